This is an optimization exercise on Yosys and OpenROAD, whose aim is small area, not a production implementation.
At most, simulation tests tie the RTL to the original design; equivalence was not proved.
Order is by start time. A run may have started before the one above it ended, and the first run may already hold edits.
The series may have gaps, and a smaller design here may also do less where the tests do not look.
No functional check of the RTL was part of run 1.
Power and IR drop assume default switching activity. No driver is modelled on the clock port, so clocking that relies on it looks cheaper here than on a real chip.

## run.sh

```bash
#!/bin/bash
# synth_recipe.tcl (not shown) runs the flow's synth.tcl, then flattens the netlist and writes it again
# the make line also repeats each setting of config.mk as NAME=value (left out here)
make -C /OpenROAD-flow-scripts/flow DESIGN_CONFIG=/design/flow/config.mk WORK_HOME=/design/flow/orfs CLKGATE_MAP_FILE= SYNTH_SCRIPT=/design/flow/synth_recipe.tcl finish
```

## config.mk

```make
export PLATFORM = sky130hd
export DESIGN_NAME = resize_top
export DESIGN_NICKNAME = resize_top
export VERILOG_FILES = /design/flow/design.v
export SDC_FILE = /design/flow/constraint.sdc
export NUM_CORES = 4
export LEC_CHECK = 0
export CAP_MARGIN = 20
export CORE_MARGIN = 2
export CORE_UTILIZATION = 40
export SLEW_MARGIN = 20
```

## constraint.sdc

```tcl
create_clock -name core_clock -period 6.0 [get_ports {clk}]
set_input_delay 1.2000 -clock core_clock [delete_from_list [all_inputs] [get_ports {clk}]]
set_output_delay 1.2000 -clock core_clock [all_outputs]
set_load 0.01 [all_outputs]
```

## design.v

```verilog
`default_nettype none
package resize_pkg;
  typedef logic [8-1:0] pixel_t;
  typedef logic [16-1:0] coord_t;
  typedef logic [15:0] step_t;
  typedef struct packed {
    pixel_t data;                        
    coord_t x;                           
    coord_t y;                           
  } fifo_item_t;
endpackage
`default_nettype wire
`timescale 1ns/1ps
`default_nettype none
import resize_pkg::*;
module resize_regs
(
  input  logic                          clk,
  input  logic                          rst_n,
  input  logic                          psel,
  input  logic                          penable,
  input  logic                          pwrite,
  input  logic [8-1:0]     paddr,
  input  logic [31:0]                   pwdata,
  output logic [31:0]                   prdata,
  output logic                          pready,
  output logic                          pslverr,
  input  logic [5-1:0] fifo_level,
  input  logic                          fifo_ovf,
  output logic                          enable,
  output resize_pkg::coord_t                        src_w,
  output resize_pkg::coord_t                        src_h,
  output resize_pkg::step_t                         x_step,
  output resize_pkg::step_t                         y_step,
  output logic                          ovf_clear
);
  logic        access;                   
  logic        wr_en;                    
  logic        hit_ctrl;
  logic        hit_size;
  logic        hit_step;
  logic        hit_status;
  logic        mapped;                   
  logic [31:0] status_word;
  assign access     = psel & penable;
  assign wr_en      = access & pwrite;
  assign hit_ctrl   = (paddr == 8'h00);
  assign hit_size   = (paddr == 8'h04);
  assign hit_step   = (paddr == 8'h08);
  assign hit_status = (paddr == 8'h0C);
  assign mapped     = hit_ctrl | hit_size | hit_step | hit_status;
  assign pready     = 1'b1;              
  assign pslverr    = access & ~mapped;  
  assign ovf_clear  = wr_en & hit_status & pwdata[8];
  assign status_word = {23'd0, fifo_ovf,
                        {(8 - 5){1'b0}}, fifo_level};
  always_ff @(posedge clk)
  begin
    if (!rst_n)
    begin
      enable <= 1'b0;                    
      src_w  <= '0;
      src_h  <= '0;
      x_step <= 16'h0100;        
      y_step <= 16'h0100;
    end
    else if (wr_en)
    begin
      if (hit_ctrl)
        enable <= pwdata[0];
      if (hit_size)
      begin
        src_w <= pwdata[15:0];           
        src_h <= pwdata[31:16];          
      end
      if (hit_step)
      begin
        x_step <= pwdata[15:0];
        y_step <= pwdata[31:16];
      end
    end
  end
  always_comb
  begin
    prdata = '0;
    if (psel && !pwrite)
    begin
      case (paddr)
        8'h00:     prdata = {31'd0, enable};
        8'h04: prdata = {src_h, src_w};
        8'h08:     prdata = {y_step, x_step};
        8'h0C:   prdata = status_word;
        default:              prdata = '0;            
      endcase
    end
  end
endmodule
`default_nettype wire
`timescale 1ns/1ps
`default_nettype none
import resize_pkg::*;
module resize_coord_map
(
  input  logic   clk,
  input  logic   rst_n,
  input  logic   enable,
  input  resize_pkg::coord_t src_w,
  input  resize_pkg::coord_t src_h,
  input  resize_pkg::step_t  x_step,
  input  resize_pkg::step_t  y_step,
  input  logic   pix_valid,
  input  resize_pkg::pixel_t pix_data,
  input  resize_pkg::coord_t pix_x,
  input  resize_pkg::coord_t pix_y,
  output logic   keep_valid,
  output resize_pkg::pixel_t keep_data,
  output resize_pkg::coord_t keep_x,
  output resize_pkg::coord_t keep_y,
  output logic   frame_done
);
  localparam int FRAC_W = 8;                         
  localparam int ACC_W  = 16 + FRAC_W;  
  typedef logic [ACC_W-1:0] acc_t;
  acc_t   x_acc;                         
  acc_t   y_acc;                         
  resize_pkg::coord_t dst_x;                         
  resize_pkg::coord_t dst_y;                         
  resize_pkg::coord_t row_y;                         
  logic   row_kept;                      
  logic   row_start;                     
  logic   frame_start;                   
  acc_t   x_acc_cur;
  acc_t   y_acc_cur;
  resize_pkg::coord_t dst_x_cur;
  resize_pkg::coord_t dst_y_cur;
  resize_pkg::coord_t row_y_cur;
  logic   row_keep_cur;
  acc_t   x_step_ext;
  acc_t   y_step_ext;
  logic   col_hit;                       
  logic   hit;                           
  logic   keep;                          
  resize_pkg::coord_t last_x;
  resize_pkg::coord_t last_y;
  logic   last_pix;
  assign row_start   = (pix_x == '0);
  assign frame_start = row_start && (pix_y == '0);
  assign x_step_ext  = acc_t'(x_step);   
  assign y_step_ext  = acc_t'(y_step);
  always_comb
  begin
    x_acc_cur = row_start ? '0 : x_acc;
    dst_x_cur = row_start ? '0 : dst_x;
    y_acc_cur = frame_start ? '0 : y_acc;
    dst_y_cur = frame_start ? '0 : dst_y;
    if (row_start)
    begin
      row_keep_cur = (pix_y == y_acc_cur[ACC_W-1:FRAC_W]);   
      row_y_cur    = dst_y_cur;
    end
    else
    begin
      row_keep_cur = row_kept;           
      row_y_cur    = row_y;
    end
  end
  assign col_hit = (pix_x == x_acc_cur[ACC_W-1:FRAC_W]);
  assign hit     = pix_valid & row_keep_cur & col_hit;
  assign keep    = hit & enable;         
  assign last_x   = src_w - resize_pkg::coord_t'(1);
  assign last_y   = src_h - resize_pkg::coord_t'(1);
  assign last_pix = pix_valid && (pix_x == last_x) && (pix_y == last_y);
  always_ff @(posedge clk)
  begin
    if (!rst_n)
    begin
      x_acc    <= '0;
      y_acc    <= '0;
      dst_x    <= '0;
      dst_y    <= '0;
      row_y    <= '0;
      row_kept <= 1'b0;
    end
    else if (pix_valid)
    begin
      if (row_start)
      begin
        row_kept <= row_keep_cur;
        row_y    <= row_y_cur;
        if (row_keep_cur)
        begin
          y_acc <= y_acc_cur + y_step_ext;   
          dst_y <= dst_y_cur + resize_pkg::coord_t'(1);
        end
        else
        begin
          y_acc <= y_acc_cur;            
          dst_y <= dst_y_cur;
        end
      end
      if (hit)
      begin
        x_acc <= x_acc_cur + x_step_ext;
        dst_x <= dst_x_cur + resize_pkg::coord_t'(1);
      end
      else
      begin
        x_acc <= x_acc_cur;              
        dst_x <= dst_x_cur;
      end
    end
  end
  always_ff @(posedge clk)
  begin
    if (!rst_n)
    begin
      keep_valid <= 1'b0;
      frame_done <= 1'b0;
    end
    else
    begin
      keep_valid <= keep;
      frame_done <= last_pix;            
    end
  end
  always_ff @(posedge clk)
  begin
    if (keep)
    begin
      keep_data <= pix_data;
      keep_x    <= dst_x_cur;
      keep_y    <= row_y_cur;
    end
  end
endmodule
`default_nettype wire
`timescale 1ns/1ps
`default_nettype none
import resize_pkg::*;
module pixel_fifo
#(
  parameter int DEPTH = 16   
)
(
  input  logic                          clk,
  input  logic                          rst_n,
  input  logic                          wr_valid,
  input  resize_pkg::fifo_item_t                    wr_item,
  input  logic                          rd_ready,
  input  logic                          ovf_clear,
  output logic                          rd_valid,
  output resize_pkg::fifo_item_t                    rd_item,
  output logic [5-1:0] level,
  output logic                          ovf
);
  localparam int AW    = $clog2(DEPTH);
  localparam int LVL_W = 5;
  typedef logic [LVL_W-1:0] lvl_t;
  localparam int ITEM_W = 8 + 2 * 16;   
  logic [ITEM_W-1:0] mem [0:DEPTH-1];     
  logic [AW-1:0] wr_ptr;
  logic [AW-1:0] rd_ptr;
  lvl_t          mem_cnt;                
  logic full;
  logic pop;                             
  logic out_free;                        
  logic mem_empty;
  logic wr_ok;                           
  logic bypass;                          
  logic mem_wr;
  logic mem_rd;
  assign level     = mem_cnt + lvl_t'(rd_valid);
  assign full      = (level == lvl_t'(DEPTH));
  assign pop       = rd_valid & rd_ready;
  assign out_free  = ~rd_valid | pop;
  assign mem_empty = (mem_cnt == '0);
  assign wr_ok     = wr_valid & ~full;   
  assign bypass    = wr_ok & out_free & mem_empty;
  assign mem_wr    = wr_ok & ~bypass;
  assign mem_rd    = out_free & ~mem_empty;
  always_ff @(posedge clk)
  begin
    if (!rst_n)
    begin
      wr_ptr   <= '0;
      rd_ptr   <= '0;
      mem_cnt  <= '0;
      rd_valid <= 1'b0;
      ovf      <= 1'b0;
    end
    else
    begin
      if (mem_wr)
        wr_ptr <= wr_ptr + 1'b1;         
      if (mem_rd)
        rd_ptr <= rd_ptr + 1'b1;
      if (mem_wr && !mem_rd)
        mem_cnt <= mem_cnt + lvl_t'(1);
      else if (mem_rd && !mem_wr)
        mem_cnt <= mem_cnt - lvl_t'(1);
      if (out_free)
        rd_valid <= mem_rd | bypass;     
      if (wr_valid && full)
        ovf <= 1'b1;                     
      else if (ovf_clear)
        ovf <= 1'b0;
    end
  end
  always_ff @(posedge clk)
  begin
    if (mem_wr)
      mem[wr_ptr] <= wr_item;
    if (mem_rd)
      rd_item <= mem[rd_ptr];            
    else if (bypass)
      rd_item <= wr_item;                
  end
endmodule
`default_nettype wire
`timescale 1ns/1ps
`default_nettype none
import resize_pkg::*;
module resize_top
(
  input  logic                      clk,
  input  logic                      rst_n,
  input  logic                      psel,
  input  logic                      penable,
  input  logic                      pwrite,
  input  logic [8-1:0] paddr,
  input  logic [31:0]               pwdata,
  output logic [31:0]               prdata,
  output logic                      pready,
  output logic                      pslverr,
  input  logic                      pix_valid,
  input  resize_pkg::pixel_t                    pix_data,
  input  resize_pkg::coord_t                    pix_x,
  input  resize_pkg::coord_t                    pix_y,
  output logic                      out_valid,
  input  logic                      out_ready,
  output resize_pkg::pixel_t                    out_data,
  output resize_pkg::coord_t                    out_x,
  output resize_pkg::coord_t                    out_y,
  output logic                      frame_done
);
  logic   enable;
  resize_pkg::coord_t src_w;
  resize_pkg::coord_t src_h;
  resize_pkg::step_t  x_step;
  resize_pkg::step_t  y_step;
  logic   ovf_clear;                     
  logic   fifo_ovf;
  logic [5-1:0] fifo_level;
  logic       keep_valid;
  resize_pkg::pixel_t     keep_data;
  resize_pkg::coord_t     keep_x;
  resize_pkg::coord_t     keep_y;
  resize_pkg::fifo_item_t keep_item;                 
  resize_pkg::fifo_item_t out_item;
  resize_regs u_regs (
    .clk        (clk),
    .rst_n      (rst_n),
    .psel       (psel),
    .penable    (penable),
    .pwrite     (pwrite),
    .paddr      (paddr),
    .pwdata     (pwdata),
    .prdata     (prdata),
    .pready     (pready),
    .pslverr    (pslverr),
    .fifo_level (fifo_level),
    .fifo_ovf   (fifo_ovf),
    .enable     (enable),
    .src_w      (src_w),
    .src_h      (src_h),
    .x_step     (x_step),
    .y_step     (y_step),
    .ovf_clear  (ovf_clear)
  );
  resize_coord_map u_map (
    .clk        (clk),
    .rst_n      (rst_n),
    .enable     (enable),
    .src_w      (src_w),
    .src_h      (src_h),
    .x_step     (x_step),
    .y_step     (y_step),
    .pix_valid  (pix_valid),
    .pix_data   (pix_data),
    .pix_x      (pix_x),
    .pix_y      (pix_y),
    .keep_valid (keep_valid),
    .keep_data  (keep_data),
    .keep_x     (keep_x),
    .keep_y     (keep_y),
    .frame_done (frame_done)
  );
  assign keep_item = {keep_data, keep_x, keep_y};   
  pixel_fifo #(
    .DEPTH (16)
  ) u_fifo (
    .clk       (clk),
    .rst_n     (rst_n),
    .wr_valid  (keep_valid),
    .wr_item   (keep_item),
    .rd_ready  (out_ready),
    .ovf_clear (ovf_clear),
    .rd_valid  (out_valid),
    .rd_item   (out_item),
    .level     (fifo_level),
    .ovf       (fifo_ovf)
  );
  assign out_data = out_item.data;
  assign out_x    = out_item.x;
  assign out_y    = out_item.y;
endmodule
`default_nettype wire
```

==> results.yml, run 1 <==
timing:
  slew_headroom_pct: 26.0
  setup_viol: 0
  finalMaxSlewViolations: 0
  period_needed_ns: 5.34
  hold_viol_final: 0
  finClkSkew_ns: 0.0289
  final.period_utilization_pct: 89.0
  worstMarginPinSlew_ns: 1.10
  grt_setup_unrepaired: "false"
  fin_hold_ws_ns: 0.453
  fmax_mhz: 187
  fin_ws_ns: 0.659
worst_setup_path:
  startpoint_type: "primary input"
  required_ns: 6.53
  r2r_slack_ns: 2.16
  cp_max_fo: 6
  rr_worst_depth: 11
  worstSetupEndpointType: "flop"
  crit_type: "in -> reg"
  arrival_ns: 5.87
  reg2reg_from: "u_fifo.mem_cnt[0]"
  r2r-end: "u_fifo.mem[15][39]"
detailed_routing:
  vias: 23000
  drc: 0
  ant_nets: 0
  avgViaCountPerCell: 5.61
  first_pass_iters: 5
  wl_microns: 96600
  routedWlPerCell_microns: 23.6
  drtIter0Drc: 2050
logic_synthesis:
  yosysMostFrequentCell: "edfxtp_1"
  synthFlopType: "edfxtp_1"
  syn_nets: 2734
  synth-edff-count: 720
  synth_common_cells: "edfxtp_1 (720), nand2_1 (294), mux4_2 (201)"
  ys_types: 90
  synth_area_leaders: "edfxtp_1 (56%), mux4_2 (12%), dfxtp_1 (9.5%)"
  syn_avg_cell_area_sq_um: 14.9
  synth_seq_cells: 903
  syn_area_sq_um: 38600
  yosys.area.top_type: "edfxtp_1"
  synthCells: 2598
  ys_warn_count: 3
  yosys.area.top_type_share_pct: 56.0
  async_reset_ff_share_pct: 0
  ys_seq_area_share_pct: 65.5
outcome:
  status: "finished clean"
die:
  start_util_pct: 40.5
  core_sq_um: 95300
  die_x_microns: 315
  rows: 113
  die-area_sq_um: 99100
  io_pins: 163
  die_h_microns: 315
clock_tree:
  cts_tree: "done"
  clk_latency_ns: 0.65
  ctsHoldBuffers: 0
  cts_setup_buffers: 0
  cts_root_buffer: "clkbuf_16"
  cts_max_level: 3
  cts_resized: 0
  clk_path_buf_depth: 3
  clk_pin_slew_ns: 0.06
  clock-sinks: 903
  numCtsBuffers: 92
grt:
  grt_usage_pct: 19.5
  grt_overflow: 0
  grt_pass1_vias: 23300
  grt_pass1_wl_microns: 145000
  grt_max_degree: 161
  antenna_found_initial: 1
placement:
  dp_cells: 3925
  hpwl_microns: 54400
  place_congestion: 0.898
  pre_cts_slack_ns: 0.0401
  io_buffers: 161
min_path:
  min_path_cells: 2
  min_from: "u_map.row_y[14]"
  holdCritPathClass: "reg -> reg"
  min_to: "u_map.row_y[14]"
job:
  drv_cap: 0
cells_and_area:
  fin_cells: 4097
  nets: 2891
  diodes: 0
  final_util_pct: 46.9
  syn_to_final_growth_pct: 15.8
  drive_gt1_share_pct: 16.5
==> routing by layer <==
| layer | track usage [%] | wire length (microns) | up-vias |
|---|---|---|---|
| li1 | - | - | 10300 |
| met1 | 26.6 | 42100 | 11800 |
| met2 | 32.7 | 47300 | 761 |
| met3 | 2.53 | 4900 | 147 |
| met4 | 5.47 | 2290 | 2 |
| met5 | 0 | 13 | - |
==> final cells by class <==
type | instances | area [sq um]
tap | 1265 | 1580
multi-input combinational | 1514 | 12700
timing repair buffer | 207 | 2000
inverter | 37 | 141
clock inverter | 50 | 464
fill | 8227 | 50600
sequential | 903 | 25300
clock buffer | 121 | 2500
==> worst max-delay path by stage <==
stage,from,end,slack (ns)
final,pix_x[3],u_map.x_acc[22],0.66
after global routing,pix_x[3],u_map.x_acc[22],0.54
after CTS,pix_x[3],u_map.x_acc[22],0.71
after detailed placement,pix_x[3],u_map.x_acc[22],0.04
after global placement,pix_x[3],u_map.x_acc[22],0.1
after floorplan,out_ready,u_fifo.mem[3][0],-0.12
==> flip-flops by register name (all words and copies together) (netlist names), named ones only <==
register / count
u_map.row_kept: 1
u_fifo.rd_item: 40
u_map.x_acc: 24
u_fifo.rd_ptr: 4
u_map.keep_valid: 1
u_fifo.mem: 640
u_map.y_acc: 24
u_fifo.mem_cnt: 5
u_map.keep_data: 8
u_regs.src_h: 16
u_fifo.rd_valid: 1
u_regs.x_step: 16
u_regs.enable: 1
u_regs.y_step: 16
u_map.dst_x: 16
u_map.dst_y: 16
u_regs.src_w: 16
u_fifo.ovf: 1
u_map.row_y: 16
u_fifo.wr_ptr: 4
u_map.keep_y: 16
u_map.frame_done: 1
u_map.keep_x: 16
==> worst max-delay path, cell delays in order <==
cell and delay [ns]:
clkdlybuf4s50_1 0.52, or4_1 0.63, or4_2 0.81, and2_1 0.22, ha_1 0.21, inv_1 0.09, fa_1 0.19, nor2b_1 0.07
o31a_1 0.29, o311ai_0 0.54, nand4_1 0.26, a311oi_1 0.34, buf_4 0.18, nor4_1 0.05, xnor2_1 0.12, and2_1 0.15
==> cell usage in the layout (no fill, tap or decap), types with 8 or more instances in the layout <==
master	count
a211oi_1	10
a21o_1	16
a21oi_1	130
a22oi_1	32
a31oi_1	9
and2_1	56
and2_4	8
and3_1	18
buf_4	41
clkbuf_1	22
clkbuf_16	94
clkdlybuf4s50_1	160
clkinv_1	19
clkinv_2	18
dfxtp_1	179
edfxtp_1	720
ha_1	46
inv_1	34
mux2_2	43
mux2i_1	24
mux4_2	201
nand2_1	293
nand2b_1	15
nand3_1	72
nand4_1	21
nor2_1	138
nor2b_1	12
nor3_1	40
nor4_1	20
o2111ai_1	10
o21a_1	10
o21ai_0	33
o31ai_1	9
or4_1	12
xnor2_1	74
xor2_1	42
==> metrics by stage <==
step	TNS [ns]	area, sq um
after floorplan	-18.49	38600
after global placement	0	41800
after detailed placement	0	41800
after CTS	0	44700
after global routing	0	44700
final	0	44700
==> logic make-up (layout without fill, tap and decap cells) <==
kind of cell    count (synthesis)  count (layout)  share of synthesized area, %
compound gates                325             325                          5.50
mux                           269             269                          13.6
simple gates                  754             754                          9.27
flops                         903             903                          65.5
fa+ha+maj                      49              49                          1.65
xor+xnor                      116             116                          2.63
buf+inv                       181             415                          1.85
other cells                     1               1                       0.00971
Power of run 1 is not shown: the default activity estimate is doubtful for this run.
==> run 2: changes to the inputs <==
==> design.v (replaced) <==
`default_nettype none
package resize_pkg;
  typedef logic [8-1:0] pixel_t;
  typedef logic [16-1:0] coord_t;
  typedef logic [15:0] step_t;
  typedef struct packed {
    pixel_t data;                        
    coord_t x;                           
    coord_t y;                           
  } fifo_item_t;
endpackage
`default_nettype wire
`timescale 1ns/1ps
`default_nettype none
import resize_pkg::*;
module resize_regs
(
  input  logic                          clk,
  input  logic                          rst_n,
  input  logic                          psel,
  input  logic                          penable,
  input  logic                          pwrite,
  input  logic [8-1:0]     paddr,
  input  logic [31:0]                   pwdata,
  output logic [31:0]                   prdata,
  output logic                          pready,
  output logic                          pslverr,
  input  logic [5-1:0] fifo_level,
  input  logic                          fifo_ovf,
  output logic                          enable,
  output resize_pkg::coord_t            src_w,
  output resize_pkg::coord_t            src_h,
  output resize_pkg::step_t             x_step,
  output resize_pkg::step_t             y_step,
  output logic                          ovf_clear
);
  logic        wr_en;                    
  logic        hit_ctrl;
  logic        hit_size;
  logic        hit_step;
  logic        hit_status;
  assign wr_en      = psel & penable & pwrite;
  assign hit_ctrl   = (paddr == 8'h00);
  assign hit_size   = (paddr == 8'h04);
  assign hit_step   = (paddr == 8'h08);
  assign hit_status = (paddr == 8'h0C);
  assign pready     = 1'b1;              
  assign pslverr    = ~(hit_ctrl | hit_size | hit_step | hit_status);
  assign ovf_clear  = wr_en & hit_status & pwdata[8];
  always_ff @(posedge clk)
  begin
    if (!rst_n)
    begin
      enable <= 1'b0;
      src_w  <= '0;
      src_h  <= '0;
      x_step <= 16'h0100;
      y_step <= 16'h0100;
    end
    else if (wr_en)
    begin
      if (hit_ctrl)
        enable <= pwdata[0];
      if (hit_size)
      begin
        src_w <= pwdata[15:0];
        src_h <= pwdata[31:16];
      end
      if (hit_step)
      begin
        x_step <= pwdata[15:0];
        y_step <= pwdata[31:16];
      end
    end
  end
  always_comb
  begin
    prdata = ({32{hit_ctrl}}   & {31'd0, enable})
           | ({32{hit_size}}   & {src_h, src_w})
           | ({32{hit_step}}   & {y_step, x_step})
           | ({32{hit_status}} & {23'd0, fifo_ovf, 3'd0, fifo_level});
  end
endmodule
`default_nettype wire
`timescale 1ns/1ps
`default_nettype none
import resize_pkg::*;
module resize_coord_map
(
  input  logic               clk,
  input  logic               rst_n,
  input  logic               enable,
  input  resize_pkg::coord_t src_w,
  input  resize_pkg::coord_t src_h,
  input  resize_pkg::step_t  x_step,
  input  resize_pkg::step_t  y_step,
  input  logic               pix_valid,
  input  resize_pkg::pixel_t pix_data,
  input  resize_pkg::coord_t pix_x,
  input  resize_pkg::coord_t pix_y,
  output logic               keep_valid,   
  output resize_pkg::pixel_t keep_data,    
  output resize_pkg::coord_t keep_x,
  output resize_pkg::coord_t keep_y,
  output logic               frame_done
);
  localparam int FRAC_W = 8;
  localparam int ACC_W  = 16 + FRAC_W;
  typedef logic [ACC_W-1:0] acc_t;
  acc_t               x_acc;
  acc_t               y_acc;
  resize_pkg::coord_t dst_x;
  resize_pkg::coord_t row_y;             
  logic               row_kept;          
  logic               row_start;
  logic               y_zero;
  logic               frame_start;
  logic               row_keep_new;      
  logic               row_keep_cur;
  logic               col_hit;
  logic               hit;
  logic               keep;
  resize_pkg::coord_t dst_y;
  resize_pkg::coord_t dst_y_cur;
  resize_pkg::coord_t row_y_cur;
  resize_pkg::coord_t dst_x_cur;
  logic               last_pix;
  assign row_start   = (pix_x == '0);
  assign y_zero      = (pix_y == '0);
  assign frame_start = row_start & y_zero;
  assign row_keep_new = y_zero | (pix_y == y_acc[ACC_W-1:FRAC_W]);
  assign row_keep_cur = row_start ? row_keep_new : row_kept;
  assign col_hit      = row_start | (pix_x == x_acc[ACC_W-1:FRAC_W]);
  assign hit          = pix_valid & row_keep_cur & col_hit;
  assign keep         = hit & enable;
  assign dst_y     = row_y + resize_pkg::coord_t'(row_kept);
  assign dst_y_cur = frame_start ? '0 : dst_y;
  assign row_y_cur = row_start ? dst_y_cur : row_y;
  assign dst_x_cur = row_start ? '0 : dst_x;
  assign keep_data = pix_data;
  assign keep_x    = dst_x_cur;
  assign keep_y    = row_y_cur;
  assign last_pix = pix_valid && (pix_x == src_w - resize_pkg::coord_t'(1))
                              && (pix_y == src_h - resize_pkg::coord_t'(1));
  always_ff @(posedge clk)
  begin
    if (!rst_n)
    begin
      x_acc    <= '0;
      y_acc    <= '0;
      dst_x    <= '0;
      row_y    <= '0;
      row_kept <= 1'b0;
    end
    else if (pix_valid)
    begin
      if (row_start)
      begin
        row_kept <= row_keep_new;
        row_y    <= dst_y_cur;
        y_acc    <= (frame_start ? acc_t'(0) : y_acc)
                  + (row_keep_new ? acc_t'(y_step) : acc_t'(0));
      end
      x_acc <= (row_start ? acc_t'(0) : x_acc) + (hit ? acc_t'(x_step) : acc_t'(0));
      dst_x <= dst_x_cur + resize_pkg::coord_t'(hit);
    end
  end
  always_ff @(posedge clk)
  begin
    if (!rst_n)
    begin
      keep_valid <= 1'b0;
      frame_done <= 1'b0;
    end
    else
    begin
      keep_valid <= keep;
      frame_done <= last_pix;
    end
  end
endmodule
`default_nettype wire
`timescale 1ns/1ps
`default_nettype none
import resize_pkg::*;
module pixel_fifo
#(
  parameter int DEPTH = 16   
)
(
  input  logic                          clk,
  input  logic                          rst_n,
  input  logic                          wr_valid,   
  input  resize_pkg::fifo_item_t        wr_item,    
  input  logic                          rd_ready,
  input  logic                          ovf_clear,
  output logic                          rd_valid,
  output resize_pkg::fifo_item_t        rd_item,
  output logic [5-1:0] level,
  output logic                          ovf
);
  localparam int AW     = $clog2(DEPTH);
  localparam int ITEM_W = 8 + 2 * 16;
  logic [ITEM_W-1:0] mem [0:DEPTH-1];
  logic [AW-1:0]     wr_ptr;
  logic [AW-1:0]     rd_ptr;
  logic              full;
  logic              pop;
  logic              wr_ok;
  logic [AW-1:0]     wr_ptr_nx;
  logic [AW-1:0]     rd_ptr_nx;
  logic              full_nx;
  assign level    = {full, wr_ptr - rd_ptr};
  assign rd_valid = full | (wr_ptr != rd_ptr);
  always_comb
  begin
    rd_item = '0;
    for (int i = 0; i < DEPTH; i++)
      rd_item = rd_item | ({ITEM_W{rd_ptr == AW'(i)}} & mem[i]);
  end
  assign pop       = rd_valid & rd_ready;
  assign wr_ok     = wr_valid & ~full;
  assign wr_ptr_nx = wr_ptr + AW'(wr_ok);
  assign rd_ptr_nx = rd_ptr + AW'(pop);
  assign full_nx   = ~pop & (full | (wr_ok & (wr_ptr_nx == rd_ptr)));
  always_ff @(posedge clk)
  begin
    if (!rst_n)
    begin
      wr_ptr <= '0;
      rd_ptr <= '0;
      full   <= 1'b0;
      ovf    <= 1'b0;
    end
    else
    begin
      wr_ptr <= wr_ptr_nx;
      rd_ptr <= rd_ptr_nx;
      full   <= full_nx;
      if (wr_valid && full)
        ovf <= 1'b1;
      else if (ovf_clear)
        ovf <= 1'b0;
    end
  end
  always_ff @(posedge clk)
  begin
    if (!full_nx)
      mem[wr_ptr_nx] <= wr_item;
  end
endmodule
`default_nettype wire
`timescale 1ns/1ps
`default_nettype none
import resize_pkg::*;
module resize_top
(
  input  logic                      clk,
  input  logic                      rst_n,
  input  logic                      psel,
  input  logic                      penable,
  input  logic                      pwrite,
  input  logic [8-1:0] paddr,
  input  logic [31:0]               pwdata,
  output logic [31:0]               prdata,
  output logic                      pready,
  output logic                      pslverr,
  input  logic                      pix_valid,
  input  resize_pkg::pixel_t                    pix_data,
  input  resize_pkg::coord_t                    pix_x,
  input  resize_pkg::coord_t                    pix_y,
  output logic                      out_valid,
  input  logic                      out_ready,
  output resize_pkg::pixel_t                    out_data,
  output resize_pkg::coord_t                    out_x,
  output resize_pkg::coord_t                    out_y,
  output logic                      frame_done
);
  logic   enable;
  resize_pkg::coord_t src_w;
  resize_pkg::coord_t src_h;
  resize_pkg::step_t  x_step;
  resize_pkg::step_t  y_step;
  logic   ovf_clear;
  logic   fifo_ovf;
  logic [5-1:0] fifo_level;
  logic       keep_valid;
  resize_pkg::pixel_t     keep_data;
  resize_pkg::coord_t     keep_x;
  resize_pkg::coord_t     keep_y;
  resize_pkg::fifo_item_t keep_item;
  resize_pkg::fifo_item_t out_item;
  resize_regs u_regs (
    .clk        (clk),
    .rst_n      (rst_n),
    .psel       (psel),
    .penable    (penable),
    .pwrite     (pwrite),
    .paddr      (paddr),
    .pwdata     (pwdata),
    .prdata     (prdata),
    .pready     (pready),
    .pslverr    (pslverr),
    .fifo_level (fifo_level),
    .fifo_ovf   (fifo_ovf),
    .enable     (enable),
    .src_w      (src_w),
    .src_h      (src_h),
    .x_step     (x_step),
    .y_step     (y_step),
    .ovf_clear  (ovf_clear)
  );
  resize_coord_map u_map (
    .clk        (clk),
    .rst_n      (rst_n),
    .enable     (enable),
    .src_w      (src_w),
    .src_h      (src_h),
    .x_step     (x_step),
    .y_step     (y_step),
    .pix_valid  (pix_valid),
    .pix_data   (pix_data),
    .pix_x      (pix_x),
    .pix_y      (pix_y),
    .keep_valid (keep_valid),
    .keep_data  (keep_data),
    .keep_x     (keep_x),
    .keep_y     (keep_y),
    .frame_done (frame_done)
  );
  assign keep_item = {keep_data, keep_x, keep_y};   
  pixel_fifo #(
    .DEPTH (16)
  ) u_fifo (
    .clk       (clk),
    .rst_n     (rst_n),
    .wr_valid  (keep_valid),
    .wr_item   (keep_item),
    .rd_ready  (out_ready),
    .ovf_clear (ovf_clear),
    .rd_valid  (out_valid),
    .rd_item   (out_item),
    .level     (fifo_level),
    .ovf       (fifo_ovf)
  );
  assign out_data = out_item.data;
  assign out_x    = out_item.x;
  assign out_y    = out_item.y;
endmodule
`default_nettype wire
==> results.yml, run 2 <==
outcome:
  status: "finished clean"
grt:
  grt_overflow: 0
  antenna_found_initial: 2
  grt_pass1_vias: 23100
  grt.busiest_layer: "met2"
  grt_max_degree: 56
  grt_usage_pct: 23.2
  grt_util_met3_pct: 3.85
  grt_util_met2_pct: 38.6
  met1_usage_pct: 31.7
  grt_pass1_wl_microns: 149000
worst_setup_path:
  r2r_slack_ns: 1.64
  arrival_ns: 5.85
  cp_max_fo: 7
  startpoint_type: "primary input"
  slowest_stage: "or4_2"
  worstSetupEndpointType: "flop"
  path_cells: "clkdlybuf4s50_1 > or4_1 > or4_2 > nand4_1 > a21oi_1 > and2_1 > ha_1 > a21o_1 > a2111oi_0 > a21oi_1 > a21oi_1 > a31oi_1 > buf_4 > a21o_1 > a31oi_1"
  crit_type: "in -> reg"
  required_ns: 6.55
  cpPeakStageDelay_ns: 0.76
  rr_worst_depth: 15
  crit_top_cell: "a21oi_1"
clock_tree:
  clk_pin_slew_ns: 0.05
  cts_root_buffer: "clkbuf_16"
  cts_tree: "done"
  cts_max_level: 3
  cts_setup_buffers: 0
  ctsHoldBuffers: 0
  clock-sinks: 798
  numCtsBuffers: 85
  cts_resized: 0
  clk_latency_ns: 0.65
  clk_path_buf_depth: 3
detailed_routing:
  drc: 0
  vias: 23400
  routedWlPerCell_microns: 25.7
  first_pass_iters: 6
  wl_microns: 102000
  drtIter0Drc: 2403
  ant_nets: 0
  avgViaCountPerCell: 5.91
timing:
  fmax_mhz: 189
  hold_viol_final: 0
  grt_setup_unrepaired: "false"
  slew_headroom_pct: 24.4
  setup_viol: 0
  final.period_utilization_pct: 88.4
  period_needed_ns: 5.30
  setup_tns_ns: 0
  finClkSkew_ns: 0.0446
  finalMaxSlewViolations: 0
  worstMarginPinSlew_ns: 1.13
power_and_ir_drop:
  max-vdd-ir-drop_mv: 0.230
  p_per_area_nw_per_um2: 288
  p_leak_nw: 13.1
cells_and_area:
  syn_to_final_growth_pct: 19.0
  mostFrequentLayoutCells: "edfxtp_1 (640), nand2_1 (275), clkdlybuf4s50_1 (159), dfxtp_1 (155), a21oi_1 (141)"
  regMostFlops: "u_fifo.mem"
  largest_reg_flops: 640
  mostFrequentLayoutCell: "edfxtp_1"
  fin_area_sq_um: 39900
  top_regs: "u_fifo.mem (640), u_map.x_acc (24), u_map.y_acc (24)"
  nets: 2939
  drive_gt1_share_pct: 10.3
die:
  die_x_microns: 294
  die_h_microns: 294
  rows: 106
  start_util_pct: 40.3
  die-area_sq_um: 86200
  core_sq_um: 83300
  io_pins: 163
logic_synthesis:
  yosys.area.top_type_share_pct: 57.3
  async_reset_ff_share_pct: 0
  synthCells: 2593
  synthFlopType: "edfxtp_1"
  syn_nets: 2728
  synth_seq_cells: 798
  syn_area_sq_um: 33600
  ys_warn_count: 3
  yosys.area.top_type: "edfxtp_1"
  ys_types: 70
  syn_avg_cell_area_sq_um: 12.9
  synth_common_cells: "edfxtp_1 (640), nand2_1 (275), dfxtp_1 (158)"
  synth_area_leaders: "edfxtp_1 (57%), dfxtp_1 (9.4%), nand2_1 (3.1%)"
  yosysMostFrequentCell: "edfxtp_1"
  synth-edff-count: 640
  ys_seq_area_share_pct: 66.7
min_path:
  holdCritPathClass: "reg -> reg"
  min_path_cells: 2
job:
  drv_cap: 0
placement:
  io_buffers: 161
  hpwl_microns: 62100
  place_congestion: 0.894
  dpl_cell_area_sq_um: 37100
run 2: worst paths after layout:
| path | start | to |
|---|---|---|
| setup / recovery | pix_x[8] | u_map.x_acc[21] |
| hold / removal | u_map.y_acc[6] | u_map.y_acc[6] |
| setup reg to reg | u_map.x_acc[21] | u_map.x_acc[21] |
| hold reg to reg | u_map.y_acc[6] | u_map.y_acc[6] |
run 2: cell type report:
class                      count  area, sq um
inverter                      25         96.3
clock buffer                 106         2250
tap                         1080         1350
clock inverter                49          601
fill                        7249        43400
sequential                   798        22400
multi-input combinational   1629        10800
timing repair buffer         265         2440
antenna                        1         2.50
run 2: worst max-delay path: cells and delay by family:
kind	cells	cell delay, ns
and+or+nand+nor	4	1.67
buffers and inverters	2	0.63
adders and majority gates	1	0.33
AOI/OAI and AO/OA	8	2.02
run 2: per-stage QoR:
step / cells / util [%] / hold slack (ns) / worst slack (ns) / power, mW
floorplan: 2593 / - / 0.427 / 0.871 / 6.13
global placement: 3797 / 44.5 / 0.439 / 0.271 / 6.26
detailed placement: 3797 / 44.5 / 0.445 / 0.0901 / 6.27
CTS: 3952 / 47.9 / 0.456 / 0.697 / 11.6
global route: 3952 / 47.9 / 0.479 / 0.426 / 11.8
finish: 3953 / 47.9 / 0.458 / 0.698 / 11.5
run 2: cell families after synthesis:
group	synth area share (%)
DFF	66.7
adders and majority gates	1.86
other	0.0112
AOI/OAI and AO/OA	13.5
buffers and inverters	1.87
muxes	1.21
and+or+nand+nor	11.9
xor gates and xnor gates	2.98
run 2: metal layers:
metal,share of wire [%],up-vias
li1,-,10500
met1,41,11700
met2,48,1067
met3,8.0,149
met4,2.3,2
met5,0.011,-
run 2: power by group:
group          total [mW]  internal, mW  leakage (nW)  switching (mW)
registers            5.93          5.92          6.90         0.00449
logic               0.222         0.100          4.85           0.122
clock network        5.35          3.12          1.38            2.23
total                11.5          9.14          13.1            2.35
==> run 3: changes to the inputs <==
--- a/design.v
+++ b/design.v
@@ -125,6 +125,11 @@
   resize_pkg::coord_t row_y_cur;
   resize_pkg::coord_t dst_x_cur;
   logic               last_pix;
+  logic               clr_row;           
+  logic               clr_frame;         
+  logic               new_row;           
+  logic               hit_r;
+  logic               row_add;           
   assign row_start   = (pix_x == '0);
   assign y_zero      = (pix_y == '0);
   assign frame_start = row_start & y_zero;
@@ -142,27 +147,20 @@
   assign keep_y    = row_y_cur;
   assign last_pix = pix_valid && (pix_x == src_w - resize_pkg::coord_t'(1))
                               && (pix_y == src_h - resize_pkg::coord_t'(1));
+  assign new_row   = pix_valid & row_start;
+  assign clr_row   = new_row | ~rst_n;
+  assign clr_frame = (new_row & y_zero) | ~rst_n;
+  assign hit_r     = hit & rst_n;
+  assign row_add   = new_row & row_keep_new & rst_n;
   always_ff @(posedge clk)
   begin
-    if (!rst_n)
+    x_acc <= (clr_row ? acc_t'(0) : x_acc) + (hit_r ? acc_t'(x_step) : acc_t'(0));
+    dst_x <= (clr_row ? '0 : dst_x) + resize_pkg::coord_t'(hit_r);
+    y_acc <= (clr_frame ? acc_t'(0) : y_acc) + (row_add ? acc_t'(y_step) : acc_t'(0));
+    if (clr_row)
     begin
-      x_acc    <= '0;
-      y_acc    <= '0;
-      dst_x    <= '0;
-      row_y    <= '0;
-      row_kept <= 1'b0;
-    end
-    else if (pix_valid)
-    begin
-      if (row_start)
-      begin
-        row_kept <= row_keep_new;
-        row_y    <= dst_y_cur;
-        y_acc    <= (frame_start ? acc_t'(0) : y_acc)
-                  + (row_keep_new ? acc_t'(y_step) : acc_t'(0));
-      end
-      x_acc <= (row_start ? acc_t'(0) : x_acc) + (hit ? acc_t'(x_step) : acc_t'(0));
-      dst_x <= dst_x_cur + resize_pkg::coord_t'(hit);
+      row_kept <= row_add;
+      row_y    <= clr_frame ? '0 : dst_y;
     end
   end
   always_ff @(posedge clk)
--- a/config.mk
+++ b/config.mk
@@ -8,4 +8,6 @@
 export CAP_MARGIN = 20
 export CORE_MARGIN = 2
 export CORE_UTILIZATION = 40
+export CTS_BUF_LIST = sky130_fd_sc_hd__clkbuf_8
+export CTS_CLUSTER_SIZE = 30
 export SLEW_MARGIN = 20
==> results.yml, run 3 <==
min_path:
  min_path_cells: 2
  holdCritPathClass: "reg -> reg"
  min_from: "u_fifo.ovf"
detailed_routing:
  ant_nets: 0
  drc: 0
  routedWlPerCell_microns: 25.9
  first_pass_iters: 6
  avgViaCountPerCell: 5.79
  vias: 22500
  drtIter0Drc: 2399
  wl_microns: 101000
logic_synthesis:
  synth-edff-count: 657
  syn_avg_cell_area_sq_um: 13.4
  yosysMostFrequentCell: "edfxtp_1"
  async_reset_ff_share_pct: 0
  ys_seq_area_share_pct: 68.1
  synth_common_cells: "edfxtp_1 (657), nand2_1 (218), dfxtp_1 (141)"
  ys_types: 80
  synth_seq_cells: 798
  synthFlopType: "edfxtp_1"
  synth_area_leaders: "edfxtp_1 (60%), dfxtp_1 (8.5%), a22oi_1 (3.0%)"
  syn_area_sq_um: 33100
  yosys.area.top_type: "edfxtp_1"
  synthCells: 2465
  syn_nets: 2600
  yosys.area.top_type_share_pct: 59.5
  ys_warn_count: 3
grt:
  grt_max_degree: 44
  grt_util_met3_pct: 4.07
  grt_usage_pct: 23.3
  antenna_found_initial: 2
  grt_pass1_vias: 22400
  grt_pass1_wl_microns: 146000
  grt.busiest_layer: "met2"
  grt_overflow: 0
  met1_usage_pct: 30.9
  grt_util_met2_pct: 39.2
timing:
  final.period_utilization_pct: 92.6
  fmax_mhz: 180
  slew_headroom_pct: 36.1
  grt_setup_unrepaired: "false"
  worstMarginPinSlew_ns: 0.955
  setup_tns_ns: 0
  finalMaxSlewViolations: 0
  setup_viol: 0
  finClkSkew_ns: 0.0476
  hold_viol_final: 0
  fin_ws_ns: 0.446
  period_needed_ns: 5.55
worst_setup_path:
  crit_start: "u_fifo.rd_ptr[0]"
  arrival_ns: 4.35
  slowest_stage: "nor2_1"
  rr_worst_depth: 11
  path_cells: "nand2_1 > nor2_1 > buf_4 > nand2_1 > nand4_1 > nor2_1 > o21ai_0 > clkdlybuf4s50_1"
  crit_type: "reg -> out"
  cp_max_fo: 20
  reg2reg_from: "u_fifo.rd_ptr[1]"
  r2r_slack_ns: 1.74
  cpPeakStageDelay_ns: 0.79
  worstSetupEndpointType: "output port"
  startpoint_type: "flop"
  required_ns: 4.80
cells_and_area:
  syn_to_final_growth_pct: 18.1
  nets: 2849
  mostFrequentLayoutCells: "edfxtp_1 (657), nand2_1 (218), clkdlybuf4s50_1 (161), clkbuf_8 (142), dfxtp_1 (140)"
  mostFrequentLayoutCell: "edfxtp_1"
  drive_gt1_share_pct: 11.4
  top_regs: "u_fifo.mem (640), u_map.x_acc (24), u_map.y_acc (24)"
  regMostFlops: "u_fifo.mem"
  fin_area_sq_um: 39100
  largest_reg_flops: 640
  fillers: 7178
placement:
  pre_cts_slack_ns: 0.569
  io_buffers: 161
  place_congestion: 0.880
  dpl_cell_area_sq_um: 36600
  hpwl_microns: 61800
die:
  die-area_sq_um: 85200
  rows: 105
  core_sq_um: 82100
  die_h_microns: 292
  die_x_microns: 292
  start_util_pct: 40.4
  io_pins: 163
power_and_ir_drop:
  p_per_area_nw_per_um2: 276
  max-vdd-ir-drop_mv: 0.178
  p_leak_nw: 12.9
clock_tree:
  ctsHoldBuffers: 0
  clk_pin_slew_ns: 0.05
  cts_max_level: 4
  numCtsBuffers: 135
  cts_tree: "done"
  cts_root_buffer: "clkbuf_8"
  cts_resized: 0
  clock-sinks: 798
  clk_latency_ns: 0.79
  cts_setup_buffers: 0
  clk_path_buf_depth: 3
job:
  drv_cap: 0
outcome:
  status: "finished clean"
run 3: cell types whose count changed after synthesis, moves of 17 or more:
cell / delta
dfxtp_1: -17
clkbuf_1: -24
a21oi_1: -23
xnor2_1: +27
nand3_1: -20
nor3_1: -18
a221oi_1: -19
nand2_1: -57
edfxtp_1: +17
run 3: metal layers:
layer / vias up / wire, microns
met5: - / 13
met4: 2 / 1950
met3: 156 / 8000
met2: 1048 / 49300
met1: 11200 / 41300
li1: 10000 / -
run 3: cell type report:
| cell class | count | area [sq um] | area share (%) |
|---|---|---|---|
| Clock buffer | 142 | 1950 | 5.00 |
| Inverter | 34 | 128 | 0.326 |
| Antenna cell | 1 | 2.50 | 0.00640 |
| Multi-Input combinational cell | 1496 | 10100 | 25.9 |
| Tap cell | 1070 | 1340 | 3.42 |
| Timing Repair Buffer | 249 | 2470 | 6.33 |
| Sequential cell | 798 | 22600 | 57.7 |
| Clock inverter | 94 | 526 | 1.34 |
run 3: worst paths after layout:
path,to
setup / recovery,out_x[12]
hold / removal,u_fifo.ovf
setup reg to reg,u_fifo.mem[2][8]
hold reg to reg,u_fifo.ovf
run 3: cells by family after synthesis:
family,after synthesis,share of synthesized area (%)
mux,30,0.933
buf+inv,171,2.05
other cells,1,0.0113
compound gates,601,13.2
simple gates,670,10.0
xor+xnor,146,3.86
flops,798,68.1
fa+ha+maj,48,1.88
run 3: stage by stage:
| stage | total power, mW | utilization, % | hold slack (ns) | cells |
|---|---|---|---|---|
| 6_report | 10.8 | 47.6 | 0.479 | 3884 |
| 3_3_place_gp | 6.37 | 44.5 | 0.462 | 3645 |
| 2_1_floorplan | 6.21 | - | 0.432 | 2465 |
| 5_1_grt | 11.2 | 47.6 | 0.507 | 3884 |
| 3_5_place_dp | 6.38 | 44.6 | 0.468 | 3647 |
| 4_1_cts | 10.9 | 47.6 | 0.476 | 3883 |
run 3: worst max-delay path, delay by kind of cell, from the launching register on:
family,cells,cell delay (ns)
compound gates,1,0.19
buf+inv,2,1.00
flops,1,0.74
simple gates,5,1.64
run 3: report_power, final:
part | total, mW | leakage (nW) | internal (mW) | switching [mW]
Clock | 4.55 | 1.44 | 2.33 | 2.22
Sequential | 5.99 | 6.83 | 5.98 | 0.0122
Combinational | 0.272 | 4.62 | 0.120 | 0.152
==> run 4: changes to the inputs <==
--- a/config.mk
+++ b/config.mk
@@ -5,9 +5,9 @@
 export SDC_FILE = /design/flow/constraint.sdc
 export NUM_CORES = 4
 export LEC_CHECK = 0
-export CAP_MARGIN = 20
+export CAP_MARGIN = 0
 export CORE_MARGIN = 2
 export CORE_UTILIZATION = 40
 export CTS_BUF_LIST = sky130_fd_sc_hd__clkbuf_8
 export CTS_CLUSTER_SIZE = 30
-export SLEW_MARGIN = 20
+export SLEW_MARGIN = 0
==> results.yml, run 4 <==
outcome:
  status: "finished clean"
worst_setup_path:
  required_ns: 4.80
  slowest_stage: "nor2_1"
  cp_max_fo: 20
  reg2reg_from: "u_fifo.rd_ptr[1]"
  r2r-end: "u_fifo.mem[2][14]"
  crit_type: "reg -> out"
  cpPeakStageDelay_ns: 0.77
  arrival_ns: 4.34
  rr_worst_depth: 11
  worstSetupEndpointType: "output port"
  startpoint_type: "flop"
  path_cells: "nand2_1 > nor2_1 > buf_4 > nand2_1 > nand4_1 > nor2_1 > o21ai_0 > clkdlybuf4s50_1"
  r2r_slack_ns: 1.73
detailed_routing:
  routedWlPerCell_microns: 26.0
  dr.max_layer_used: "met5"
  avgViaCountPerCell: 5.83
  vias: 22600
  first_pass_iters: 6
  m1WireLength_microns: 41300
  met3_length_microns: 8650
  drc: 0
  wl_met2_microns: 48800
  ant_nets: 0
  drtIter0Drc: 2337
  wl_microns: 101000
die:
  core_sq_um: 82100
  die_x_microns: 292
  die_h_microns: 292
  rows: 105
  start_util_pct: 40.4
  die-area_sq_um: 85200
  io_pins: 163
clock_tree:
  clock-sinks: 798
  cts_resized: 0
  clk_path_buf_depth: 3
  cts_tree: "done"
  cts_max_level: 4
  cts_setup_buffers: 0
  clk_pin_slew_ns: 0.06
  numCtsBuffers: 134
  ctsHoldBuffers: 0
  clk_latency_ns: 0.78
  cts_root_buffer: "clkbuf_8"
logic_synthesis:
  yosys.area.top_type: "edfxtp_1"
  ys_warn_count: 3
  ys_types: 80
  synthCells: 2465
  synth_seq_cells: 798
  synth_area_leaders: "edfxtp_1 (60%), dfxtp_1 (8.5%), a22oi_1 (3.0%)"
  ys_seq_area_share_pct: 68.1
  synthFlopType: "edfxtp_1"
  synth-edff-count: 657
  async_reset_ff_share_pct: 0
  syn_avg_cell_area_sq_um: 13.4
  yosys.area.top_type_share_pct: 59.5
  syn_area_sq_um: 33100
  yosysMostFrequentCell: "edfxtp_1"
  synth_common_cells: "edfxtp_1 (657), nand2_1 (218), dfxtp_1 (141)"
  syn_nets: 2600
cells_and_area:
  diodes: 0
  syn_to_final_growth_pct: 17.7
  nets: 2846
  drive_gt1_share_pct: 11.2
  largest_reg_flops: 640
  mostFrequentLayoutCell: "edfxtp_1"
  top_regs: "u_fifo.mem (640), u_map.x_acc (24), u_map.y_acc (24)"
  fillers: 7133
  regMostFlops: "u_fifo.mem"
  mostFrequentLayoutCells: "edfxtp_1 (657), nand2_1 (218), clkdlybuf4s50_1 (161), clkbuf_8 (140), dfxtp_1 (140)"
power_and_ir_drop:
  max-vdd-ir-drop_mv: 0.194
  power_mw: 10.7
  p_leak_nw: 12.8
  p_per_area_nw_per_um2: 275
timing:
  fmax_mhz: 181
  slew_headroom_pct: 15.6
  setup_viol: 0
  fin_ws_ns: 0.463
  worstMarginPinSlew_ns: 1.26
  grt_setup_unrepaired: "false"
  finalMaxSlewViolations: 0
  final.period_utilization_pct: 92.3
  period_needed_ns: 5.54
  hold_viol_final: 0
  setup_tns_ns: 0
  finClkSkew_ns: 0.0331
min_path:
  min_from: "u_map.keep_valid"
  min_to: "u_fifo.ovf"
  min_path_cells: 2
  holdCritPathClass: "reg -> reg"
grt:
  antenna_found_initial: 1
  grt_pass1_vias: 22300
  grt_overflow: 0
  grt_pass1_wl_microns: 146000
  grt_max_degree: 44
  grt_usage_pct: 23.3
placement:
  hpwl_microns: 61700
  place_congestion: 0.880
  pre_cts_slack_ns: 0.549
  io_buffers: 161
job:
  drv_cap: 0
run 4: metrics by stage:
stage	hold WS (ns)	instance area [sq um]	util, %	cells
2_1_floorplan	0.432	33100	-	2465
3_3_place_gp	0.462	36600	44.5	3645
3_5_place_dp	0.468	36600	44.5	3645
4_1_cts	0.467	39000	47.5	3879
5_1_grt	0.493	39000	47.5	3879
6_report	0.471	39000	47.5	3879
run 4: kinds of logic (layout without fill, tap and decap cells):
group                      after synthesis  in the layout  share of synthesized area [%]
DFF                                    798            798                           68.1
adders and majority gates               48             48                           1.88
other                                    1              1                         0.0113
buffers and inverters                  171            515                           2.05
xor gates and xnor gates               146            146                           3.86
and+or+nand+nor                        670            670                           10.0
muxes                                   30             30                          0.933
AOI/OAI and AO/OA                      601            601                           13.2
run 4: layout make-up:
class,count,area [sq um],area share (%)
clock buffers,140,1930,4.94
well taps,1070,1340,3.43
flip-flops and latches,798,22600,57.8
inverters,34,128,0.327
clock inverters,94,500,1.28
repair buffers,247,2420,6.20
multi-input cells,1496,10100,26.0
run 4: worst max-delay path by stage:
stage	start	endpoint	slack, ns	cells past startpoint
floorplan	pix_y[6]	u_map.y_acc[20]	1.44	17
global placement	pix_x[7]	u_map.x_acc[20]	0.63	16
detailed placement	pix_x[7]	u_map.y_acc[20]	0.55	17
CTS	u_fifo.rd_ptr[1]	out_x[8]	0.36	7
global route	u_fifo.rd_ptr[1]	out_x[8]	0.23	7
finish	u_fifo.rd_ptr[0]	out_x[12]	0.46	8
run 4: critical path: cells and delay by family (launching register included):
kind | cells | cell delay (ns)
AO/OA/AOI/OAI | 1 | 0.19
buffers and inverters | 2 | 1.00
flip-flops | 1 | 0.74
AND/OR/NAND/NOR | 5 | 1.61
run 4: report_power, final:
| group | leakage [nW] | internal [mW] | switching (mW) |
|---|---|---|---|
| Combinational | 4.59 | 0.120 | 0.153 |
| Sequential | 6.83 | 5.98 | 0.0123 |
| Clock | 1.40 | 2.26 | 2.20 |
run 4: routing by layer:
metal  vias up  track usage, %
met5         -               0
met1     11300            31.3
met3       143            4.32
met2      1102            38.9
li1      10000               -
met4         2            6.07
==> run 5: changes to the inputs <==
==> flow/run.sh (new file) <==
#!/bin/bash
# Standard ORFS layout with two changes:
#  - synthesis maps the logic with an area-oriented ABC script (flow/abc_area.script)
#    in place of ORFS's speed script; flip-flop mapping, flattening and naming are
#    the standard synthesis's (synth_recipe.tcl, unchanged)
#  - port buffers are sky130_fd_sc_hd__buf_1 instead of the resizer's default pick
# Each make run writes its full output to a log file in this folder; ORFS's own
# per-step logs are under orfs/logs.
set -euo pipefail
W=$PWD
rm -rf "$W/scripts_area"
cp -r "$FLOW_HOME/scripts" "$W/scripts_area"
cp "$W/flow/abc_area.script" "$W/scripts_area/abc_speed.script"
bash standard.sh "SCRIPTS_DIR=$W/scripts_area" synth > "$W/make_synth.log" 2>&1
bash standard.sh "BUFFER_PORTS_ARGS=-buffer_cell sky130_fd_sc_hd__buf_1" finish > "$W/make_finish.log" 2>&1
==> flow/abc_area.script (new file) <==
&get -n
&st
&dch -f
&nf -a -p -R 1000 -F 8 -A 4 -C 32
&st
&dch -f
&nf -a -p -R 1000 -F 8 -A 4 -C 32
&st
&syn2
&dch -f
&nf -a -p -R 1000 -F 8 -A 4 -C 32
&st
&synch2
&dch -f
&nf -a -p -R 1000 -F 8 -A 4 -C 32
&st
&dch -f
&nf -a -p -R 1000 -F 8 -A 4 -C 32
&put
topo
stime -c
dnsize -c
==> standard.sh (new file) <==
#!/bin/bash
# synth_recipe.tcl (not shown) runs the flow's synth.tcl, then flattens the netlist and writes it again
# the make line also repeats each setting of config.mk as NAME=value (left out here)
make -C /OpenROAD-flow-scripts/flow DESIGN_CONFIG=/design/flow/config.mk WORK_HOME=/design/flow/orfs CLKGATE_MAP_FILE= SYNTH_SCRIPT=/design/flow/synth_recipe.tcl "${@:-finish}"
removed: run.sh
==> results.yml, run 5 <==
worst_setup_path:
  rr_worst_depth: 30
  r2r_slack_ns: 0.91
  startpoint_type: "primary input"
  reg2reg_from: "u_map.y_acc[18]"
  cp_max_fo: 22
  crit_type: "in -> reg"
  required_ns: 6.63
  r2r-end: "u_map.x_acc[20]"
  worstSetupEndpointType: "flop"
  arrival_ns: 5.90
detailed_routing:
  routedWlPerCell_microns: 25.7
  drtIter0Drc: 2525
  wl_microns: 93500
  vias: 21300
  avgViaCountPerCell: 5.87
  ant_nets: 0
  first_pass_iters: 7
  drc: 0
clock_tree:
  cts_resized: 0
  clk_pin_slew_ns: 0.06
  numCtsBuffers: 130
  ctsHoldBuffers: 0
  cts_setup_buffers: 0
  cts_root_buffer: "clkbuf_8"
  cts_tree: "done"
  clk_latency_ns: 0.78
  clock-sinks: 798
  clk_path_buf_depth: 3
  cts_max_level: 4
die:
  die_h_microns: 284
  core_sq_um: 77500
  die-area_sq_um: 80500
  die_x_microns: 284
  rows: 102
  start_util_pct: 40.4
  io_pins: 163
grt:
  antenna_found_initial: 3
  grt_pass1_wl_microns: 137000
  grt_pass1_vias: 21500
  grt_max_degree: 48
  grt_usage_pct: 22.9
  grt_overflow: 0
timing:
  worstMarginPinSlew_ns: 1.22
  hold_viol_final: 0
  fmax_mhz: 190
  period_needed_ns: 5.27
  slew_headroom_pct: 18.5
  setup_tns_ns: 0
  finalMaxSlewViolations: 0
  finClkSkew_ns: 0.0259
  final.period_utilization_pct: 87.8
  setup_viol: 0
  grt_setup_unrepaired: "false"
logic_synthesis:
  syn_avg_cell_area_sq_um: 14.7
  ys_types: 52
  synth_area_leaders: "edfxtp_1 (63%), dfxtp_1 (9.0%), a222oi_1 (3.7%)"
  syn_area_sq_um: 31300
  yosysMostFrequentCell: "edfxtp_1"
  ys_warn_count: 3
  yosys.area.top_type_share_pct: 63.0
  synthCells: 2129
  async_reset_ff_share_pct: 0
  synth_common_cells: "edfxtp_1 (657), nor2_1 (184), dfxtp_1 (141)"
  syn_nets: 2264
  synthFlopType: "edfxtp_1"
  synth-edff-count: 657
  ys_seq_area_share_pct: 72.0
  yosys.area.top_type: "edfxtp_1"
  synth_seq_cells: 798
cells_and_area:
  top_regs: "u_fifo.mem (640), u_map.x_acc (24), u_map.y_acc (24)"
  drive_gt1_share_pct: 11.0
  regMostFlops: "u_fifo.mem"
  nets: 2640
  syn_to_final_growth_pct: 16.4
  fin_area_sq_um: 36500
  mostFrequentLayoutCells: "edfxtp_1 (657), buf_1 (160), nor2_1 (158), dfxtp_1 (141), clkbuf_8 (140)"
  largest_reg_flops: 640
  mostFrequentLayoutCell: "edfxtp_1"
min_path:
  holdCritPathClass: "reg -> reg"
  min_path_cells: 2
  min_to: "u_fifo.ovf"
  min_from: "u_map.keep_valid"
placement:
  io_buffers: 161
  hpwl_microns: 51700
  dpl_cell_area_sq_um: 34100
  place_congestion: 0.983
outcome:
  status: "finished clean"
power_and_ir_drop:
  p_leak_nw: 11.9
  max-vdd-ir-drop_mv: 0.209
  p_per_area_nw_per_um2: 288
job:
  drv_cap: 0
-- run 5: cell types whose count changed in the layout (fill, tap and decap cells not counted), moves of 44 or more --
cell | before | now
nand2_1 | 218 | 95
a21oi_1 | 118 | 74
a22oi_1 | 131 | 51
and2_1 | 82 | 0
nor2_1 | 106 | 158
buf_1 | 0 | 160
a222oi_1 | 24 | 116
nor2b_1 | 11 | 58
clkdlybuf4s50_1 | 161 | 0
-- run 5: cell type report --
class                           count  area [sq um]
Antenna cell                        1          2.50
Clock buffer                      140          1930
Clock inverter                     81           412
Fill cell                        6850         41000
Inverter                           49           184
Multi-Input combinational cell   1281          8840
Sequential cell                   798         22600
Tap cell                         1040          1300
Timing Repair Buffer              245          1240
-- run 5: worst max-delay path, stage by stage --
cell     delay (ns)
buf_1          0.14
nor4_1         0.39
and4_1         0.36
nand2_1        0.27
o21ai_2        0.25
buf_4          0.26
buf_4          0.29
nor2b_1        0.09
ha_1           0.34
a21oi_1        0.11
o21ai_0        0.20
a21oi_1        0.13
o21ai_0        0.31
nand3_1        0.12
nand2_1        0.11
a31oi_1        0.13
o21ai_0        0.33
a21oi_1        0.21
nor4b_1        0.41
xnor2_1        0.17
nor2_1         0.06
-- run 5: cell families after synthesis --
kind of cell	after synthesis	synth area share, %
simple gates	616	10.1
other cells	1	0.0120
mux	6	0.192
buf+inv	50	0.611
fa+ha+maj	48	1.99
xor+xnor	105	2.94
flops	798	72.0
compound gates	505	12.2
-- run 5: worst max path at each step --
stage	from	to	slack, ns	cells after the start
final	pix_x[8]	u_map.y_acc[23]	0.73	21
after global routing	pix_x[0]	u_map.y_acc[23]	0.27	21
after CTS	pix_x[8]	u_map.y_acc[23]	0.84	21
after detailed placement	pix_x[8]	u_map.y_acc[23]	0.06	21
after global placement	pix_y[9]	u_map.y_acc[22]	0.15	28
after floorplan	pix_x[0]	u_map.y_acc[22]	-0.07	24
-- run 5: report_power, final --
group	internal [mW]	switching (mW)	total, mW	leakage [nW]
Clock	2.16	2.13	4.29	1.35
Combinational	0.0709	0.140	0.211	3.74
Sequential	5.98	0.0120	5.99	6.79
-- run 5: layer usage --
| layer | up-vias | track usage [%] | share of wire [%] | wire (microns) |
|---|---|---|---|---|
| met1 | 10600 | 30.8 | 41 | 38100 |
| li1 | 9379 | - | - | - |
| met5 | - | 0 | 0.029 | 27 |
| met2 | 1167 | 36.4 | 46 | 43400 |
| met3 | 184 | 5.40 | 10 | 9470 |
| met4 | 4 | 7.96 | 2.7 | 2530 |
-- run 5: through the flow --
stage / hold slack (ns) / power [mW] / utilization [%] / worst slack, ns / std cells
after floorplan: 0.437 / 6.20 / - / -0.0714 / 2129
after global placement: 0.461 / 6.31 / 44.0 / 0.146 / 3412
after detailed placement: 0.464 / 6.31 / 44.0 / 0.0557 / 3412
after CTS: 0.459 / 10.6 / 47.1 / 0.841 / 3633
after global routing: 0.495 / 10.8 / 47.1 / 0.272 / 3635
final: 0.461 / 10.5 / 47.1 / 0.732 / 3635
==> run 6: changes to the inputs <==
==> flow/run.sh (replaced) <==
#!/bin/bash
# Standard ORFS layout with three changes:
#  - synthesis maps the logic with an area-oriented ABC script (flow/abc_area.script)
#    in place of ORFS's speed script; flip-flop mapping, flattening and naming are
#    the standard synthesis's (synth_recipe.tcl, unchanged)
#  - port buffers are sky130_fd_sc_hd__buf_1 instead of the resizer's default pick
#  - clock tree: larger sink clusters driven by clkbuf_16, no dummy loads
# Each make run writes its full output to a log file in this folder; ORFS's own
# per-step logs are under orfs/logs.
set -euo pipefail
W=$PWD
rm -rf "$W/scripts_area"
cp -r "$FLOW_HOME/scripts" "$W/scripts_area"
cp "$W/flow/abc_area.script" "$W/scripts_area/abc_speed.script"
bash standard.sh "SCRIPTS_DIR=$W/scripts_area" synth > "$W/make_synth.log" 2>&1
bash standard.sh \
  "BUFFER_PORTS_ARGS=-buffer_cell sky130_fd_sc_hd__buf_1" \
  "CTS_ARGS=-sink_clustering_enable -repair_clock_nets -sink_clustering_size 30 -sink_clustering_max_diameter 100 -buf_list sky130_fd_sc_hd__clkbuf_16 -dont_use_dummy_load" \
  finish > "$W/make_finish.log" 2>&1
--- a/config.mk
+++ b/config.mk
@@ -7,7 +7,6 @@
 export LEC_CHECK = 0
 export CAP_MARGIN = 0
 export CORE_MARGIN = 2
-export CORE_UTILIZATION = 40
-export CTS_BUF_LIST = sky130_fd_sc_hd__clkbuf_8
-export CTS_CLUSTER_SIZE = 30
+export CORE_UTILIZATION = 70
+export PLACE_DENSITY = 0.8
 export SLEW_MARGIN = 0
==> results.yml, run 6 <==
outcome:
  status: "finished clean"
logic_synthesis:
  ys_types: 52
  yosysMostFrequentCell: "edfxtp_1"
  synth-edff-count: 657
  synth_seq_cells: 798
  synthFlopType: "edfxtp_1"
  syn_avg_cell_area_sq_um: 14.7
  synth_common_cells: "edfxtp_1 (657), nor2_1 (184), dfxtp_1 (141)"
  yosys.area.top_type_share_pct: 63.0
  syn_area_sq_um: 31300
  syn_nets: 2264
  synth_area_leaders: "edfxtp_1 (63%), dfxtp_1 (9.0%), a222oi_1 (3.7%)"
  ys_warn_count: 3
  async_reset_ff_share_pct: 0
  yosys.area.top_type: "edfxtp_1"
  synthCells: 2129
  ys_seq_area_share_pct: 72.0
cells_and_area:
  fin_area_sq_um: 34300
  drive_gt1_share_pct: 6.34
  fillers: 2615
  nets: 2534
  mostFrequentLayoutCell: "edfxtp_1"
  syn_to_final_growth_pct: 9.51
  largest_reg_flops: 640
  top_regs: "u_fifo.mem (640), u_map.x_acc (24), u_map.y_acc (24)"
  mostFrequentLayoutCells: "edfxtp_1 (657), buf_1 (160), nor2_1 (158), dfxtp_1 (141), a222oi_1 (116)"
  fin_cells: 2989
  regMostFlops: "u_fifo.mem"
  diodes: 0
power_and_ir_drop:
  p_per_area_nw_per_um2: 251
  power_frac_seq_pct: 69.4
  p_int_mw: 6.94
  switchingPower_mw: 1.68
  power_frac_clock_pct: 28.2
  power_frac_comb_pct: 2.4
  p_leak_nw: 10.9
  switching_share_pct: 19.5
  max-vdd-ir-drop_mv: 0.242
worst_setup_path:
  arrival_ns: 5.95
  cp_top_family: "compound AO/OA/AOI/OAI gates"
  path_buf_inv: 2
  rr_worst_depth: 29
  worstSetupEndpointType: "flop"
  startpoint_type: "primary input"
  crit_start: "pix_x[13]"
  crit_type: "in -> reg"
  required_ns: 6.52
  r2r_slack_ns: 1.01
  critical_path.endpoint: "u_map.y_acc[21]"
  reg2reg_from: "u_map.y_acc[18]"
  r2r-end: "u_map.x_acc[20]"
  cpPeakStageDelay_ns: 0.41
  cp_max_fo: 13
  path_cells: "buf_1 > nor4_1 > and4_1 > nand2_1 > o21ai_2 > nand2b_1 > clkinv_1 > ha_1 > a21o_1 > a21oi_1 > o21ai_0 > a21oi_1 > o21ai_0 > a21oi_1 > o21ai_0 > nand3_1 > nand2_1 > a31oi_1 > o21ai_0 > a21oi_1 > nor3b_1 > xnor2_1 > nor2_1"
  slowest_stage: "and4_1"
  crit_cells: 23
detailed_routing:
  avgViaCountPerCell: 7.11
  routedWlPerCell_microns: 28.8
  first_pass_iters: 6
  drtIter0Drc: 3523
  ant_nets: 0
  wl_microns: 86200
  vias: 21300
  drc: 0
timing:
  finalMaxSlewViolations: 0
  finClkSkew_ns: 0.0390
  slew_headroom_pct: 11.7
  fin_ws_ns: 0.572
  hold_viol_final: 0
  worstMarginPinSlew_ns: 1.32
  setup_viol: 0
  period_needed_ns: 5.43
  fin_hold_ws_ns: 0.487
  grt_setup_unrepaired: "false"
  fmax_mhz: 184
  final.period_utilization_pct: 90.5
die:
  core_sq_um: 44200
  io_pins: 163
  rows: 77
  die-area_sq_um: 46400
  start_util_pct: 70.8
  die_h_microns: 216
  die_x_microns: 216
grt:
  grt_max_degree: 61
  grt_pass1_vias: 20700
  grt_usage_pct: 36.8
  grt_overflow: 0
  grt_pass1_wl_microns: 127000
  antenna_found_initial: 1
placement:
  pre_cts_slack_ns: -0.0214
  place_congestion: 0.891
  hpwl_microns: 49400
  io_buffers: 161
  dpl_cell_area_sq_um: 33500
  dp_cells: 2958
clock_tree:
  numCtsBuffers: 30
  cts_max_level: 1
  cts_tree: "done"
  ctsHoldBuffers: 0
  clk_pin_slew_ns: 0.11
  cts_root_buffer: "clkbuf_16"
  cts_setup_buffers: 0
  clock-sinks: 798
  clk_path_buf_depth: 3
  cts_resized: 0
  clk_latency_ns: 0.66
min_path:
  holdCritPathClass: "reg -> reg"
job:
  drv_cap: 0
## run 6: worst min-delay path by stage
stage          slack [ns]  cells past startpoint             start         endpoint
2_1_floorplan        0.44                      1   u_map.x_acc[22]  u_map.x_acc[22]
3_3_place_gp         0.45                      1   u_map.x_acc[22]  u_map.x_acc[22]
3_5_place_dp         0.47                      1   u_map.x_acc[22]  u_map.x_acc[22]
4_1_cts              0.48                      1   u_map.x_acc[22]  u_map.x_acc[22]
5_1_grt              0.51                      2  u_map.keep_valid       u_fifo.ovf
6_report             0.49                      1   u_map.x_acc[22]  u_map.x_acc[22]
## run 6: worst register-to-register path: cells and delay by family, from the launching register on
family	cells	cell delay, ns
buffers and inverters	3	0.55
AND/OR/NAND/NOR	11	1.00
adder cells (fa/ha/maj)	2	0.69
XOR/XNOR	1	0.14
flip-flops	1	0.44
AO/OA/AOI/OAI	12	2.10
## run 6: layout make-up
cell class	count	area, sq um	area share, %
multi-input combinational	1281	8860	25.8
inverter	49	184	0.536
clock buffer	30	751	2.19
tap	592	741	2.16
timing repair buffer	239	1200	3.51
sequential	798	22600	65.8
## run 6: logic make-up after synthesis
family / count (synthesis) / synth area share, %
adder cells (fa/ha/maj): 48 / 1.99
other: 1 / 0.0120
flip-flops: 798 / 72.0
multiplexers: 6 / 0.192
XOR/XNOR: 105 / 2.94
AND/OR/NAND/NOR: 616 / 10.1
AO/OA/AOI/OAI: 505 / 12.2
buffers and inverters: 50 / 0.611
## run 6: power by group through the flow
stage | registers, mW | logic, mW | clock network (mW)
floorplan | 6.10 | 0.0965 | 0
global placement | 6.10 | 0.195 | 0
detailed placement | 6.10 | 0.202 | 0
CTS | 5.98 | 0.203 | 2.41
global route | 5.98 | 0.227 | 2.58
finish | 5.98 | 0.207 | 2.43
## run 6: through the flow
step	util [%]	power, mW	setup TNS (ns)
5_1_grt	77.5	8.79	0
6_report	77.5	8.61	0
3_3_place_gp	75.8	6.30	0
3_5_place_dp	75.8	6.31	-0.0514
4_1_cts	77.5	8.59	0
2_1_floorplan	-	6.20	-0.0714
## run 6: metal layers
layer	routed length, microns	global-route usage [%]	vias to the layer above
li1	-	-	9084
met1	31500	49.6	10400
met2	41700	61.2	1559
met3	10000	7.02	211
met4	2950	12.0	2
met5	12	0	-
==> run 7: changes to the inputs <==
--- a/design.v
+++ b/design.v
@@ -124,6 +124,8 @@
   resize_pkg::coord_t dst_y_cur;
   resize_pkg::coord_t row_y_cur;
   resize_pkg::coord_t dst_x_cur;
+  logic               last_x;
+  logic               last_y;
   logic               last_pix;
   logic               clr_row;           
   logic               clr_frame;         
@@ -145,8 +147,17 @@
   assign keep_data = pix_data;
   assign keep_x    = dst_x_cur;
   assign keep_y    = row_y_cur;
-  assign last_pix = pix_valid && (pix_x == src_w - resize_pkg::coord_t'(1))
-                              && (pix_y == src_h - resize_pkg::coord_t'(1));
+  always_comb
+  begin
+    last_x = pix_x[0] ^ src_w[0];
+    last_y = pix_y[0] ^ src_h[0];
+    for (int i = 0; i < 16 - 1; i++)
+    begin
+      last_x = last_x & ~((pix_x[i+1] ^ src_w[i+1]) ^ (pix_x[i] & ~src_w[i]));
+      last_y = last_y & ~((pix_y[i+1] ^ src_h[i+1]) ^ (pix_y[i] & ~src_h[i]));
+    end
+  end
+  assign last_pix = pix_valid & last_x & last_y;
   assign new_row   = pix_valid & row_start;
   assign clr_row   = new_row | ~rst_n;
   assign clr_frame = (new_row & y_zero) | ~rst_n;
--- a/flow/run.sh
+++ b/flow/run.sh
@@ -1,10 +1,11 @@
 #!/bin/bash
-# Standard ORFS layout with three changes:
+# Standard ORFS layout with these changes:
 #  - synthesis maps the logic with an area-oriented ABC script (flow/abc_area.script)
 #    in place of ORFS's speed script; flip-flop mapping, flattening and naming are
 #    the standard synthesis's (synth_recipe.tcl, unchanged)
 #  - port buffers are sky130_fd_sc_hd__buf_1 instead of the resizer's default pick
 #  - clock tree: larger sink clusters driven by clkbuf_16, no dummy loads
+#  - after global routing, cells on paths with slack are downsized (RECOVER_POWER)
 # Each make run writes its full output to a log file in this folder; ORFS's own
 # per-step logs are under orfs/logs.
 set -euo pipefail
@@ -16,4 +17,5 @@
 bash standard.sh \
   "BUFFER_PORTS_ARGS=-buffer_cell sky130_fd_sc_hd__buf_1" \
   "CTS_ARGS=-sink_clustering_enable -repair_clock_nets -sink_clustering_size 30 -sink_clustering_max_diameter 100 -buf_list sky130_fd_sc_hd__clkbuf_16 -dont_use_dummy_load" \
+  RECOVER_POWER=100 \
   finish > "$W/make_finish.log" 2>&1
==> results.yml, run 7 <==
outcome:
  status: "finished with violations"
  check.faults: "max-capacitance violations, max-slew violations"
placement:
  place_congestion: 0.898
  io_buffers: 161
  hpwl_microns: 46400
  pre_cts_slack_ns: -0.191
  dp_cells: 2905
power_and_ir_drop:
  p_int_mw: 6.94
  p_leak_nw: 10.7
  p_per_area_nw_per_um2: 254
  power_frac_seq_pct: 69.7
  switching_share_pct: 19.2
  power_frac_comb_pct: 2.5
  power_frac_clock_pct: 27.8
  max-vdd-ir-drop_mv: 0.245
  switchingPower_mw: 1.65
grt:
  grt_overflow: 0
  grt_pass1_vias: 20100
  antenna_found_initial: 0
  grt_max_degree: 63
  grt_pass1_wl_microns: 122000
  grt_usage_pct: 35.5
logic_synthesis:
  synth_area_leaders: "edfxtp_1 (63%), dfxtp_1 (9.1%), a222oi_1 (3.9%)"
  synth-edff-count: 657
  muxShareOfSynthArea_pct: 0.129
  yosysMostFrequentCell: "edfxtp_1"
  ys_warn_count: 3
  ys_types: 48
  ys_seq_area_share_pct: 72.4
  yosys.area.top_type_share_pct: 63.3
  yosys.area_share.simple_pct: 8.89
  syn_nets: 2245
  synth-adder-area-share_pct: 3.12
  synth_seq_cells: 798
  syn_avg_cell_area_sq_um: 15.0
  synth_common_cells: "edfxtp_1 (657), nor2_1 (144), dfxtp_1 (141)"
  synth_comb_area_leader: "compound AO/OA/AOI/OAI gates"
  synthCells: 2082
  syn_area_sq_um: 31200
  async_reset_ff_share_pct: 0
  synth_compound_area_share_pct: 11.7
  synthFlopType: "edfxtp_1"
  synth-xor-area-share_pct: 2.95
  yosys.area.top_type: "edfxtp_1"
clock_tree:
  cts_max_level: 1
  clk_latency_ns: 0.63
  numCtsBuffers: 30
  clk_path_buf_depth: 3
  cts_root_buffer: "clkbuf_16"
  clock-sinks: 798
  ctsHoldBuffers: 0
  cts_resized: 0
  cts_setup_buffers: 0
  clk_pin_slew_ns: 0.11
  cts_tree: "done"
worst_setup_path:
  cp_max_fo: 27
  crit_type: "reg -> out"
  required_ns: 4.80
  startpoint_type: "flop"
  worstSetupEndpointType: "output port"
  arrival_ns: 4.65
detailed_routing:
  wl_microns: 82300
  drc: 0
  ant_nets: 0
  first_pass_iters: 9
  routedWlPerCell_microns: 28.1
  vias: 20600
  avgViaCountPerCell: 7.03
  drtIter0Drc: 3164
cells_and_area:
  final_util_pct: 76.8
  mostFrequentLayoutCell: "edfxtp_1"
  mostFrequentLayoutCells: "edfxtp_1 (657), buf_1 (151), dfxtp_1 (141), nor2_1 (128)"
  fin_cells: 2935
  drive_gt1_share_pct: 4.52
  multi_input_area_sq_um: 8550
  largest_reg_flops: 640
  nets: 2508
  register_area_sq_um: 22600
  fillers: 2732
  regMostFlops: "u_fifo.mem"
  diodes: 0
  syn_to_final_growth_pct: 8.60
  top_regs: "u_fifo.mem (640), u_map.x_acc (24), u_map.y_acc (24)"
timing:
  finClkSkew_ns: 0.0456
  worstMarginPinSlew_ns: 3.06
  fin_ws_ns: 0.155
  fmax_mhz: 171
  grt_setup_unrepaired: "false"
  slew_headroom_pct: -105
  hold_viol_final: 0
  setup_tns_ns: 0
  setup_viol: 0
  finalMaxSlewViolations: 584
  final.period_utilization_pct: 97.4
  fin_hold_ws_ns: 0.480
  period_needed_ns: 5.85
die:
  die_h_microns: 215
  start_util_pct: 70.8
  die-area_sq_um: 46200
  io_pins: 163
  die_x_microns: 215
  core_sq_um: 44000
  rows: 77
job:
  drv_cap: 19
min_path:
  holdCritPathClass: "reg -> reg"
==> run 7: cell types whose count changed after synthesis, moves of 25 or more <==
cell	delta
nor2b_1	-35
and3_1	-25
ha_1	+28
nand2_1	+26
nor2_1	-40
nor3_1	-27
and2_0	+25
==> run 7: area by class of cell <==
class                   instances  share of cell area (%)
flip-flops and latches        798                    66.7
inverters                      61                   0.677
repair buffers                232                    3.00
multi-input cells            1222                    25.3
clock buffers                  30                    2.22
well taps                     592                    2.19
==> run 7: worst paths after layout <==
check	cells after the start	from	slack, ns	to
min reg2reg	2	u_regs.src_w[7]	0.48	u_regs.src_w[7]
min	2	u_regs.src_w[7]	0.48	u_regs.src_w[7]
max	7	u_fifo.rd_ptr[1]	0.15	out_y[0]
max reg2reg	10	u_fifo.rd_ptr[1]	0.30	u_fifo.mem[8][25]
==> run 7: power by group through the flow <==
stage	Combinational (mW)	Clock (mW)	Sequential (mW)
after CTS	0.221	2.38	5.98
after global placement	0.215	0	6.10
after detailed placement	0.220	0	6.11
after floorplan	0.108	0	6.10
final	0.218	2.39	5.98
after global routing	0.241	2.56	5.98
==> run 7: logic make-up after synthesis <==
family | Yosys count
adder cells (fa/ha/maj) | 76
other | 1
AND/OR/NAND/NOR | 547
multiplexers | 4
AO/OA/AOI/OAI | 489
XOR/XNOR | 105
flip-flops | 798
buffers and inverters | 62
==> run 7: layer usage <==
| layer | global-route usage, % | vias up | routed length (microns) |
|---|---|---|---|
| met5 | 0 | - | 0 |
| met4 | 13.6 | 0 | 3230 |
| li1 | - | 8889 | - |
| met1 | 48.4 | 9966 | 29200 |
| met3 | 5.19 | 214 | 9820 |
| met2 | 58.8 | 1551 | 40100 |
==> run 7: metrics by stage <==
stage          power (mW)  instance area [sq um]
4_1_cts              8.58                  34100
5_1_grt              8.79                  33800
2_1_floorplan        6.21                  31200
3_3_place_gp         6.32                  33300
3_5_place_dp         6.33                  33300
6_report             8.59                  33800
==> run 7: worst max-delay path, cell delays in order, from the launching register on <==
cell      delay [ns]
dfxtp_1         0.64
nand2_1         0.33
nor2_1          1.20
clkbuf_2        0.96
a222oi_1        0.25
and4_1          0.29
nand3_1         0.19
buf_1           0.18
==> run 8: changes to the inputs <==
==> flow/run.sh (replaced) <==
#!/bin/bash
# Standard ORFS layout with three changes:
#  - synthesis maps the logic with an area-oriented ABC script (flow/abc_area.script)
#    in place of ORFS's speed script; flip-flop mapping, flattening and naming are
#    the standard synthesis's (synth_recipe.tcl, unchanged)
#  - port buffers are sky130_fd_sc_hd__buf_1 instead of the resizer's default pick
#  - clock tree: larger sink clusters driven by clkbuf_16, no dummy loads
# Each make run writes its full output to a log file in this folder; ORFS's own
# per-step logs are under orfs/logs.
set -euo pipefail
W=$PWD
rm -rf "$W/scripts_area"
cp -r "$FLOW_HOME/scripts" "$W/scripts_area"
cp "$W/flow/abc_area.script" "$W/scripts_area/abc_speed.script"
bash standard.sh "SCRIPTS_DIR=$W/scripts_area" synth > "$W/make_synth.log" 2>&1
bash standard.sh \
  "BUFFER_PORTS_ARGS=-buffer_cell sky130_fd_sc_hd__buf_1" \
  "CTS_ARGS=-sink_clustering_enable -repair_clock_nets -sink_clustering_size 30 -sink_clustering_max_diameter 100 -buf_list sky130_fd_sc_hd__clkbuf_16 -dont_use_dummy_load" \
  finish > "$W/make_finish.log" 2>&1
==> results.yml, run 8 <==
detailed_routing:
  avgViaCountPerCell: 6.97
  routedWlPerCell_microns: 28.0
  first_pass_iters: 9
  ant_nets: 0
  wl_microns: 82200
  drtIter0Drc: 3142
  vias: 20500
  drc: 0
grt:
  grt_overflow: 0
  grt_pass1_vias: 20100
  antenna_found_initial: 0
  grt_max_degree: 63
  grt_pass1_wl_microns: 122000
  grt_usage_pct: 35.5
cells_and_area:
  drive_gt1_share_pct: 6.10
  diodes: 0
  fillers: 2668
  mostFrequentLayoutCells: "edfxtp_1 (657), buf_1 (160), dfxtp_1 (141), a222oi_1 (121), nand2_1 (121)"
  mostFrequentLayoutCell: "edfxtp_1"
  register_area_sq_um: 22600
  multi_input_area_sq_um: 8640
  largest_reg_flops: 640
  top_regs: "u_fifo.mem (640), u_map.x_acc (24), u_map.y_acc (24)"
  syn_to_final_growth_pct: 9.31
  nets: 2508
  regMostFlops: "u_fifo.mem"
  fin_cells: 2935
  final_util_pct: 77.3
logic_synthesis:
  ys_warn_count: 3
  synthCells: 2082
  yosys.area.top_type_share_pct: 63.3
  yosysMostFrequentCell: "edfxtp_1"
  synth_seq_cells: 798
  synth_common_cells: "edfxtp_1 (657), nor2_1 (144), dfxtp_1 (141)"
  yosys.area.top_type: "edfxtp_1"
  syn_avg_cell_area_sq_um: 15.0
  ys_seq_area_share_pct: 72.4
  async_reset_ff_share_pct: 0
  syn_area_sq_um: 31200
  syn_nets: 2245
  ys_types: 48
  synth_area_leaders: "edfxtp_1 (63%), dfxtp_1 (9.1%), a222oi_1 (3.9%)"
  synth-edff-count: 657
  synthFlopType: "edfxtp_1"
clock_tree:
  clock-sinks: 798
  clk_latency_ns: 0.62
  cts_max_level: 1
  clk_pin_slew_ns: 0.12
  clk_path_buf_depth: 3
  numCtsBuffers: 30
  cts_setup_buffers: 0
  cts_tree: "done"
  cts_root_buffer: "clkbuf_16"
  ctsHoldBuffers: 0
die:
  die_x_microns: 215
  die_h_microns: 215
  rows: 77
  die-area_sq_um: 46200
  io_pins: 163
  core_sq_um: 44000
  start_util_pct: 70.8
worst_setup_path:
  startpoint_type: "primary input"
  required_ns: 6.49
  arrival_ns: 6.09
  cp_max_fo: 3
  crit_type: "in -> reg"
  r2r_slack_ns: 0.65
  worstSetupEndpointType: "flop"
timing:
  worstMarginPinSlew_ns: 1.29
  hold_viol_final: 0
  setup_tns_ns: 0
  final.period_utilization_pct: 93.2
  setup_viol: 0
  slew_headroom_pct: 13.5
  fmax_mhz: 179
  finalMaxSlewViolations: 0
  fin_ws_ns: 0.405
  period_needed_ns: 5.59
  finClkSkew_ns: 0.0373
  grt_setup_unrepaired: "false"
power_and_ir_drop:
  p_leak_nw: 10.9
  p_per_area_nw_per_um2: 252
  power_mw: 8.58
  max-vdd-ir-drop_mv: 0.245
placement:
  pre_cts_slack_ns: -0.191
  place_congestion: 0.898
  dp_cells: 2905
  io_buffers: 161
  hpwl_microns: 46400
min_path:
  holdCritPathClass: "reg -> reg"
job:
  drv_cap: 0
outcome:
  status: "finished clean"
run 8: cell families after synthesis:
kind of cell | after synthesis | share of synthesized area, %
flip-flops | 798 | 72.4
AND/OR/NAND/NOR | 547 | 8.89
AO/OA/AOI/OAI | 489 | 11.7
XOR/XNOR | 105 | 2.95
adder cells (fa/ha/maj) | 76 | 3.12
buffers and inverters | 62 | 0.759
multiplexers | 4 | 0.129
other | 1 | 0.0120
run 8: layout make-up:
class | instances | share of cell area (%)
flip-flops and latches | 798 | 66.2
multi-input cells | 1222 | 25.4
repair buffers | 232 | 3.34
clock buffers | 30 | 2.20
well taps | 592 | 2.18
inverters | 61 | 0.672
run 8: final timing paths:
kind | startpoint | end | depth (start not counted)
worst max-delay path | pix_x[7] | u_map.x_acc[23] | 24
worst min-delay path | u_regs.src_w[7] | u_regs.src_w[7] | 2
worst max register to register | u_map.x_acc[13] | u_map.x_acc[23] | 23
worst min register to register | u_regs.src_w[7] | u_regs.src_w[7] | 2
run 8: through the flow:
| stage | hold slack [ns] | cell area (sq um) |
|---|---|---|
| after detailed placement | 0.465 | 33300 |
| after CTS | 0.481 | 34100 |
| after global routing | 0.499 | 34100 |
| after floorplan | 0.431 | 31200 |
| after global placement | 0.455 | 33300 |
| final | 0.484 | 34100 |
run 8: layer usage:
layer / track usage [%] / share of wire (%) / wire, microns
met3: 5.19 / 11 / 9410
met2: 58.8 / 49 / 40200
met1: 48.4 / 36 / 29500
met4: 13.6 / 3.8 / 3100
met5: 0 / 0 / 0
run 8: where the power goes:
group	total, mW	internal [mW]	leakage [nW]	switching (mW)
sequential	5.98	5.97	6.86	0.0118
combinational	0.223	0.0774	3.62	0.146
clock	2.38	0.898	0.370	1.48
total	8.58	6.94	10.9	1.64
run 8: worst max-delay path: stages:
cell,delay [ns]
buf_1,0.11
clkinv_1,0.11
a222oi_1,0.34
o21ai_0,0.17
a2111oi_1,0.48
nand3_1,0.20
a221oi_4,0.37
and2_0,0.21
ha_1,0.24
a21o_1,0.15
a21oi_1,0.18
o21bai_1,0.08
a21oi_1,0.22
o21bai_1,0.10
a21oi_1,0.23
o21ai_0,0.17
a31oi_1,0.27
nor3_1,0.11
a2111oi_2,0.46
clkinv_1,0.12
a21oi_1,0.27
nor3_1,0.11
xnor2_1,0.15
nor2_1,0.05
run 8: timing repair:
item	4_1_cts	5_1_grt
endpoints found under the setup margin	0	3
resized for setup	0	1
endpoints found under the hold margin	0	0
==> run 9: changes to the inputs <==
--- a/config.mk
+++ b/config.mk
@@ -7,6 +7,6 @@
 export LEC_CHECK = 0
 export CAP_MARGIN = 0
 export CORE_MARGIN = 2
-export CORE_UTILIZATION = 70
-export PLACE_DENSITY = 0.8
+export CORE_UTILIZATION = 80
+export PLACE_DENSITY = 0.9
 export SLEW_MARGIN = 0
==> results.yml, run 9 <==
outcome:
  status: "finished clean"
placement:
  dp_cells: 2833
  hpwl_microns: 52100
  io_buffers: 161
  place_congestion: 0.939
  dpl_cell_area_sq_um: 33200
logic_synthesis:
  syn_area_sq_um: 31200
  ys_types: 48
  synthFlopType: "edfxtp_1"
  async_reset_ff_share_pct: 0
  yosys.area.top_type: "edfxtp_1"
  synth_area_leaders: "edfxtp_1 (63%), dfxtp_1 (9.1%), a222oi_1 (3.9%)"
  synth_seq_cells: 798
  synthCells: 2082
  synth-edff-count: 657
  yosysMostFrequentCell: "edfxtp_1"
  syn_nets: 2245
  synth_common_cells: "edfxtp_1 (657), nor2_1 (144), dfxtp_1 (141)"
  syn_avg_cell_area_sq_um: 15.0
  ys_warn_count: 3
  ys_seq_area_share_pct: 72.4
  yosys.area.top_type_share_pct: 63.3
timing:
  final.period_utilization_pct: 93.8
  grt_setup_unrepaired: "false"
  worstMarginPinSlew_ns: 1.31
  finalMaxSlewViolations: 0
  slew_headroom_pct: 12.5
  setup_viol: 0
  hold_viol_final: 0
  fmax_mhz: 178
  setup_tns_ns: 0
  finClkSkew_ns: 0.0359
  period_needed_ns: 5.63
detailed_routing:
  avgViaCountPerCell: 8.05
  drtIter0Drc: 4971
  routedWlPerCell_microns: 34.6
  drc: 0
  first_pass_iters: 14
  ant_nets: 0
  wl_microns: 99100
  vias: 23000
grt:
  grt_overflow: 0
  antenna_found_initial: 1
  grt_pass1_wl_microns: 146000
  grt_max_degree: 60
  grt_pass1_vias: 23100
  grt_usage_pct: 49.2
power_and_ir_drop:
  switching_share_pct: 20.4
  p_per_area_nw_per_um2: 257
  power_frac_clock_pct: 28.6
  max-vdd-ir-drop_mv: 0.216
  power_frac_comb_pct: 2.7
  power_mw: 8.73
  p_int_mw: 6.95
  p_leak_nw: 10.9
  power_frac_seq_pct: 68.6
  switchingPower_mw: 1.78
cells_and_area:
  fin_cells: 2863
  fin_area_sq_um: 34000
  final_util_pct: 88.1
  nets: 2510
  syn_to_final_growth_pct: 9.06
  largest_reg_flops: 640
  mostFrequentLayoutCell: "edfxtp_1"
  drive_gt1_share_pct: 6.18
  top_regs: "u_fifo.mem (640), u_map.x_acc (24), u_map.y_acc (24)"
  fillers: 1440
  diodes: 0
  regMostFlops: "u_fifo.mem"
  mostFrequentLayoutCells: "edfxtp_1 (657), buf_1 (160), dfxtp_1 (141), a222oi_1 (121), nand2_1 (121)"
die:
  start_util_pct: 80.8
  io_pins: 163
  rows: 72
  die_x_microns: 201
  die-area_sq_um: 40500
  core_sq_um: 38600
  die_h_microns: 201
worst_setup_path:
  required_ns: 6.49
  arrival_ns: 6.11
  startpoint_type: "primary input"
  r2r_slack_ns: 0.71
  r2r-end: "u_map.x_acc[21]"
  reg2reg_from: "u_map.x_acc[13]"
  rr_worst_depth: 23
  crit_type: "in -> reg"
  worstSetupEndpointType: "flop"
  cp_max_fo: 20
clock_tree:
  cts_setup_buffers: 0
  clk_path_buf_depth: 3
  clk_pin_slew_ns: 0.12
  cts_max_level: 1
  clk_latency_ns: 0.64
  cts_root_buffer: "clkbuf_16"
  cts_tree: "done"
  numCtsBuffers: 30
  clock-sinks: 798
job:
  drv_cap: 0
min_path:
  holdCritPathClass: "reg -> reg"
  min_path_cells: 2
  min_from: "u_regs.src_h[14]"
  min_to: "u_regs.src_h[14]"
## run 9: logic make-up after synthesis
kind of cell	count (synthesis)	share of synthesized area, %
XOR/XNOR	105	2.95
AND/OR/NAND/NOR	547	8.89
other	1	0.0120
buffers and inverters	62	0.759
flip-flops	798	72.4
AO/OA/AOI/OAI	489	11.7
adder cells (fa/ha/maj)	76	3.12
multiplexers	4	0.129
## run 9: worst max path at each step
stage                            endpoint  startpoint  depth (start not counted)
final                     u_map.y_acc[22]    pix_x[5]                         23
after floorplan           u_map.y_acc[22]    pix_x[9]                         21
after detailed placement  u_map.x_acc[21]    pix_x[7]                         24
after CTS                 u_map.x_acc[21]    pix_x[7]                         24
after global placement    u_map.x_acc[23]    pix_x[7]                         24
after global routing      u_map.x_acc[17]    pix_x[7]                         24
## run 9: stage by stage
stage / hold WS [ns] / setup WS (ns)
after floorplan: 0.431 / 0.00639
after global placement: 0.451 / -0.0867
after detailed placement: 0.459 / -0.167
after CTS: 0.475 / 0.428
after global routing: 0.504 / 0.0498
final: 0.475 / 0.375
## run 9: metal layers
metal	wire, microns	vias to the layer above	GRT usage, %
met4	7650	2	28.2
met5	13	-	0
li1	-	8872	-
met2	45200	2896	77.7
met3	16700	695	13.4
met1	29500	10600	62.5
## run 9: what timing repair did
action                                  CTS  global route
hold buffers                              0             0
gates resized for setup                   0             1
endpoints found under the setup margin    0             5
## run 9: worst max-delay path, cell delays in order
cell and delay, ns:
buf_1 0.09, buf_4 0.14, nor4_1 0.28, nand4_1 0.33, or3_4 0.50, buf_4 0.21, and3_1 0.20, ha_1 0.35
a21oi_1 0.08, nor2_1 0.09, nor2_1 0.08, o21bai_1 0.13, a21oi_1 0.11, o21bai_1 0.20, a21oi_1 0.15, o21ai_0 0.39
a211o_1 0.20, o21ai_0 0.18, o31ai_1 0.58, nor2b_1 0.24, nand3b_1 0.12, xor2_1 0.18, nor2_1 0.07
## run 9: power by group through the flow
stage | combinational, mW | clock (mW) | sequential, mW
global placement | 0.212 | 0 | 6.10
detailed placement | 0.224 | 0 | 6.11
global route | 0.256 | 2.59 | 5.99
CTS | 0.231 | 2.44 | 5.99
finish | 0.239 | 2.50 | 5.99
floorplan | 0.108 | 0 | 6.10
## run 9: cell type report
| type | count | area (sq um) | share of cell area [%] |
|---|---|---|---|
| Sequential cell | 798 | 22600 | 66.4 |
| Timing Repair Buffer | 234 | 1150 | 3.40 |
| Inverter | 61 | 229 | 0.674 |
| Multi-Input combinational cell | 1222 | 8640 | 25.4 |
| Tap cell | 518 | 648 | 1.91 |
| Clock buffer | 30 | 751 | 2.21 |
==> run 10: changes to the inputs <==
--- a/design.v
+++ b/design.v
@@ -120,8 +120,6 @@
   logic               col_hit;
   logic               hit;
   logic               keep;
-  resize_pkg::coord_t dst_y;
-  resize_pkg::coord_t dst_y_cur;
   resize_pkg::coord_t row_y_cur;
   resize_pkg::coord_t dst_x_cur;
   logic               last_x;
@@ -140,10 +138,8 @@
   assign col_hit      = row_start | (pix_x == x_acc[ACC_W-1:FRAC_W]);
   assign hit          = pix_valid & row_keep_cur & col_hit;
   assign keep         = hit & enable;
-  assign dst_y     = row_y + resize_pkg::coord_t'(row_kept);
-  assign dst_y_cur = frame_start ? '0 : dst_y;
-  assign row_y_cur = row_start ? dst_y_cur : row_y;
-  assign dst_x_cur = row_start ? '0 : dst_x;
+  assign row_y_cur = clr_frame ? '0 : row_y + resize_pkg::coord_t'(new_row & row_kept);
+  assign dst_x_cur = clr_row ? '0 : dst_x;
   assign keep_data = pix_data;
   assign keep_x    = dst_x_cur;
   assign keep_y    = row_y_cur;
@@ -166,13 +162,11 @@
   always_ff @(posedge clk)
   begin
     x_acc <= (clr_row ? acc_t'(0) : x_acc) + (hit_r ? acc_t'(x_step) : acc_t'(0));
-    dst_x <= (clr_row ? '0 : dst_x) + resize_pkg::coord_t'(hit_r);
+    dst_x <= dst_x_cur + resize_pkg::coord_t'(hit_r);
     y_acc <= (clr_frame ? acc_t'(0) : y_acc) + (row_add ? acc_t'(y_step) : acc_t'(0));
+    row_y <= row_y_cur;
     if (clr_row)
-    begin
       row_kept <= row_add;
-      row_y    <= clr_frame ? '0 : dst_y;
-    end
   end
   always_ff @(posedge clk)
   begin
--- a/flow/run.sh
+++ b/flow/run.sh
@@ -15,5 +15,5 @@
 bash standard.sh "SCRIPTS_DIR=$W/scripts_area" synth > "$W/make_synth.log" 2>&1
 bash standard.sh \
   "BUFFER_PORTS_ARGS=-buffer_cell sky130_fd_sc_hd__buf_1" \
-  "CTS_ARGS=-sink_clustering_enable -repair_clock_nets -sink_clustering_size 30 -sink_clustering_max_diameter 100 -buf_list sky130_fd_sc_hd__clkbuf_16 -dont_use_dummy_load" \
+  "CTS_ARGS=-sink_clustering_enable -repair_clock_nets -sink_clustering_size 32 -sink_clustering_max_diameter 100 -buf_list sky130_fd_sc_hd__clkbuf_16 -dont_use_dummy_load" \
   finish > "$W/make_finish.log" 2>&1
--- a/config.mk
+++ b/config.mk
@@ -7,6 +7,6 @@
 export LEC_CHECK = 0
 export CAP_MARGIN = 0
 export CORE_MARGIN = 2
-export CORE_UTILIZATION = 80
-export PLACE_DENSITY = 0.9
+export CORE_UTILIZATION = 70
+export PLACE_DENSITY = 0.8
 export SLEW_MARGIN = 0
==> results.yml, run 10 <==
outcome:
  status: "finished clean"
worst_setup_path:
  path_buf_inv: 1
  required_ns: 6.48
  cp_max_fo: 5
  path_cells: "buf_1 > nor4_1 > nand4_1 > nand2b_1 > o21ai_4 > nor2b_1 > ha_1 > fa_1 > a21oi_1 > nor2_1 > nor2_1 > o21bai_1 > a21oi_1 > o21bai_1 > a21oi_1 > o21bai_1 > a21oi_1 > o21ai_0 > nand3_1 > nand2_1 > a31oi_1 > nor3_1 > xnor2_1 > nor2_1"
  cp_top_family: "compound AO/OA/AOI/OAI gates"
  crit_type: "in -> reg"
  crit_top_cell: "a21oi_1"
  worstSetupEndpointType: "flop"
  startpoint_type: "primary input"
  slowest_stage: "fa_1"
  arrival_ns: 5.68
  crit_cells: 24
  cpPeakStageDelay_ns: 0.47
  rr_worst_depth: 26
placement:
  dpl_cell_area_sq_um: 32800
  dp_cells: 2846
  io_buffers: 161
  place_congestion: 0.960
  hpwl_microns: 47800
detailed_routing:
  drtIter0Drc: 3094
  vias: 20300
  routedWlPerCell_microns: 28.8
  drc: 0
  ant_nets: 0
  avgViaCountPerCell: 7.06
  wl_microns: 82700
  first_pass_iters: 6
clock_tree:
  clk_path_buf_depth: 3
  cts_max_level: 1
  numCtsBuffers: 29
  clk_latency_ns: 0.65
  cts_setup_buffers: 0
  cts_tree: "done"
  cts_resized: 0
  cts_root_buffer: "clkbuf_16"
  clock-sinks: 798
  ctsHoldBuffers: 0
  clk_pin_slew_ns: 0.11
die:
  die_x_microns: 214
  die-area_sq_um: 45700
  io_pins: 163
  core_sq_um: 43300
  start_util_pct: 71.1
  rows: 76
  die_h_microns: 214
power_and_ir_drop:
  power_frac_seq_pct: 70.1
  power_frac_comb_pct: 1.8
  power_frac_clock_pct: 28.1
  switching_share_pct: 18.9
  p_leak_nw: 10.3
  p_per_area_nw_per_um2: 251
  p_int_mw: 6.83
  switchingPower_mw: 1.59
  max-vdd-ir-drop_mv: 0.268
logic_synthesis:
  ys_seq_area_share_pct: 72.7
  synth_seq_cells: 798
  synthFlopType: "edfxtp_1"
  syn_avg_cell_area_sq_um: 15.1
  synth_area_leaders: "edfxtp_1 (63%), dfxtp_1 (10%), a222oi_1 (3.8%)"
  syn_nets: 2206
  async_reset_ff_share_pct: 0
  synthCells: 2043
  ys_warn_count: 3
  yosys.area.top_type: "edfxtp_1"
  synth-edff-count: 641
  ys_types: 46
  syn_area_sq_um: 30800
  yosys.area.top_type_share_pct: 62.5
  yosysMostFrequentCell: "edfxtp_1"
  synth_common_cells: "edfxtp_1 (641), dfxtp_1 (157), nor2_1 (133)"
timing:
  fmax_mhz: 192
  hold_viol_final: 0
  finClkSkew_ns: 0.0700
  finalMaxSlewViolations: 0
  worstMarginPinSlew_ns: 1.34
  setup_viol: 0
  grt_setup_unrepaired: "false"
  setup_tns_ns: 0
  period_needed_ns: 5.20
  slew_headroom_pct: 10.4
  final.period_utilization_pct: 86.6
grt:
  grt_overflow: 0
  grt_pass1_vias: 19800
  grt_usage_pct: 36.1
  grt_pass1_wl_microns: 120000
  grt_max_degree: 67
  antenna_found_initial: 0
cells_and_area:
  register_area_sq_um: 22400
  diodes: 0
  mostFrequentLayoutCells: "edfxtp_1 (641), buf_1 (160), dfxtp_1 (157), a222oi_1 (118), nor2_1 (105)"
  regMostFlops: "u_fifo.mem"
  fillers: 2527
  syn_to_final_growth_pct: 8.91
  multi_input_area_sq_um: 8370
  largest_reg_flops: 640
  mostFrequentLayoutCell: "edfxtp_1"
  fin_cells: 2875
  final_util_pct: 77.5
  top_regs: "u_fifo.mem (640), u_map.x_acc (24), u_map.y_acc (24)"
  drive_gt1_share_pct: 5.50
  fin_area_sq_um: 33500
  nets: 2455
min_path:
  holdCritPathClass: "reg -> reg"
  min_path_cells: 2
job:
  drv_cap: 0
run 10: changes by cell type after synthesis, moves of 10 or more:
| cell | previous run | this run |
|---|---|---|
| and2_0 | 55 | 10 |
| nor2b_1 | 24 | 60 |
| xor2_1 | 65 | 36 |
| o21ai_0 | 107 | 79 |
| nand2_1 | 121 | 99 |
| dfxtp_1 | 141 | 157 |
| edfxtp_1 | 657 | 641 |
| a21oi_1 | 66 | 81 |
| and3_1 | 35 | 50 |
| nor2_1 | 144 | 133 |
| xnor2_1 | 40 | 51 |
| clkinv_1 | 61 | 71 |
run 10: worst reg2reg max path: cells and delay by family (launching register included):
family	cells	cell delay [ns]
xor gates and xnor gates	1	0.14
buffers and inverters	2	0.35
AOI/OAI and AO/OA	13	2.38
DFF	1	0.33
and+or+nand+nor	8	0.77
adders and majority gates	2	0.68
run 10: routing by layer:
metal	vias to the layer above	GRT usage, %	wire length (microns)
met1	9889	47.6	29600
li1	8712	-	-
met4	0	15.3	3510
met3	227	5.11	8950
met2	1456	61.1	40600
met5	-	0	0
run 10: worst paths after layout:
path / from / end / slack, ns
setup reg to reg: u_map.y_acc[11] / u_map.x_acc[22] / 1.22
hold / removal: u_regs.src_w[11] / u_regs.src_w[11] / 0.48
setup / recovery: pix_x[1] / u_map.y_acc[20] / 0.80
hold reg to reg: u_regs.src_w[11] / u_regs.src_w[11] / 0.48
run 10: kinds of logic after synthesis:
family          count (synthesis)  synth area share (%)
xor+xnor                       87                  2.48
other cells                     1                0.0122
flops                         798                  72.7
buf+inv                        72                 0.890
fa+ha+maj                      76                  3.16
compound gates                491                  12.0
simple gates                  518                  8.68
run 10: per-stage QoR:
stage               hold WS [ns]  setup slack (ns)  power, mW
detailed placement         0.463             0.233       6.17
global placement           0.432             0.368       6.17
global route               0.501             0.377       8.60
CTS                        0.476             0.848       8.42
finish                     0.476             0.805       8.42
floorplan                  0.421             0.267       6.09
run 10: layout make-up:
class                      instances  share of cell area (%)
multi-input combinational       1173                    25.0
sequential                       798                    66.8
timing repair buffer             219                    3.11
tap                              585                    2.18
inverter                          71                   0.795
clock buffer                      29                    2.16
run 10: power groups by stage:
stage	sequential [mW]	combinational, mW	clock [mW]
after floorplan	6.03	0.0657	0
after global placement	6.03	0.144	0
after detailed placement	6.03	0.145	0
after CTS	5.90	0.145	2.37
after global routing	5.90	0.162	2.54
final	5.90	0.148	2.37
==> run 11: changes to the inputs <==
--- a/design.v
+++ b/design.v
@@ -134,7 +134,7 @@
   assign y_zero      = (pix_y == '0);
   assign frame_start = row_start & y_zero;
   assign row_keep_new = y_zero | (pix_y == y_acc[ACC_W-1:FRAC_W]);
-  assign row_keep_cur = row_start ? row_keep_new : row_kept;
+  assign row_keep_cur = new_row ? row_keep_new : row_kept;
   assign col_hit      = row_start | (pix_x == x_acc[ACC_W-1:FRAC_W]);
   assign hit          = pix_valid & row_keep_cur & col_hit;
   assign keep         = hit & enable;
@@ -164,9 +164,8 @@
     x_acc <= (clr_row ? acc_t'(0) : x_acc) + (hit_r ? acc_t'(x_step) : acc_t'(0));
     dst_x <= dst_x_cur + resize_pkg::coord_t'(hit_r);
     y_acc <= (clr_frame ? acc_t'(0) : y_acc) + (row_add ? acc_t'(y_step) : acc_t'(0));
-    row_y <= row_y_cur;
-    if (clr_row)
-      row_kept <= row_add;
+    row_y    <= row_y_cur;
+    row_kept <= row_keep_cur & rst_n;
   end
   always_ff @(posedge clk)
   begin
==> flow/run.sh (replaced) <==
#!/bin/bash
# Standard ORFS layout with three changes:
#  - synthesis maps the logic with an area-oriented ABC script (flow/abc_area.script)
#    in place of ORFS's speed script; flip-flop mapping, flattening and naming are
#    the standard synthesis's (synth_recipe.tcl, unchanged)
#  - port buffers are sky130_fd_sc_hd__buf_1 instead of the resizer's default pick
#  - clock tree: larger sink clusters driven by clkbuf_8, no dummy loads
# Each make run writes its full output to a log file in this folder; ORFS's own
# per-step logs are under orfs/logs.
set -euo pipefail
W=$PWD
rm -rf "$W/scripts_area"
cp -r "$FLOW_HOME/scripts" "$W/scripts_area"
cp "$W/flow/abc_area.script" "$W/scripts_area/abc_speed.script"
bash standard.sh "SCRIPTS_DIR=$W/scripts_area" synth > "$W/make_synth.log" 2>&1
bash standard.sh \
  "BUFFER_PORTS_ARGS=-buffer_cell sky130_fd_sc_hd__buf_1" \
  "CTS_ARGS=-sink_clustering_enable -repair_clock_nets -sink_clustering_size 18 -sink_clustering_max_diameter 80 -buf_list sky130_fd_sc_hd__clkbuf_8 -dont_use_dummy_load" \
  finish > "$W/make_finish.log" 2>&1
==> results.yml, run 11 <==
die:
  die_x_microns: 214
  rows: 76
  io_pins: 163
  start_util_pct: 71.2
  die_h_microns: 214
  die-area_sq_um: 45700
  core_sq_um: 43300
clock_tree:
  numCtsBuffers: 51
  cts_root_buffer: "clkbuf_8"
  cts_max_level: 2
  cts_setup_buffers: 0
  clk_path_buf_depth: 3
  clk_pin_slew_ns: 0.11
  clk_latency_ns: 0.70
  cts_resized: 0
  clock-sinks: 798
  ctsHoldBuffers: 0
  cts_tree: "done"
placement:
  hpwl_microns: 46800
  pre_cts_slack_ns: -0.138
  io_buffers: 161
  place_congestion: 0.923
  dp_cells: 2858
timing:
  fin_ws_ns: 0.454
  fmax_mhz: 180
  finalMaxSlewViolations: 0
  setup_tns_ns: 0
  finClkSkew_ns: 0.0744
  worstMarginPinSlew_ns: 1.18
  setup_viol: 0
  grt_setup_unrepaired: "false"
  period_needed_ns: 5.55
  slew_headroom_pct: 20.9
  hold_viol_final: 0
  final.period_utilization_pct: 92.4
worst_setup_path:
  slowest_stage: "or2_4"
  arrival_ns: 6.07
  required_ns: 6.52
  cp_max_fo: 9
  crit_type: "in -> reg"
  startpoint_type: "primary input"
  r2r_slack_ns: 0.84
  worstSetupEndpointType: "flop"
  crit_top_cell: "nor2_1"
  cpPeakStageDelay_ns: 0.33
logic_synthesis:
  synth_compound_area_share_pct: 12.1
  synthCells: 2039
  yosys.area_share.simple_pct: 8.38
  synth_seq_cells: 798
  syn_area_sq_um: 30800
  synth_comb_area_leader: "compound AO/OA/AOI/OAI gates"
  synthFlopType: "edfxtp_1"
  ys_seq_area_share_pct: 72.7
  muxShareOfSynthArea_pct: 0.138
  syn_nets: 2202
  synth-adder-area-share_pct: 3.16
  ys_types: 49
  ys_warn_count: 3
  synth_area_leaders: "edfxtp_1 (62%), dfxtp_1 (10%), a222oi_1 (3.7%)"
  yosys.area.top_type_share_pct: 62.4
  synth_common_cells: "edfxtp_1 (640), dfxtp_1 (158), nor2_1 (128)"
  syn_avg_cell_area_sq_um: 15.1
  synth-xor-area-share_pct: 2.64
  yosysMostFrequentCell: "edfxtp_1"
  yosys.area.top_type: "edfxtp_1"
  async_reset_ff_share_pct: 0
  synth-edff-count: 640
cells_and_area:
  syn_to_final_growth_pct: 9.33
  diodes: 0
  regMostFlops: "u_fifo.mem"
  mostFrequentLayoutCell: "edfxtp_1"
  drive_gt1_share_pct: 7.23
  nets: 2489
  fin_cells: 2909
  top_regs: "u_fifo.mem (640), u_map.x_acc (24), u_map.y_acc (24)"
  largest_reg_flops: 640
  mostFrequentLayoutCells: "edfxtp_1 (640), buf_1 (160), dfxtp_1 (158), a222oi_1 (113), nor2_1 (102)"
  final_util_pct: 77.8
detailed_routing:
  vias: 20400
  wl_microns: 83000
  avgViaCountPerCell: 7.00
  routedWlPerCell_microns: 28.5
  drtIter0Drc: 3424
  ant_nets: 0
  drc: 0
  first_pass_iters: 10
grt:
  grt_overflow: 0
  grt_pass1_vias: 19900
  grt_max_degree: 63
  grt_usage_pct: 36.7
  antenna_found_initial: 0
  grt_pass1_wl_microns: 121000
job:
  drv_cap: 0
power_and_ir_drop:
  p_leak_nw: 10.6
  max-vdd-ir-drop_mv: 0.178
  p_per_area_nw_per_um2: 248
min_path:
  holdCritPathClass: "reg -> reg"
outcome:
  status: "finished clean"
run 11: changes by cell type after synthesis, moves of 7 or more:
cell,previous run,this run
xnor2_1,51,60
a22oi_1,65,55
o21bai_1,11,18
nor2b_1,60,20
nand3_1,37,28
and3_1,50,93
run 11: critical path, delay by kind of cell:
kind / cells / cell delay [ns]
and+or+nand+nor: 14 / 2.30
adders and majority gates: 2 / 0.44
AOI/OAI and AO/OA: 11 / 1.47
buffers and inverters: 3 / 0.51
xor gates and xnor gates: 1 / 0.16
run 11: cell families after synthesis:
group	Yosys count
AOI/OAI and AO/OA	494
xor gates and xnor gates	93
adders and majority gates	76
buffers and inverters	75
DFF	798
muxes	3
other	1
and+or+nand+nor	499
run 11: cell type report:
cell class / instances / area [sq um]
Timing Repair Buffer: 235 / 1180
Inverter: 74 / 278
Multi-Input combinational cell: 1166 / 8400
Fill cell: 2576 / 9590
Clock buffer: 51 / 702
Tap cell: 585 / 732
Sequential cell: 798 / 22400
run 11: stage by stage:
stage	cell area, sq um	total power [mW]	hold slack [ns]
6_report	33700	8.36	0.450
3_5_place_dp	33000	6.18	0.455
4_1_cts	33700	8.37	0.459
3_3_place_gp	33000	6.18	0.450
5_1_grt	33700	8.55	0.471
2_1_floorplan	30800	6.09	0.415
run 11: per-layer routing:
layer / up-vias / track usage, % / share of wire [%]
met4: 0 / 14.6 / 3.8
li1: 8786 / - / -
met3: 229 / 7.63 / 13
met5: - / 0 / 0
met2: 1592 / 59.8 / 48
met1: 9763 / 49.0 / 35
run 11: where the power goes:
group          internal [mW]  total (mW)  switching, mW
registers               5.90        5.90        0.00122
logic                 0.0568       0.153         0.0962
clock network          0.764        2.30           1.54
run 11: final timing paths:
path,start,endpoint,depth (start not counted)
setup reg to reg,u_map.y_acc[20],u_map.x_acc[22],30
hold reg to reg,u_map.dst_x[10],u_map.dst_x[11],2
setup / recovery,pix_x[9],u_map.x_acc[22],31
hold / removal,u_map.dst_x[10],u_map.dst_x[11],2

port drivers added, routing unchanged:
The results above use ideal ports. As a check the final layouts listed here were re-extracted and re-timed, cells and wires unchanged. Step 1 (the two cells are an assumption about what drives the block):
set clk [get_ports {clk}]
set_driving_cell -lib_cell sky130_fd_sc_hd__clkbuf_16 $clk
set_driving_cell -lib_cell sky130_fd_sc_hd__buf_2 [delete_from_list [all_inputs] $clk]
Step 2 adds t to the input delays and takes it off the output delays; t is the mean of the earliest and latest rising clock arrival at the registers after step 1. Input paths then give back, and output paths get back, about the clock's delay inside the block. a / b / c = ideal ports / drivers / drivers and shift; a / b = the first two.
run | shift t [ns] | setup slack, ns | latest minus earliest clock arrival (ns) | worst register clock-pin slew, ns | worst slew at a driven data input, ns
run 1 | 0.703 | 0.659 / 0.701 / -0.002 | 0.030 / 0.030 | 0.06 / 0.06 | 0.08
run 2 | 0.697 | 0.698 / 0.676 / 0.046 | 0.047 / 0.047 | 0.06 / 0.06 | 0.07
run 3 | 0.831 | 0.446 / 0.382 / 0.526 | 0.047 / 0.047 | 0.07 / 0.07 | 0.07
run 4 | 0.826 | 0.463 / 0.402 / 0.529 | 0.040 / 0.039 | 0.07 / 0.07 | 0.06
run 5 | 0.822 | 0.732 / 0.770 / -0.052 | 0.032 / 0.032 | 0.07 / 0.07 | 0.06
run 6 | 0.696 | 0.572 / 0.613 / -0.082 | 0.053 / 0.053 | 0.12 / 0.12 | 0.06
run 7 | 0.663 | 0.155 / 0.098 / -0.241 | 0.046 / 0.046 | 0.11 / 0.11 | 0.05
run 8 | 0.663 | 0.405 / 0.440 / -0.223 | 0.038 / 0.038 | 0.12 / 0.12 | 0.05
run 9 | 0.686 | 0.375 / 0.414 / -0.272 | 0.036 / 0.036 | 0.12 / 0.12 | 0.06
run 10 | 0.658 | 0.805 / 0.843 / 0.185 | 0.109 / 0.109 | 0.12 / 0.12 | 0.05
run 11 | 0.712 | 0.454 / 0.491 / -0.221 | 0.085 / 0.084 | 0.11 / 0.11 | 0.08
The setup slack of run 5, which loses most, moves by +0.038 ns with the drivers and by -0.784 ns with both steps.
